This is an optimization exercise on Yosys and OpenROAD, whose aim is small area, not a production implementation.
The RTL was checked by simulation tests, not by an equivalence proof against the original design.
Runs are listed by start time; runs that overlapped did not see each other's results, and the first one shown may already differ from the original design.
The series may have gaps, and a smaller design here may also do less where the tests do not look.
No activity file was given, so power comes from the tool's default toggle rates.

**design/flow/run.sh**
```bash
#!/bin/bash
# synth_recipe.tcl (not shown) runs the flow's synth.tcl, then flattens the netlist and writes it again
# the make line also repeats each setting of config.mk as NAME=value (left out here)
make -C /OpenROAD-flow-scripts/flow DESIGN_CONFIG=/design/flow/config.mk WORK_HOME=/design/flow/orfs CLKGATE_MAP_FILE= SYNTH_SCRIPT=/design/flow/synth_recipe.tcl finish
```
**design/flow/config.mk**
```make
export PLATFORM = sky130hd
export DESIGN_NAME = register_file_mp
export DESIGN_NICKNAME = register_file_mp
export VERILOG_FILES = /design/flow/design.v
export SDC_FILE = /design/flow/constraint.sdc
export NUM_CORES = 8
export LEC_CHECK = 0
export ABC_CLOCK_PERIOD_IN_PS = 5000
export CAP_MARGIN = 20
export CORE_MARGIN = 2
export CORE_UTILIZATION = 40
export SETUP_SLACK_MARGIN = 0.5
export SLEW_MARGIN = 20
export SYNTH_HIERARCHICAL = 1
```
**design/flow/constraint.sdc**
```tcl
create_clock -name core_clock -period 8.0 [get_ports {clock}]
set_input_delay 1.6000 -clock core_clock [delete_from_list [all_inputs] [get_ports {clock}]]
set_output_delay 1.6000 -clock core_clock [all_outputs]
set_load 0.01 [all_outputs]
```
**design/flow/design.v**
```verilog
module register_file_mp #(
  parameter int DATA_WIDTH = 32,
  parameter int ADDR_WIDTH = 5,
  parameter int NUM_READ   = 2,
  parameter int ZERO_REG   = 1,
  parameter int BYPASS     = 1
) (
  input  logic                           clock,
  input  logic                           reset,
  input  logic [NUM_READ*ADDR_WIDTH-1:0] read_reg,
  output logic [NUM_READ*DATA_WIDTH-1:0] read_data,
  input  logic                           write_enable_0,
  input  logic [ADDR_WIDTH-1:0]          write_reg_0,
  input  logic [DATA_WIDTH-1:0]          write_data_0,
  input  logic                           write_enable_1,
  input  logic [ADDR_WIDTH-1:0]          write_reg_1,
  input  logic [DATA_WIDTH-1:0]          write_data_1
);
  localparam int DEPTH = 1 << ADDR_WIDTH;
  localparam int FIRST = (ZERO_REG != 0) ? 1 : 0;   
  localparam int NE    = DEPTH - FIRST;             
  if (NUM_READ < 1 || NUM_READ > 8) begin : g_bad_num_read
    $error("register_file_mp: NUM_READ must be in 1..8");
  end
  logic we0_nz, we1_nz;
  assign we0_nz = write_enable_0 && !((ZERO_REG != 0) && (write_reg_0 == '0));
  assign we1_nz = write_enable_1 && !((ZERO_REG != 0) && (write_reg_1 == '0));
  logic [DATA_WIDTH-1:0] regs_n [NE];
  logic [DATA_WIDTH-1:0] next_n [NE];
  logic [NE-1:0]         valid_q;
  logic [NE-1:0]         s1, s0, hold_n;
  for (genvar e = 0; e < NE; e++) begin : g_reg
    assign s1[e]     = write_enable_1 && (write_reg_1 == ADDR_WIDTH'(FIRST + e));
    assign s0[e]     = write_enable_0 && (write_reg_0 == ADDR_WIDTH'(FIRST + e)) && !s1[e];
    assign hold_n[e] = s1[e] || s0[e];
    always_ff @(posedge clock) begin
      regs_n[e] <= next_n[e];
    end
    always_ff @(posedge clock or posedge reset) begin
      if (reset) valid_q[e] <= 1'b0;
      else       valid_q[e] <= valid_q[e] || hold_n[e];
    end
  end
  logic [NUM_READ*NE-1:0] sel_n;
  logic [NUM_READ-1:0]    byp1, byp0;
  for (genvar k = 0; k < NUM_READ; k++) begin : g_rd
    logic [ADDR_WIDTH-1:0] rd_addr;
    assign rd_addr = read_reg[k*ADDR_WIDTH +: ADDR_WIDTH];
    assign byp1[k] = (BYPASS != 0) && !reset && we1_nz && (write_reg_1 == rd_addr);
    assign byp0[k] = (BYPASS != 0) && !reset && we0_nz && (write_reg_0 == rd_addr) && !byp1[k];
    for (genvar e = 0; e < NE; e++) begin : g_sel
      assign sel_n[k*NE + e] = !(valid_q[e] && (rd_addr == ADDR_WIDTH'(FIRST + e))
                                 && !byp1[k] && !byp0[k] && !reset);
    end
  end
  for (genvar b = 0; b < DATA_WIDTH; b++) begin : g_col
    logic [NE-1:0]       q_n, d_n;
    logic [NUM_READ-1:0] y;
    for (genvar e = 0; e < NE; e++) begin : g_e
      assign q_n[e]       = regs_n[e][b];
      assign next_n[e][b] = d_n[e];
    end
    rf_col #(.NE(NE), .NUM_READ(NUM_READ)) u_col (
      .s1(s1), .s0(s0), .hold_n(hold_n), .wd1(write_data_1[b]), .wd0(write_data_0[b]),
      .q_n(q_n), .d_n(d_n), .sel_n(sel_n), .byp1(byp1), .byp0(byp0), .y(y)
    );
    for (genvar k = 0; k < NUM_READ; k++) begin : g_out
      assign read_data[k*DATA_WIDTH + b] = y[k];
    end
  end
endmodule
module rf_col #(
  parameter int NE       = 31,
  parameter int NUM_READ = 2
) (
  input  logic [NE-1:0]          s1,
  input  logic [NE-1:0]          s0,
  input  logic [NE-1:0]          hold_n,
  input  logic                   wd1,
  input  logic                   wd0,
  input  logic [NE-1:0]          q_n,
  output logic [NE-1:0]          d_n,
  input  logic [NUM_READ*NE-1:0] sel_n,
  input  logic [NUM_READ-1:0]    byp1,
  input  logic [NUM_READ-1:0]    byp0,
  output logic [NUM_READ-1:0]    y
);
  localparam int NPAIR = (NE - 1) / 2;   
  localparam int ODD   = (NE - 1) % 2;   
  for (genvar e = 0; e < NE; e++) begin : g_w
    assign d_n[e] = !((s1[e] && wd1) || (s0[e] && wd0) || !(hold_n[e] || q_n[e]));
  end
  for (genvar k = 0; k < NUM_READ; k++) begin : g_r
    logic [NE-1:0]    sn;
    logic [NPAIR-1:0] pair;
    logic             odd, last_n;
    assign sn = sel_n[k*NE +: NE];
    for (genvar p = 0; p < NPAIR; p++) begin : g_pair
      assign pair[p] = !((sn[2*p] || q_n[2*p]) && (sn[2*p+1] || q_n[2*p+1]));
    end
    if (ODD != 0) begin : g_odd
      assign odd = !(sn[NE-2] || q_n[NE-2]);
    end else begin : g_even
      assign odd = 1'b0;
    end
    assign last_n = !((byp1[k] && wd1) || (byp0[k] && wd0) || !(sn[NE-1] || q_n[NE-1]));
    assign y[k] = (|pair) || odd || !last_n;
  end
endmodule
```
==> impl_metrics.ini, run 1 <==
[synthesis]
syn_avg_cell_area_um2 = 8.57
netlist_area_um2 = 46500
syn-instance-count = 5420
synth-edff-count = 0
synth_seq_cells = 1023
synthDistinctLibCells = 41
syn-num-nets = 5508
synthArstFlopShare = 0.0303
ys.flop_type = dfxtp_1
yosysWarningCount = 9
ys_seq_area_frac = 0.444

[worst_setup_path]
path_cells = clkdlybuf4s50_1 > xnor2_1 > nand3_1 > or3_1 > buf_12 > nand3_2 > buf_12 > o22ai_1 > nor3_1 > nand3_1 > or4_1 > clkdlybuf4s50_1
critPathKind = input pin to output pin
worst_setup_path_end_kind = output pin
crit_slowest_cell = clkdlybuf4s50_1
path_max_fanout = 33
required_ps = 6400
critPathArrivalTime_ps = 5890
reg2reg_depth = 1
crit_path_start_kind = input pin
slowest_delay_ps = 940

[clocking]
clkTransAtPathRegs_ps = 60
worstSkewPairLatency_ps = 720
cts_root_buf = clkbuf_16
clockBufferDepth = 3
htree_levels = 3
ctsHoldBuffers = 0
cts.sinks = 1023
numCtsBuffers = 110
cts_tree = built

[pwr]
p_comb_frac = 0.169
powerDensity_nw_per_um2 = 288
pwr-share-seq = 0.497
p_int_w = 0.0111
switching_share = 0.309
power.leakage_nw = 20.4
p_clk_frac = 0.334
ir_drop_uv = 170
power_w = 0.0161
p_sw_w = 0.00496

[final_layout]
utilization = 0.482
multi_input_area_um2 = 25500
stdcell_area_um2 = 55800
final_common_cell = nor2_1
regArea_um2 = 20600
fill_cells = 11100
syn2layout_area_growth_pct = 20.1
layout_common_cells = 1454 x nor2_1, 992 x a221oi_1, 992 x dfxtp_1
nNetsFinal = 5771
drive_gt1_frac = 0.111

[sta]
timing.fmax_mhz = 133
fin_setup_tns_ps = 0
slew_violations = 0
fin_crit_sh = 0.937
hold_viol = 0
fin_skew_ps = 0
rsz0062_at_grt = no
relSlewSlack = 0.155
setup_violations = 0
layout_min_cycle_time_ps = 7490
fin_ws_ps = 505
tightest_slew_ps = 1260

[route]
wl_um = 272000
met1Wirelength_um = 95800
vias_per_cell = 7.77
route.vias.total = 56800
met2_length_um = 105000
routed.top_layer = met5
antenna_left = 0
initialDrtViolationCount = 11400
route.met3.wl_um = 45900
first_pass_iters = 7
route.detailed.drc = 0
wire_per_inst_um = 37.2

[min_path]
hold_path.class = flip-flop to flip-flop
holdPathStages = 1

[floorplan]
dieArea_um2 = 119000
core-area_um2 = 116000
die_x_um = 345
die-height_um = 345
initial_utilization = 0.402
num_rows = 125
pin_count = 152

[placed_design]
io_buffers = 151
post-dp-hpwl_um = 159000
pre_cts_ws_ps = 512
placed_area_um2 = 52000
place.gp.congestion = 1.04

[global_routing]
grt_pass1_vias = 52900
grt_pass1_wl_um = 383000
antenna_found_initial = 8
grt-ovfl-total = 0
grtUsageTotal = 0.440
grt_max_degree = 37

[outcome]
status = finished clean

[job]
maxCapViolCount = 0
==> layout make-up <==
cell class,instances,share of cell area
clock buffers,168,0.0589
multi-input cells,4102,0.457
diodes,4,0.000179
clock inverters,39,0.00805
well taps,1524,0.0342
repair buffers,443,0.0720
inverters,3,0.000202
flip-flops and latches,1023,0.370
==> sequential cells by signal, indices dropped and copies added (netlist names) <==
| register | count |
|---|---|
| valid_q | 31 |
| regs_n | 992 |
==> repair_timing <==
item                                    4_1_cts  5_1_grt
endpoints found under the setup margin        1       35
setup buffers                                 0        1
resized for setup                             1        4
hold endpoints to repair                      0        0
gates cloned                                  0        0
==> routing by layer <==
| metal | global-route usage | vias up |
|---|---|---|
| li1 | - | 22500 |
| met1 | 0.551 | 26800 |
| met2 | 0.598 | 5932 |
| met3 | 0.188 | 1530 |
| met4 | 0.318 | 12 |
| met5 | 0.0152 | - |
==> cell usage after synthesis (31+ instances only) <==
library cell	instances	area share
nor3_1	81	0.0087
nand4_1	69	0.0093
or4_1	65	0.010
dfrtp_1	31	0.017
o22ai_1	897	0.12
nand3_2	38	0.0082
dfxtp_1	992	0.43
a211oi_1	128	0.021
a221oi_1	992	0.19
nand2_1	34	0.0027
clkbuf_2	32	0.0034
nor2_1	1512	0.12
buf_2	51	0.0055
nand3_1	98	0.011
and3_1	64	0.0086
clkbuf_1	201	0.016
==> critical path, delay by kind of cell <==
family / cells / cell delay (ps)
AND/OR/NAND/NOR: 6 / 2050
AO/OA/AOI/OAI: 1 / 110
XOR/XNOR: 1 / 190
buffers and inverters: 4 / 1900
==> power groups by stage <==
stage	clock network (W)	registers, W	logic, W
after floorplan	0	0.00758	0.00197
after global placement	0	0.00799	0.00253
after detailed placement	0	0.00799	0.00261
after CTS	0.00535	0.00791	0.00263
after global routing	0.00556	0.00813	0.00299
final	0.00537	0.00798	0.00271
==> cells by family (layout without fill, tap and decap cells) <==
logic type | Yosys count | in the layout | share of synthesized area
flip-flops | 1023 | 1023 | 0.444
buffers and inverters | 295 | 653 | 0.0275
AO/OA/AOI/OAI | 2055 | 2055 | 0.333
other | 0 | 4 | 0
AND/OR/NAND/NOR | 2027 | 2027 | 0.191
XOR/XNOR | 20 | 20 | 0.00377
==> metrics by stage <==
| stage | hold slack (ps) | std cells |
|---|---|---|
| after floorplan | 445 | 5420 |
| after CTS | 480 | 7299 |
| after detailed placement | 466 | 7092 |
| after global placement | 461 | 7089 |
| after global routing | 507 | 7303 |
| final | 480 | 7306 |
==> worst paths after layout <==
kind,startpoint,endpoint,slack (ps)
worst max-delay path,read_reg[0],read_data[23],510
worst min-delay path,valid_q[29],valid_q[29],480
worst max register to register,valid_q[15],valid_q[15],6960
worst min register to register,valid_q[29],valid_q[29],480
max in group asynchronous,reset,valid_q[25],6070
min in group asynchronous,reset,valid_q[8],1560
==> run 2, diff against run 1 <==
--- a/design/flow/design.v
+++ b/design/flow/design.v
@@ -42,15 +42,15 @@
     end
   end
   logic [NUM_READ*NE-1:0] sel_n;
-  logic [NUM_READ-1:0]    byp1, byp0;
+  logic [NUM_READ-1:0]    byp1, byp0, byp;
   for (genvar k = 0; k < NUM_READ; k++) begin : g_rd
     logic [ADDR_WIDTH-1:0] rd_addr;
     assign rd_addr = read_reg[k*ADDR_WIDTH +: ADDR_WIDTH];
     assign byp1[k] = (BYPASS != 0) && !reset && we1_nz && (write_reg_1 == rd_addr);
     assign byp0[k] = (BYPASS != 0) && !reset && we0_nz && (write_reg_0 == rd_addr) && !byp1[k];
+    assign byp[k]  = byp1[k] || byp0[k];
     for (genvar e = 0; e < NE; e++) begin : g_sel
-      assign sel_n[k*NE + e] = !(valid_q[e] && (rd_addr == ADDR_WIDTH'(FIRST + e))
-                                 && !byp1[k] && !byp0[k] && !reset);
+      assign sel_n[k*NE + e] = !(valid_q[e] && (rd_addr == ADDR_WIDTH'(FIRST + e)) && !reset);
     end
   end
   for (genvar b = 0; b < DATA_WIDTH; b++) begin : g_col
@@ -62,7 +62,7 @@
     end
     rf_col #(.NE(NE), .NUM_READ(NUM_READ)) u_col (
       .s1(s1), .s0(s0), .hold_n(hold_n), .wd1(write_data_1[b]), .wd0(write_data_0[b]),
-      .q_n(q_n), .d_n(d_n), .sel_n(sel_n), .byp1(byp1), .byp0(byp0), .y(y)
+      .q_n(q_n), .d_n(d_n), .sel_n(sel_n), .byp1(byp1), .byp0(byp0), .byp(byp), .y(y)
     );
     for (genvar k = 0; k < NUM_READ; k++) begin : g_out
       assign read_data[k*DATA_WIDTH + b] = y[k];
@@ -81,29 +81,31 @@
   input  logic [NE-1:0]          q_n,
   output logic [NE-1:0]          d_n,
   input  logic [NUM_READ*NE-1:0] sel_n,
-  input  logic [NUM_READ-1:0]    byp1,
+  input  logic [NUM_READ-1:0]    byp1,   
   input  logic [NUM_READ-1:0]    byp0,
+  input  logic [NUM_READ-1:0]    byp,    
   output logic [NUM_READ-1:0]    y
 );
-  localparam int NPAIR = (NE - 1) / 2;   
-  localparam int ODD   = (NE - 1) % 2;   
+  localparam int NPAIR = NE / 2;       
+  localparam int ODD   = NE % 2;       
   for (genvar e = 0; e < NE; e++) begin : g_w
     assign d_n[e] = !((s1[e] && wd1) || (s0[e] && wd0) || !(hold_n[e] || q_n[e]));
   end
   for (genvar k = 0; k < NUM_READ; k++) begin : g_r
     logic [NE-1:0]    sn;
     logic [NPAIR-1:0] pair;
-    logic             odd, last_n;
+    logic             odd, stored_n, byp_n;
     assign sn = sel_n[k*NE +: NE];
     for (genvar p = 0; p < NPAIR; p++) begin : g_pair
       assign pair[p] = !((sn[2*p] || q_n[2*p]) && (sn[2*p+1] || q_n[2*p+1]));
     end
     if (ODD != 0) begin : g_odd
-      assign odd = !(sn[NE-2] || q_n[NE-2]);
+      assign odd = !(sn[NE-1] || q_n[NE-1]);
     end else begin : g_even
       assign odd = 1'b0;
     end
-    assign last_n = !((byp1[k] && wd1) || (byp0[k] && wd0) || !(sn[NE-1] || q_n[NE-1]));
-    assign y[k] = (|pair) || odd || !last_n;
+    assign stored_n = !((|pair) || odd);
+    assign byp_n    = !((byp1[k] && wd1) || (byp0[k] && wd0));
+    assign y[k]     = !((stored_n || byp[k]) && byp_n);
   end
 endmodule
--- a/design/flow/config.mk
+++ b/design/flow/config.mk
@@ -9,6 +9,9 @@
 export CAP_MARGIN = 20
 export CORE_MARGIN = 2
 export CORE_UTILIZATION = 40
+export CTS_BUF_LIST = sky130_fd_sc_hd__clkbuf_16
+export CTS_CLUSTER_DIAMETER = 70
+export CTS_CLUSTER_SIZE = 26
 export SETUP_SLACK_MARGIN = 0.5
 export SLEW_MARGIN = 20
 export SYNTH_HIERARCHICAL = 1
==> impl_metrics.ini, run 2 <==
[synthesis]
synthDistinctLibCells = 46
synth_area_leaders = dfxtp_1 43%, a221oi_1 19%, o22ai_1 11%, nor2_1 9.3%, nor4_2 2.6%
ys.flop_type = dfxtp_1
yosysTopAreaCellShare = 0.432
synthArstFlopShare = 0.0303
yosys.area.top_type = dfxtp_1
synth_common_cells = 1132 x nor2_1, 992 x a221oi_1, 992 x dfxtp_1, 833 x o22ai_1, 269 x clkbuf_1
synthXorXnorAreaFrac = 0.00381
ys_seq_area_frac = 0.449
netlist_area_um2 = 45900
yosysWarningCount = 9
synthSimpleGateAreaFrac = 0.165
synthMuxAreaShare = 0
synth_seq_cells = 1023
synth_comb_area_leader = compound AO/OA/AOI/OAI gates
synth_fa_ha_area_frac = 0
synth.most_common_cell = nor2_1
synth_compound_area_frac = 0.358
syn-num-nets = 5122
syn_avg_cell_area_um2 = 9.12
synth-edff-count = 0
syn-instance-count = 5034

[final_layout]
syn2layout_area_growth_pct = 17.6
reg_top3 = regs_n: 992 flops, valid_q: 31 flops
largest_reg_flops = 992
largest_register = regs_n
final_common_cell = nor2_1
layout_common_cells = 1073 x nor2_1, 992 x a221oi_1, 992 x dfxtp_1
drive_gt1_frac = 0.124
fin_cells = 6807
utilization = 0.473
fill_cells = 11000
nNetsFinal = 5325
stdcell_area_um2 = 54000

[sta]
fin_ws_ps = 387
setup_violations = 0
fin_setup_tns_ps = 0
layout_min_cycle_time_ps = 7610
hold_viol = 0
fin_crit_sh = 0.952
fin_skew_ps = 0
rsz0062_at_grt = no
timing.fmax_mhz = 131
relSlewSlack = 0.116
tightest_slew_ps = 1320
slew_violations = 0

[clocking]
ctsHoldBuffers = 0
htree_levels = 3
cts_tree = built
cts.sinks = 1023
cts_root_buf = clkbuf_16
clkTransAtPathRegs_ps = 90
numCtsBuffers = 68
worstSkewPairLatency_ps = 690
clockBufferDepth = 3

[placed_design]
place.gp.congestion = 1.02
post-dp-hpwl_um = 158000
dp.cells = 6679
pre_cts_ws_ps = 760
placed_area_um2 = 51500
io_buffers = 151

[job]
maxCapViolCount = 0

[route]
antenna_left = 0
route.vias.total = 56100
route.detailed.drc = 0
vias_per_cell = 8.24
wl_um = 275000
wire_per_inst_um = 40.4
initialDrtViolationCount = 11500
first_pass_iters = 9

[worst_setup_path]
required_ps = 6400
slowest_delay_ps = 830
crit_top_cell = clkdlybuf4s50_1
critPathArrivalTime_ps = 6010
path_max_fanout = 18
path_cells = clkdlybuf4s50_1 > inv_1 > nand2_1 > nor2_1 > nand3_2 > buf_12 > o22ai_1 > nor4_1 > a41oi_1 > a221o_1 > clkdlybuf4s50_1
r2r_slack_ps = 6920
critPathKind = input pin to output pin
worst_setup_path_end_kind = output pin
crit_slowest_cell = nand3_2
crit_path_start_kind = input pin

[floorplan]
num_rows = 124
core-area_um2 = 114000
initial_utilization = 0.402
pin_count = 152
die_x_um = 343
dieArea_um2 = 118000
die-height_um = 343

[global_routing]
antenna_found_initial = 5
grtUsageTotal = 0.447
grt-ovfl-total = 0
grt_pass1_vias = 51900
grt_pass1_wl_um = 383000
grt_max_degree = 36

[min_path]
hold_path.class = flip-flop to flip-flop

[pwr]
power.leakage_nw = 18.3
ir_drop_uv = 159
powerDensity_nw_per_um2 = 276

[outcome]
status = finished clean
run 2: cell types whose count changed in the layout (fill, tap and decap cells not counted), sizes merged, moves of 68 or more:
cell    change
nand3      -68
a211oi    -128
clkbuf     -95
nor4      +193
nor2      -379
run 2: cells by family after synthesis:
group / count (synthesis)
flops: 1023
compound gates: 2119
simple gates: 1585
buf+inv: 287
xor+xnor: 20
run 2: worst max-delay path: cells and delay by family:
kind / cells / cell delay [ps]
buffers and inverters: 4 / 1990
and+or+nand+nor: 4 / 1550
AOI/OAI and AO/OA: 3 / 810
run 2: worst paths after layout:
path,start,cells past startpoint,end
setup / recovery,reset,11,read_data[10]
hold / removal,regs_n[16][22],2,regs_n[16][22]
min in group asynchronous,reset,3,valid_q[21]
hold reg to reg,regs_n[16][22],2,regs_n[16][22]
setup reg to reg,valid_q[11],1,valid_q[11]
max in group asynchronous,reset,3,valid_q[23]
run 2: metrics by stage:
step | hold WS (ps) | power (W)
2_1_floorplan | 456 | 0.00961
3_3_place_gp | 500 | 0.0106
3_5_place_dp | 501 | 0.0107
4_1_cts | 519 | 0.0147
5_1_grt | 533 | 0.0154
6_report | 521 | 0.0149
run 2: repair_timing:
item,CTS,global route
gates resized for setup,0,2
setup buffers,0,0
endpoints found under the setup margin,0,13
run 2: cell type report:
type | instances | area [um2] | share of cell area
Tap cell | 1512 | 1890 | 0.0350
Clock inverter | 50 | 663 | 0.0123
Antenna cell | 5 | 12.5 | 0.000232
Multi-Input combinational cell | 3724 | 25300 | 0.469
Sequential cell | 1023 | 20600 | 0.382
Inverter | 1 | 3.75 | 0.0000695
Timing Repair Buffer | 419 | 3660 | 0.0678
Clock buffer | 73 | 1830 | 0.0338
run 2: power breakdown:
| group | switching [W] | internal, W | leakage, nW |
|---|---|---|---|
| Sequential | 0.00134 | 0.00663 | 8.69 |
| Clock | 0.00222 | 0.00191 | 1.20 |
| Combinational | 0.00136 | 0.00142 | 8.40 |
run 2: metal layers:
layer  wire (um)  part of all wire  global-route usage  vias to the layer above
li1            -                 -                   -                    21500
met1       94900              0.34               0.551                    26700
met2      106000              0.39               0.614                     6105
met3       47300              0.17               0.196                     1822
met4       26600             0.097               0.324                       10
met5         282            0.0010              0.0168                        -
==> run 3, diff against run 2 <==
--- a/design/flow/design.v
+++ b/design/flow/design.v
@@ -50,7 +50,7 @@
     assign byp0[k] = (BYPASS != 0) && !reset && we0_nz && (write_reg_0 == rd_addr) && !byp1[k];
     assign byp[k]  = byp1[k] || byp0[k];
     for (genvar e = 0; e < NE; e++) begin : g_sel
-      assign sel_n[k*NE + e] = !(valid_q[e] && (rd_addr == ADDR_WIDTH'(FIRST + e)) && !reset);
+      assign sel_n[k*NE + e] = !(valid_q[e] && (rd_addr == ADDR_WIDTH'(FIRST + e)));
     end
   end
   for (genvar b = 0; b < DATA_WIDTH; b++) begin : g_col
--- a/design/flow/config.mk
+++ b/design/flow/config.mk
@@ -10,8 +10,8 @@
 export CORE_MARGIN = 2
 export CORE_UTILIZATION = 40
 export CTS_BUF_LIST = sky130_fd_sc_hd__clkbuf_16
-export CTS_CLUSTER_DIAMETER = 70
-export CTS_CLUSTER_SIZE = 26
-export SETUP_SLACK_MARGIN = 0.5
+export CTS_CLUSTER_DIAMETER = 80
+export CTS_CLUSTER_SIZE = 28
+export SETUP_SLACK_MARGIN = 0.1
 export SLEW_MARGIN = 20
 export SYNTH_HIERARCHICAL = 1
==> impl_metrics.ini, run 3 <==
[pwr]
switching_share = 0.341
ir_drop_uv = 188
power.leakage_nw = 18.0
p_clk_frac = 0.229
p_sw_w = 0.00494
p_comb_frac = 0.219
pwr-share-seq = 0.552
p_int_w = 0.00954
powerDensity_nw_per_um2 = 272

[global_routing]
grt_max_degree = 36
grt_pass1_wl_um = 384000
grtUsageTotal = 0.451
antenna_found_initial = 12
grt_pass1_vias = 51900
grt-ovfl-total = 0

[route]
antenna_left = 0
route.vias.total = 55800
wire_per_inst_um = 40.8
initialDrtViolationCount = 11000
route.detailed.drc = 0
wl_um = 277000
first_pass_iters = 8
vias_per_cell = 8.22

[worst_setup_path]
required_ps = 6400
critPathArrivalTime_ps = 6270
path_cells = clkdlybuf4s50_1 > nor2b_1 > nand3_2 > buf_4 > o22ai_1 > nor4_1 > a41oi_1 > a221o_1 > clkdlybuf4s50_1
r2r_start = valid_q[7]
crit_slowest_cell = nand3_2
crit_path_start = read_reg[1]
worst_setup_path_end_kind = output pin
crit_top_cell = clkdlybuf4s50_1
path_max_fanout = 16
slowest_delay_ps = 1070
critPathKind = input pin to output pin
crit_path_start_kind = input pin

[clocking]
worstSkewPairLatency_ps = 730
ctsHoldBuffers = 0
cts_resized = 0
clkTransAtPathRegs_ps = 120
post_cts_buffers = 0
cts_tree = built
cts_root_buf = clkbuf_16
clockBufferDepth = 3
numCtsBuffers = 49
cts.sinks = 1023
htree_levels = 2

[final_layout]
fin_cells = 6786
syn2layout_area_growth_pct = 16.0
reg_top3 = regs_n: 992 flops, valid_q: 31 flops
nNetsFinal = 5316
largest_register = regs_n
final_common_cell = nor2_1
layout_common_cells = 1069 x nor2_1, 992 x a221oi_1, 992 x dfxtp_1
drive_gt1_frac = 0.118
largest_reg_flops = 992

[synthesis]
ys_seq_area_frac = 0.450
syn-num-nets = 5108
ys.flop_type = dfxtp_1
syn-instance-count = 5020
synth_area_leaders = dfxtp_1 43%, a221oi_1 19%, o22ai_1 11%, nor2_1 9.2%, nor4_2 2.6%
synth_seq_cells = 1023
synthArstFlopShare = 0.0303
synthDistinctLibCells = 42
synth-edff-count = 0
yosysWarningCount = 9
netlist_area_um2 = 45900
yosysTopAreaCellShare = 0.433
yosys.area.top_type = dfxtp_1
syn_avg_cell_area_um2 = 9.14
synth.most_common_cell = nor2_1
synth_common_cells = 1129 x nor2_1, 992 x a221oi_1, 992 x dfxtp_1, 833 x o22ai_1, 259 x clkbuf_1

[floorplan]
pin_count = 152
initial_utilization = 0.402
die-height_um = 343
dieArea_um2 = 117000
core-area_um2 = 114000
die_x_um = 343
num_rows = 124

[outcome]
status = finished clean

[sta]
fin_crit_sh = 0.983
timing.fmax_mhz = 127
fin_skew_ps = 0
relSlewSlack = 0.122
slew_violations = 0
layout_min_cycle_time_ps = 7870
rsz0062_at_grt = no
fin_setup_tns_ps = 0
setup_violations = 0
tightest_slew_ps = 1310
hold_viol = 0

[placed_design]
post-dp-hpwl_um = 161000
dp.cells = 6689
place.gp.congestion = 1.05
io_buffers = 151

[job]
maxCapViolCount = 0

[min_path]
min_from = regs_n[2][29]
hold_path.class = flip-flop to flip-flop
## run 3: cells by family after synthesis
logic type	synth area share
AO/OA/AOI/OAI	0.359
XOR/XNOR	0.00382
buffers and inverters	0.0238
flip-flops	0.450
AND/OR/NAND/NOR	0.164
## run 3: critical path, delay by kind of cell
family,cells,cell delay [ps]
compound gates,3,1030
buf+inv,3,1710
simple gates,3,1870
## run 3: path summary, 6_finish.rpt
| check | endpoint | slack (ps) | cells after the start |
|---|---|---|---|
| min in group asynchronous | valid_q[5] | 1360 | 3 |
| hold / removal | regs_n[2][29] | 520 | 2 |
| hold reg to reg | regs_n[2][29] | 520 | 2 |
| max in group asynchronous | valid_q[7] | 6300 | 3 |
| setup reg to reg | valid_q[7] | 6930 | 1 |
| setup / recovery | read_data[10] | 130 | 9 |
## run 3: layer usage
layer | global-route usage | wire length [um] | vias up
li1 | - | - | 21400
met4 | 0.338 | 26500 | 16
met2 | 0.612 | 107000 | 6016
met5 | 0.0176 | 295 | -
met3 | 0.205 | 47000 | 1769
met1 | 0.553 | 96800 | 26500
## run 3: power groups by stage
stage	clock network, W	logic (W)	registers (W)
finish	0.00332	0.00317	0.00799
global route	0.00343	0.00344	0.00814
CTS	0.00326	0.00307	0.00791
detailed placement	0	0.00305	0.00801
global placement	0	0.00297	0.00800
floorplan	0	0.00220	0.00759
## run 3: final cells by class
type,count,area [um2]
fillers,11000,60800
repair buffers,438,3810
multi-input cells,3715,25200
flip-flops and latches,1023,20600
well taps,1512,1890
clock inverters,29,365
clock buffers,51,1280
inverters,1,3.75
diodes,17,42.5
## run 3: stage by stage
stage	utilization	hold slack (ps)	setup WS [ps]	power (W)	area (um2)
2_1_floorplan	-	462	616	0.00979	45900
3_3_place_gp	0.452	499	572	0.0110	51500
3_5_place_dp	0.452	499	594	0.0111	51500
4_1_cts	0.466	521	595	0.0142	53200
5_1_grt	0.466	530	402	0.0150	53200
6_report	0.467	524	134	0.0145	53200
==> run 4, diff against run 3 <==
--- a/design/flow/design.v
+++ b/design/flow/design.v
@@ -50,7 +50,7 @@
     assign byp0[k] = (BYPASS != 0) && !reset && we0_nz && (write_reg_0 == rd_addr) && !byp1[k];
     assign byp[k]  = byp1[k] || byp0[k];
     for (genvar e = 0; e < NE; e++) begin : g_sel
-      assign sel_n[k*NE + e] = !(valid_q[e] && (rd_addr == ADDR_WIDTH'(FIRST + e)));
+      assign sel_n[k*NE + e] = !(valid_q[e] && (rd_addr == ADDR_WIDTH'(FIRST + e)) && !reset);
     end
   end
   for (genvar b = 0; b < DATA_WIDTH; b++) begin : g_col
==> design/flow/flow/run.sh (new file) <==
#!/bin/bash
# The standard layout (standard.sh, ORFS from synthesis to the final layout) with two
# ORFS settings added:
#  - every port gets a sky130_fd_sc_hd__buf_2 as its port buffer, in place of the delay buffer
#    that buffer_ports picks by itself;
#  - clock tree synthesis runs with its usual arguments, larger sink clusters and clkbuf_16
#    buffers only, and without dummy loads.
# make's full output goes to make.log here; ORFS's per-step logs stay under orfs/logs/.
set -euo pipefail
cd "$(dirname "$0")/.."
cts_args="-sink_clustering_enable -repair_clock_nets -dont_use_dummy_load"
cts_args+=" -sink_clustering_size 26 -sink_clustering_max_diameter 70"
cts_args+=" -buf_list sky130_fd_sc_hd__clkbuf_16"
bash standard.sh \
  "BUFFER_PORTS_ARGS=-buffer_cell sky130_fd_sc_hd__buf_2" \
  "CTS_ARGS=$cts_args" \
  finish > make.log 2>&1
==> design/flow/standard.sh (new file) <==
#!/bin/bash
# synth_recipe.tcl (not shown) runs the flow's synth.tcl, then flattens the netlist and writes it again
# the make line also repeats each setting of config.mk as NAME=value (left out here)
make -C /OpenROAD-flow-scripts/flow DESIGN_CONFIG=/design/flow/config.mk WORK_HOME=/design/flow/orfs CLKGATE_MAP_FILE= SYNTH_SCRIPT=/design/flow/synth_recipe.tcl "${@:-finish}"
--- a/design/flow/config.mk
+++ b/design/flow/config.mk
@@ -9,9 +9,6 @@
 export CAP_MARGIN = 20
 export CORE_MARGIN = 2
 export CORE_UTILIZATION = 40
-export CTS_BUF_LIST = sky130_fd_sc_hd__clkbuf_16
-export CTS_CLUSTER_DIAMETER = 80
-export CTS_CLUSTER_SIZE = 28
-export SETUP_SLACK_MARGIN = 0.1
+export SETUP_SLACK_MARGIN = 0.5
 export SLEW_MARGIN = 20
 export SYNTH_HIERARCHICAL = 1
removed: design/flow/run.sh
==> impl_metrics.ini, run 4 <==
[sta]
tightest_slew_ps = 1320
rsz0062_at_grt = no
fin_setup_tns_ps = 0
layout_min_cycle_time_ps = 7180
fin_skew_ps = 0
setup_violations = 0
hold_viol = 0
fin_crit_sh = 0.897
fin_ws_ps = 824
slew_violations = 0
timing.fmax_mhz = 139
relSlewSlack = 0.116

[final_layout]
drive_gt1_frac = 0.131
layout_common_cells = 1073 x nor2_1, 992 x a221oi_1, 992 x dfxtp_1
syn2layout_area_growth_pct = 12.5
fill_cells = 11100
largest_register = regs_n
fin_cells = 6684
utilization = 0.453
reg_top3 = regs_n: 992 flops, valid_q: 31 flops
final_common_cell = nor2_1
largest_reg_flops = 992
nNetsFinal = 5246

[clocking]
cts_root_buf = clkbuf_16
htree_levels = 2
clkTransAtPathRegs_ps = 70
worstSkewPairLatency_ps = 710
clockBufferDepth = 3
cts_resized = 0
cts_tree = built
numCtsBuffers = 60
cts.sinks = 1023
ctsHoldBuffers = 0
post_cts_buffers = 0

[pwr]
pwr-share-seq = 0.577
p_comb_frac = 0.193
switching_share = 0.331
p_clk_frac = 0.229
powerDensity_nw_per_um2 = 268
power.leakage_nw = 17.6
p_int_w = 0.00927
ir_drop_uv = 198
p_sw_w = 0.00458

[worst_setup_path]
reg2reg_depth = 1
worst_setup_path_end_kind = output pin
r2r-end = valid_q[7]
required_ps = 6400
path_max_fanout = 20
critPathArrivalTime_ps = 5580
r2r_start = valid_q[7]
critPathKind = input pin to output pin
r2r_slack_ps = 6950
crit_path_start_kind = input pin

[synthesis]
synthDistinctLibCells = 46
synth_common_cells = 1132 x nor2_1, 992 x a221oi_1, 992 x dfxtp_1, 833 x o22ai_1, 269 x clkbuf_1
yosysWarningCount = 9
ys_seq_area_frac = 0.449
synth_seq_cells = 1023
ys.flop_type = dfxtp_1
synthArstFlopShare = 0.0303
synth_area_leaders = dfxtp_1 43%, a221oi_1 19%, o22ai_1 11%, nor2_1 9.3%, nor4_2 2.6%
syn_avg_cell_area_um2 = 9.12
yosys.area.top_type = dfxtp_1
syn-instance-count = 5034
synth-edff-count = 0
netlist_area_um2 = 45900
yosysTopAreaCellShare = 0.432
syn-num-nets = 5122
synth.most_common_cell = nor2_1

[global_routing]
grt_most_used_layer = met2
use_met3 = 0.238
grt_pass1_wl_um = 389000
antenna_found_initial = 16
grt_max_degree = 36
grtUsageTotal = 0.459
use_met1 = 0.564
grt_pass1_vias = 51200
grtUsageMet2 = 0.608
grt-ovfl-total = 0

[route]
route.detailed.drc = 0
route.vias.total = 56700
antenna_left = 0
first_pass_iters = 17
initialDrtViolationCount = 11800
wl_um = 282000
vias_per_cell = 8.49
wire_per_inst_um = 42.2

[floorplan]
initial_utilization = 0.402
core-area_um2 = 114000
num_rows = 124
die_x_um = 343
dieArea_um2 = 118000
die-height_um = 343
pin_count = 152

[placed_design]
post-dp-hpwl_um = 158000
pre_cts_ws_ps = 1260
place.gp.congestion = 1.04
dp.cells = 6605
io_buffers = 151

[min_path]
holdPathStages = 2
min_to = regs_n[29][23]
hold_path.class = flip-flop to flip-flop
min_from = regs_n[29][23]

[job]
maxCapViolCount = 0

[outcome]
status = finished clean
run 4: per-layer routing:
layer	part of all wire	wire (um)
met1	0.35	97500
met5	0.0023	637
met4	0.097	27300
met3	0.18	51100
met2	0.37	105000
run 4: stage by stage:
step	hold WS, ps	instance area [um2]	total power (W)
global route	535	51700	0.0144
floorplan	456	45900	0.00961
finish	517	51700	0.0138
CTS	516	51600	0.0136
detailed placement	499	50100	0.0106
global placement	499	50100	0.0105
run 4: worst max path at each step:
stage	from	endpoint	slack [ps]	cells past startpoint
after detailed placement	read_reg[1]	read_data[9]	1260	9
after global routing	read_reg[1]	read_data[26]	970	8
after CTS	read_reg[1]	read_data[2]	1250	9
after floorplan	reset	read_data[0]	940	5
final	read_reg[1]	read_data[26]	820	8
after global placement	read_reg[1]	read_data[6]	1250	9
run 4: power by group through the flow:
| stage | clock, W | combinational, W | sequential, W |
|---|---|---|---|
| finish | 0.00318 | 0.00268 | 0.00800 |
| global route | 0.00328 | 0.00293 | 0.00814 |
| CTS | 0.00312 | 0.00258 | 0.00791 |
| detailed placement | 0 | 0.00256 | 0.00801 |
| global placement | 0 | 0.00248 | 0.00800 |
| floorplan | 0 | 0.00202 | 0.00759 |
run 4: final cells by class:
type / count / area [um2] / area share
inverter: 1 / 3.75 / 0.0000726
clock buffer: 60 / 1500 / 0.0290
antenna: 16 / 40.0 / 0.000775
timing repair buffer: 348 / 2320 / 0.0448
multi-input combinational: 3724 / 25300 / 0.490
sequential: 1023 / 20600 / 0.399
tap: 1512 / 1890 / 0.0366
run 4: cells by family after synthesis:
family                    share of synthesized area
AOI/OAI and AO/OA                             0.358
and+or+nand+nor                               0.165
xor gates and xnor gates                    0.00381
DFF                                           0.449
buffers and inverters                        0.0242
run 4: worst max-delay path, cell delays in order:
cell and delay [ps]:
buf_2 200, nor2b_1 860, nand3_2 1220, o22ai_1 590
nor4_2 110, a41oi_1 650, a221o_1 210, buf_2 130
==> run 5, diff against run 4 <==
--- a/design/flow/design.v
+++ b/design/flow/design.v
@@ -50,7 +50,7 @@
     assign byp0[k] = (BYPASS != 0) && !reset && we0_nz && (write_reg_0 == rd_addr) && !byp1[k];
     assign byp[k]  = byp1[k] || byp0[k];
     for (genvar e = 0; e < NE; e++) begin : g_sel
-      assign sel_n[k*NE + e] = !(valid_q[e] && (rd_addr == ADDR_WIDTH'(FIRST + e)) && !reset);
+      assign sel_n[k*NE + e] = !(valid_q[e] && (rd_addr == ADDR_WIDTH'(FIRST + e)));
     end
   end
   for (genvar b = 0; b < DATA_WIDTH; b++) begin : g_col
==> design/flow/flow/run.sh (replaced) <==
#!/bin/bash
# The standard layout (standard.sh, ORFS from synthesis to the final layout) with these
# ORFS settings added:
#  - every port gets a sky130_fd_sc_hd__buf_1 as its port buffer, in place of the delay buffer
#    that buffer_ports picks by itself;
#  - clock tree synthesis runs with its usual arguments, larger sink clusters and clkbuf_16
#    buffers only, and without dummy loads;
#  - at the end of floorplanning, flow/downsize.tcl sets each logic gate that synthesis sized
#    up but that drives at most two pins back to the smallest cell of its function; timing
#    repair later in the flow sizes up again wherever a path needs it.
# make's full output goes to make.log here; ORFS's per-step logs stay under orfs/logs/.
set -euo pipefail
cd "$(dirname "$0")/.."
cts_args="-sink_clustering_enable -repair_clock_nets -dont_use_dummy_load"
cts_args+=" -sink_clustering_size 27 -sink_clustering_max_diameter 75"
cts_args+=" -buf_list sky130_fd_sc_hd__clkbuf_16"
bash standard.sh \
  "BUFFER_PORTS_ARGS=-buffer_cell sky130_fd_sc_hd__buf_1" \
  "CTS_ARGS=$cts_args" \
  "POST_FLOORPLAN_TCL=$PWD/flow/downsize.tcl" \
  finish > make.log 2>&1
==> design/flow/flow/downsize.tcl (new file) <==
# Downsize logic gates that synthesis sized up but that drive at most MAXFO pins, to the smallest
# cell of the same function. Timing repair later in the flow sizes up again where needed.
set maxfo 2
if {[info exists ::env(DOWNSIZE_MAX_FANOUT)]} { set maxfo $::env(DOWNSIZE_MAX_FANOUT) }
set db [ord::get_db]
set block [ord::get_db_block]
set n 0
set saved 0.0
foreach inst [$block getInsts] {
  set m [$inst getMaster]
  set name [$m getName]
  if {![regexp {^sky130_fd_sc_hd__([a-z0-9]+)_([0-9]+)$} $name -> base size]} continue
  if {$size <= 1} continue
  if {[regexp {^(buf|clkbuf|clkinv|inv|bufinv|clkdlybuf|dlygate|df|edf|sdf|dl|conb|tap|fill|decap|diode)} $base]} continue
  set fo 0
  set ok 1
  foreach it [$inst getITerms] {
    if {[$it isOutputSignal]} {
      set net [$it getNet]
      if {$net eq "NULL"} { set ok 0; break }
      if {[llength [$net getBTerms]] > 0} { set ok 0 }
      incr fo [expr {[llength [$net getITerms]] - 1}]
    }
  }
  if {!$ok || $fo > $maxfo} continue
  set best ""
  foreach s {0 1} {
    set cand [$db findMaster "sky130_fd_sc_hd__${base}_$s"]
    if {$cand ne "NULL"} { set best $cand; break }
  }
  if {$best eq "" || [$best getName] eq $name} continue
  if {[$best getWidth] >= [$m getWidth]} continue
  set saved [expr {$saved + ([$m getWidth] - [$best getWidth]) * [$m getHeight] / 1e6}]
  $inst swapMaster $best
  incr n
}
puts "downsize: $n instances, [format %.1f $saved] um2"
--- a/design/flow/config.mk
+++ b/design/flow/config.mk
@@ -9,6 +9,6 @@
 export CAP_MARGIN = 20
 export CORE_MARGIN = 2
 export CORE_UTILIZATION = 40
-export SETUP_SLACK_MARGIN = 0.5
+export SETUP_SLACK_MARGIN = 0.1
 export SLEW_MARGIN = 20
 export SYNTH_HIERARCHICAL = 1
==> impl_metrics.ini, run 5 <==
[outcome]
status = finished clean

[clocking]
cts.sinks = 1023
clockBufferDepth = 3
worstSkewPairLatency_ps = 720
htree_levels = 2
ctsHoldBuffers = 0
cts_root_buf = clkbuf_16
cts_resized = 0
cts_tree = built
clkTransAtPathRegs_ps = 100
numCtsBuffers = 55
post_cts_buffers = 0

[synthesis]
synth-edff-count = 0
synth_seq_cells = 1023
synth_area_leaders = dfxtp_1 43%, a221oi_1 19%, o22ai_1 11%, nor2_1 9.2%, nor4_2 2.6%
synthDistinctLibCells = 42
netlist_area_um2 = 45900
synth.most_common_cell = nor2_1
synth_common_cells = 1129 x nor2_1, 992 x a221oi_1, 992 x dfxtp_1, 833 x o22ai_1, 259 x clkbuf_1
yosysWarningCount = 9
ys.flop_type = dfxtp_1
ys_seq_area_frac = 0.450
synthArstFlopShare = 0.0303
syn-instance-count = 5020
syn_avg_cell_area_um2 = 9.14
syn-num-nets = 5108
yosysTopAreaCellShare = 0.433
yosys.area.top_type = dfxtp_1

[worst_setup_path]
critPathKind = input pin to output pin
r2r-end = valid_q[7]
path_max_fanout = 17
reg2reg_depth = 1
r2r_start = valid_q[7]
critPathArrivalTime_ps = 5520
worst_setup_path_end_kind = output pin
crit_path_start_kind = input pin
required_ps = 6400
r2r_slack_ps = 6900

[route]
met1Wirelength_um = 95900
wl_um = 277000
initialDrtViolationCount = 11400
route.met3.wl_um = 49800
antenna_left = 0
route.vias.total = 56400
met2_length_um = 104000
first_pass_iters = 13
routed.top_layer = met5
route.detailed.drc = 0
vias_per_cell = 8.36
wire_per_inst_um = 41.1

[sta]
setup_violations = 0
fin_skew_ps = 0
fin_setup_tns_ps = 0
relSlewSlack = 0.143
layout_min_cycle_time_ps = 7120
rsz0062_at_grt = no
hold_viol = 0
timing.fmax_mhz = 140
fin_crit_sh = 0.890
tightest_slew_ps = 1280
whs_ps = 520
slew_violations = 0

[min_path]
holdPathStages = 2
min_from = regs_n[29][7]
hold_path.class = flip-flop to flip-flop
min_to = regs_n[29][7]

[placed_design]
post-dp-hpwl_um = 156000
place.gp.congestion = 1.04
io_buffers = 151
placed_area_um2 = 49800

[job]
maxCapViolCount = 0

[pwr]
ir_drop_uv = 197
p_sw_w = 0.00475
power_w = 0.0140
p_comb_frac = 0.213
power.leakage_nw = 17.2
p_int_w = 0.00927
switching_share = 0.339
pwr-share-seq = 0.569
p_clk_frac = 0.219
powerDensity_nw_per_um2 = 274

[floorplan]
dieArea_um2 = 117000
num_rows = 124
die-height_um = 343
pin_count = 152
initial_utilization = 0.402
core-area_um2 = 114000
die_x_um = 343

[final_layout]
fill_cells = 11000
nNetsFinal = 5301
largest_register = regs_n
utilization = 0.449
largest_reg_flops = 992
stdcell_area_um2 = 51200
final_common_cell = nor2_1
layout_common_cells = 1069 x nor2_1, 992 x a221oi_1, 992 x dfxtp_1
reg_top3 = regs_n: 992 flops, valid_q: 31 flops
drive_gt1_frac = 0.0921
syn2layout_area_growth_pct = 11.7

[global_routing]
grt_pass1_wl_um = 381000
grtUsageTotal = 0.448
antenna_found_initial = 12
grt_max_degree = 36
grt-ovfl-total = 0
grt_pass1_vias = 51200
[run 5: cell types whose count changed after synthesis, moves of 3 or more]
cell	change
nor3_1	-6
nand4_1	+10
nand2b_1	-4
nor2b_1	+5
nand3_1	-10
and2_1	+3
clkbuf_1	-10
nor2_1	-3
buf_2	+7
[run 5: logic make-up (layout without fill, tap and decap cells)]
group,after synthesis,in the layout,synth area share
AO/OA/AOI/OAI,2119,2119,0.359
other,0,17,0
buffers and inverters,282,473,0.0238
flip-flops,1023,1023,0.450
AND/OR/NAND/NOR,1576,1576,0.164
XOR/XNOR,20,20,0.00382
[run 5: cell type report]
cell class | instances | area [um2] | area share
Tap cell | 1512 | 1890 | 0.0369
Multi-Input combinational cell | 3715 | 24600 | 0.480
Antenna cell | 17 | 42.5 | 0.000830
Inverter | 1 | 3.75 | 0.0000733
Timing Repair Buffer | 417 | 2700 | 0.0527
Sequential cell | 1023 | 20600 | 0.403
Clock buffer | 55 | 1380 | 0.0269
[run 5: stage by stage]
| step | worst slack, ps | instances |
|---|---|---|
| 2_1_floorplan | 616 | 5020 |
| 3_3_place_gp | 1290 | 6664 |
| 3_5_place_dp | 1250 | 6666 |
| 4_1_cts | 1240 | 6721 |
| 5_1_grt | 888 | 6723 |
| 6_report | 879 | 6740 |
[run 5: layer usage]
metal  global-route usage  vias to the layer above
met5              0.00801                        -
met4                0.328                       18
met3                0.228                     1860
met2                0.600                     6438
met1                0.545                    26700
li1                     -                    21400
[run 5: critical path, stage by stage]
cell and delay, ps:
buf_1 470, nor2b_1 500, nor2b_1 440, nand3_2 680, buf_4 500, o221ai_1 230, nor3_1 110, a41oi_1 350
a221o_1 400, buf_1 210
[run 5: how the worst max path moves through the flow]
stage / startpoint / to / slack (ps) / cells past startpoint
final: read_reg[0] / read_data[4] / 880 / 10
after global routing: read_reg[0] / read_data[4] / 890 / 10
after CTS: read_reg[0] / read_data[4] / 1240 / 10
after detailed placement: read_reg[0] / read_data[4] / 1250 / 10
after global placement: write_reg_1[2] / read_data[11] / 1290 / 10
after floorplan: reset / read_data[0] / 620 / 5
[run 5: power groups by stage]
stage	logic [W]	registers (W)	clock network, W
floorplan	0.00220	0.00759	0
global placement	0.00277	0.00798	0
detailed placement	0.00285	0.00799	0
CTS	0.00287	0.00789	0.00301
global route	0.00324	0.00811	0.00319
finish	0.00298	0.00797	0.00306
==> run 6, diff against run 5 <==
--- a/design/flow/flow/run.sh
+++ b/design/flow/flow/run.sh
@@ -1,7 +1,7 @@
 #!/bin/bash
 # The standard layout (standard.sh, ORFS from synthesis to the final layout) with these
 # ORFS settings added:
-#  - every port gets a sky130_fd_sc_hd__buf_1 as its port buffer, in place of the delay buffer
+#  - every port gets a sky130_fd_sc_hd__buf_2 as its port buffer, in place of the delay buffer
 #    that buffer_ports picks by itself;
 #  - clock tree synthesis runs with its usual arguments, larger sink clusters and clkbuf_16
 #    buffers only, and without dummy loads;
@@ -15,7 +15,7 @@
 cts_args+=" -sink_clustering_size 27 -sink_clustering_max_diameter 75"
 cts_args+=" -buf_list sky130_fd_sc_hd__clkbuf_16"
 bash standard.sh \
-  "BUFFER_PORTS_ARGS=-buffer_cell sky130_fd_sc_hd__buf_1" \
+  "BUFFER_PORTS_ARGS=-buffer_cell sky130_fd_sc_hd__buf_2" \
   "CTS_ARGS=$cts_args" \
   "POST_FLOORPLAN_TCL=$PWD/flow/downsize.tcl" \
   finish > make.log 2>&1
==> impl_metrics.ini, run 6 <==
[synthesis]
ys.flop_type = dfxtp_1
ys_seq_area_frac = 0.450
synthArstFlopShare = 0.0303
netlist_area_um2 = 45900
synth_area_leaders = dfxtp_1 43%, a221oi_1 19%, o22ai_1 11%, nor2_1 9.2%, nor4_2 2.6%
syn_avg_cell_area_um2 = 9.14
syn-num-nets = 5108
yosysWarningCount = 9
synthDistinctLibCells = 42
synth.most_common_cell = nor2_1
syn-instance-count = 5020
synth_seq_cells = 1023
yosysTopAreaCellShare = 0.433
yosys.area.top_type = dfxtp_1
synth-edff-count = 0
synth_common_cells = 1129 x nor2_1, 992 x a221oi_1, 992 x dfxtp_1, 833 x o22ai_1, 259 x clkbuf_1

[sta]
setup_violations = 0
layout_min_cycle_time_ps = 7110
relSlewSlack = 0.130
slew_violations = 0
rsz0062_at_grt = no
fin_crit_sh = 0.889
timing.fmax_mhz = 141
fin_skew_ps = 0
hold_viol = 0
tightest_slew_ps = 1310
fin_setup_tns_ps = 0
whs_ps = 517

[route]
wire_per_inst_um = 42.3
wl_um = 282000
route.detailed.drc = 0
initialDrtViolationCount = 12200
first_pass_iters = 13
route.vias.total = 56300
antenna_left = 0
vias_per_cell = 8.45

[final_layout]
largest_reg_flops = 992
final_common_cell = nor2_1
reg_top3 = regs_n: 992 flops, valid_q: 31 flops
syn2layout_area_growth_pct = 10.6
nNetsFinal = 5225
utilization = 0.445
layout_common_cells = 1069 x nor2_1, 992 x a221oi_1, 992 x dfxtp_1
largest_register = regs_n
drive_gt1_frac = 0.108

[global_routing]
antenna_found_initial = 16
grt-ovfl-total = 0
grt_max_degree = 36
grt_pass1_wl_um = 388000
grtUsageTotal = 0.458
grt_pass1_vias = 51300

[clocking]
numCtsBuffers = 55
clkTransAtPathRegs_ps = 60
cts_resized = 0
clockBufferDepth = 3
post_cts_buffers = 0
htree_levels = 2
worstSkewPairLatency_ps = 680
ctsHoldBuffers = 0
cts_root_buf = clkbuf_16
cts.sinks = 1023
cts_tree = built

[floorplan]
die-height_um = 343
num_rows = 124
die_x_um = 343
pin_count = 152
dieArea_um2 = 117000
initial_utilization = 0.402
core-area_um2 = 114000

[pwr]
ir_drop_uv = 195
powerDensity_nw_per_um2 = 277
power.leakage_nw = 17.2

[worst_setup_path]
crit_path_start_kind = input pin
path_max_fanout = 18
critPathArrivalTime_ps = 5510
worst_setup_path_end_kind = output pin
required_ps = 6400
critPathKind = input pin to output pin

[outcome]
status = finished clean

[placed_design]
io_buffers = 151
post-dp-hpwl_um = 158000
place.gp.congestion = 1.05

[job]
maxCapViolCount = 0

[min_path]
hold_path.class = flip-flop to flip-flop
## run 6: cell counts after synthesis
Identical to the previous run, type by type.
## run 6: routing by layer
metal / wire length (um) / vias up / global-route usage
li1: - / 21200 / -
met1: 97400 / 26700 / 0.567
met2: 106000 / 6394 / 0.605
met3: 52400 / 1992 / 0.238
met4: 26500 / 14 / 0.319
met5: 135 / - / 0.00441
## run 6: final timing paths
check | start | endpoint | slack [ps] | cells after the start
min in group asynchronous | reset | valid_q[18] | 1030 | 3
min | regs_n[13][31] | regs_n[13][31] | 520 | 2
min reg2reg | regs_n[13][31] | regs_n[13][31] | 520 | 2
max in group asynchronous | reset | valid_q[10] | 6600 | 3
max reg2reg | valid_q[3] | valid_q[3] | 6950 | 1
max | read_reg[6] | read_data[36] | 890 | 10
## run 6: logic make-up after synthesis
group | Yosys count | synth area share
buf+inv | 282 | 0.0238
simple gates | 1576 | 0.164
compound gates | 2119 | 0.359
flops | 1023 | 0.450
xor+xnor | 20 | 0.00382
## run 6: worst max-delay path, stage by stage
cell	delay, ps
buf_2	240
nor2b_1	460
nor2b_1	410
nand3_2	940
buf_4	660
o22ai_1	250
nor4_1	90
a41oi_1	290
a221o_1	360
buf_2	200
## run 6: per-stage QoR
stage               cell area, um2  total power [W]  setup WS [ps]  std cells
floorplan                    45900          0.00979            616       5020
detailed placement           49300           0.0109           1430       6591
global route                 50700           0.0146           1060       6649
global placement             49300           0.0108           1430       6591
finish                       50800           0.0140            886       6663
CTS                          50700           0.0138           1430       6646
## run 6: layout make-up
type / count / area, um2
fill: 11100 / 63300
sequential: 1023 / 20600
inverter: 1 / 3.75
antenna: 16 / 40.0
tap: 1512 / 1890
multi-input combinational: 3715 / 24600
clock buffer: 55 / 1380
timing repair buffer: 341 / 2220
## run 6: report_power, final
group	internal [W]	switching, W	total (W)
combinational	0.00142	0.00157	0.00299
clock	0.00122	0.00184	0.00306
sequential	0.00663	0.00137	0.00800
==> run 7, diff against run 6 <==
--- a/design/flow/flow/run.sh
+++ b/design/flow/flow/run.sh
@@ -12,7 +12,7 @@
 set -euo pipefail
 cd "$(dirname "$0")/.."
 cts_args="-sink_clustering_enable -repair_clock_nets -dont_use_dummy_load"
-cts_args+=" -sink_clustering_size 27 -sink_clustering_max_diameter 75"
+cts_args+=" -sink_clustering_size 27 -sink_clustering_max_diameter 100"
 cts_args+=" -buf_list sky130_fd_sc_hd__clkbuf_16"
 bash standard.sh \
   "BUFFER_PORTS_ARGS=-buffer_cell sky130_fd_sc_hd__buf_2" \
==> impl_metrics.ini, run 7 <==
[sta]
fin_crit_sh = 0.883
setup_violations = 0
rsz0062_at_grt = no
relSlewSlack = 0.186
fin_skew_ps = 0
timing.fmax_mhz = 142
slew_violations = 0
fin_setup_tns_ps = 0
tightest_slew_ps = 1220
fin_ws_ps = 934
hold_viol = 0
layout_min_cycle_time_ps = 7070

[global_routing]
grt_pass1_wl_um = 388000
grt-ovfl-total = 0
antenna_found_initial = 17
grt_pass1_vias = 51100
grtUsageTotal = 0.459
grt_max_degree = 36

[min_path]
min_to = valid_q[30]
hold_path.class = flip-flop to flip-flop
holdPathStages = 1
min_from = valid_q[30]

[pwr]
p_clk_frac = 0.203
p_sw_w = 0.00473
powerDensity_nw_per_um2 = 273
pwr-share-seq = 0.580
p_comb_frac = 0.217
power.leakage_nw = 17.1
switching_share = 0.343
p_int_w = 0.00906
ir_drop_uv = 169

[route]
route.vias.total = 56500
initialDrtViolationCount = 12300
wire_per_inst_um = 42.4
first_pass_iters = 12
wl_um = 283000
antenna_left = 0
route.detailed.drc = 0
vias_per_cell = 8.49

[final_layout]
drive_gt1_frac = 0.106
regArea_um2 = 20600
largest_reg_flops = 992
fin_cells = 6659
nNetsFinal = 5215
syn2layout_area_growth_pct = 10.1
final_common_cell = nor2_1
stdcell_area_um2 = 50500
layout_common_cells = 1069 x nor2_1, 992 x a221oi_1, 992 x dfxtp_1
largest_register = regs_n
reg_top3 = regs_n: 992 flops, valid_q: 31 flops
fill_cells = 11100
multi_input_area_um2 = 24600

[clocking]
htree_levels = 2
worstSkewPairLatency_ps = 700
clkTransAtPathRegs_ps = 90
post_cts_buffers = 0
cts_root_buf = clkbuf_16
cts_resized = 0
cts.sinks = 1023
ctsHoldBuffers = 0
clockBufferDepth = 3
cts_tree = built
numCtsBuffers = 45

[synthesis]
synth_seq_cells = 1023
synthDistinctLibCells = 42
yosysWarningCount = 9
ys.flop_type = dfxtp_1
synth.most_common_cell = nor2_1
yosys.area.top_type = dfxtp_1
syn_avg_cell_area_um2 = 9.14
synth_common_cells = 1129 x nor2_1, 992 x a221oi_1, 992 x dfxtp_1, 833 x o22ai_1, 259 x clkbuf_1
netlist_area_um2 = 45900
yosysTopAreaCellShare = 0.433
ys_seq_area_frac = 0.450
synth_area_leaders = dfxtp_1 43%, a221oi_1 19%, o22ai_1 11%, nor2_1 9.2%, nor4_2 2.6%
synth-edff-count = 0
syn-num-nets = 5108
synthArstFlopShare = 0.0303
syn-instance-count = 5020

[worst_setup_path]
path_buf_inv = 3
r2r_slack_ps = 6940
critPathArrivalTime_ps = 5470
required_ps = 6400
slowest_delay_ps = 910
path_cells = buf_2 > nor2b_1 > nor2b_1 > nand3_2 > buf_4 > o22ai_1 > nor4_1 > a41oi_1 > a221o_1 > buf_2
crit_path_start = read_reg[6]
r2r_start = valid_q[3]
worst_setup_path_end_kind = output pin
critPathKind = input pin to output pin
crit_slowest_cell = nand3_2
path_max_fanout = 18
r2r-end = valid_q[3]
reg2reg_depth = 1
crit_path_start_kind = input pin
critPathTopFamily = simple AND/OR/NAND/NOR gates

[floorplan]
die_x_um = 343
dieArea_um2 = 117000
initial_utilization = 0.402
num_rows = 124
core-area_um2 = 114000
pin_count = 152
die-height_um = 343

[placed_design]
place.gp.congestion = 1.05
post-dp-hpwl_um = 158000
io_buffers = 151
placed_area_um2 = 49300
dp.cells = 6591
pre_cts_ws_ps = 1430

[job]
maxCapViolCount = 0

[outcome]
status = finished clean
-- run 7: cell count changes in the layout (fill, tap and decap cells not counted), sizes merged --
cell	change
diode	+6
clkbuf	-10
-- run 7: cells by family after synthesis --
| logic type | synth area share |
|---|---|
| buffers and inverters | 0.0238 |
| AO/OA/AOI/OAI | 0.359 |
| flip-flops | 0.450 |
| XOR/XNOR | 0.00382 |
| AND/OR/NAND/NOR | 0.164 |
-- run 7: how the worst max path moves through the flow --
stage | to | depth (start not counted)
detailed placement | read_data[36] | 10
global placement | read_data[41] | 10
CTS | read_data[36] | 10
floorplan | read_data[0] | 5
finish | read_data[36] | 10
global route | read_data[45] | 9
-- run 7: cell type report --
cell class | count | area share
tap | 1512 | 0.0375
multi-input combinational | 3715 | 0.487
inverter | 1 | 0.0000743
timing repair buffer | 341 | 0.0439
antenna | 22 | 0.00109
clock buffer | 45 | 0.0223
sequential | 1023 | 0.409
-- run 7: per-layer routing --
layer | global-route usage | vias to the layer above | routed length, um
li1 | - | 21200 | -
met1 | 0.571 | 26800 | 98100
met2 | 0.607 | 6624 | 106000
met3 | 0.232 | 1984 | 51900
met4 | 0.316 | 19 | 26100
met5 | 0.0236 | - | 461
-- run 7: per-stage QoR --
step,hold slack (ps),util,power (W)
after floorplan,462,-,0.00979
after global placement,488,0.432,0.0108
after detailed placement,491,0.432,0.0109
after CTS,516,0.442,0.0135
after global routing,532,0.442,0.0143
final,518,0.443,0.0138
-- run 7: power groups by stage --
stage / logic, W / clock network (W) / registers (W)
CTS: 0.00287 / 0.00274 / 0.00791
global route: 0.00325 / 0.00292 / 0.00814
global placement: 0.00277 / 0 / 0.00800
floorplan: 0.00220 / 0 / 0.00759
detailed placement: 0.00285 / 0 / 0.00801
finish: 0.00299 / 0.00281 / 0.00800
==> run 8, diff against run 7 <==
--- a/design/flow/flow/run.sh
+++ b/design/flow/flow/run.sh
@@ -5,9 +5,10 @@
 #    that buffer_ports picks by itself;
 #  - clock tree synthesis runs with its usual arguments, larger sink clusters and clkbuf_16
 #    buffers only, and without dummy loads;
-#  - at the end of floorplanning, flow/downsize.tcl sets each logic gate that synthesis sized
-#    up but that drives at most two pins back to the smallest cell of its function; timing
-#    repair later in the flow sizes up again wherever a path needs it.
+#  - at the end of floorplanning, and again after global placement (whose repair sizes up the
+#    drivers of long nets and then buffers those nets too), flow/downsize.tcl sets each logic
+#    gate that is sized up but drives at most two pins back to the smallest cell of its
+#    function; timing repair later in the flow sizes up again wherever a path needs it.
 # make's full output goes to make.log here; ORFS's per-step logs stay under orfs/logs/.
 set -euo pipefail
 cd "$(dirname "$0")/.."
@@ -18,4 +19,5 @@
   "BUFFER_PORTS_ARGS=-buffer_cell sky130_fd_sc_hd__buf_2" \
   "CTS_ARGS=$cts_args" \
   "POST_FLOORPLAN_TCL=$PWD/flow/downsize.tcl" \
+  "POST_GLOBAL_PLACE_TCL=$PWD/flow/downsize.tcl" \
   finish > make.log 2>&1
==> impl_metrics.ini, run 8 <==
[outcome]
status = finished clean

[pwr]
power.leakage_nw = 17.0
powerDensity_nw_per_um2 = 276
ir_drop_uv = 164
p_comb_frac = 0.216
p_int_w = 0.00906
p_clk_frac = 0.203
p_sw_w = 0.00471
switching_share = 0.342
pwr-share-seq = 0.580

[synthesis]
synth-edff-count = 0
ys_seq_area_frac = 0.450
synth_seq_cells = 1023
syn_avg_cell_area_um2 = 9.14
yosysTopAreaCellShare = 0.433
synth_common_cells = 1129 x nor2_1, 992 x a221oi_1, 992 x dfxtp_1, 833 x o22ai_1, 259 x clkbuf_1
synth.most_common_cell = nor2_1
yosysWarningCount = 9
netlist_area_um2 = 45900
synth_area_leaders = dfxtp_1 43%, a221oi_1 19%, o22ai_1 11%, nor2_1 9.2%, nor4_2 2.6%
syn-num-nets = 5108
synthDistinctLibCells = 42
yosys.area.top_type = dfxtp_1
ys.flop_type = dfxtp_1
synthArstFlopShare = 0.0303
syn-instance-count = 5020

[worst_setup_path]
path_cells = buf_2 > nor2b_1 > and2_1 > nand3_2 > buf_4 > o22ai_1 > nor4_1 > a41oi_1 > a221o_1 > buf_2
crit_slowest_cell = nand3_2
crit_top_cell = buf_2
slowest_delay_ps = 920
critPathTopFamily = simple AND/OR/NAND/NOR gates
required_ps = 6400
worst_setup_path_end_kind = output pin
r2r_start = valid_q[7]
path_max_fanout = 20
critPathKind = input pin to output pin
crit_path_start_kind = input pin
crit_path_start = read_reg[7]
critPathArrivalTime_ps = 5420
path_buf_inv = 3

[job]
maxCapViolCount = 0

[min_path]
hold_path.class = flip-flop to flip-flop
min_from = regs_n[10][23]

[floorplan]
initial_utilization = 0.402
die_x_um = 343
core-area_um2 = 114000
num_rows = 124
pin_count = 152
die-height_um = 343
dieArea_um2 = 117000

[clocking]
htree_levels = 2
cts_resized = 0
cts_tree = built
clkTransAtPathRegs_ps = 80
numCtsBuffers = 45
cts.sinks = 1023
post_cts_buffers = 0
ctsHoldBuffers = 0
clockBufferDepth = 3
worstSkewPairLatency_ps = 710
cts_root_buf = clkbuf_16

[final_layout]
largest_reg_flops = 992
largest_register = regs_n
final_common_cell = nor2_1
utilization = 0.437
stdcell_area_um2 = 49800
nNetsFinal = 5214
reg_top3 = regs_n: 992 flops, valid_q: 31 flops
layout_common_cells = 1115 x nor2_1, 992 x a221oi_1, 992 x dfxtp_1
drive_gt1_frac = 0.0909
syn2layout_area_growth_pct = 8.65

[global_routing]
grtUsageTotal = 0.457
grt-ovfl-total = 0
grt_pass1_wl_um = 386000
grt_pass1_vias = 50900
grt_max_degree = 36
antenna_found_initial = 22

[sta]
fin_ws_ps = 978
whs_ps = 520
layout_min_cycle_time_ps = 7020
fin_skew_ps = 0
relSlewSlack = 0.150
setup_violations = 0
slew_violations = 0
hold_viol = 0
tightest_slew_ps = 1270
rsz0062_at_grt = no
fin_setup_tns_ps = 0
fin_crit_sh = 0.878
timing.fmax_mhz = 142

[placed_design]
post-dp-hpwl_um = 157000
pre_cts_ws_ps = 1450
io_buffers = 151
placed_area_um2 = 48600

[route]
first_pass_iters = 9
vias_per_cell = 8.47
route.vias.total = 56400
wire_per_inst_um = 42.3
antenna_left = 0
wl_um = 281000
route.detailed.drc = 0
initialDrtViolationCount = 12600
-- run 8: cell type report --
class / instances / area (um2)
Fill cell: 11300 / 64200
Multi-Input combinational cell: 3715 / 23900
Sequential cell: 1023 / 20600
Timing Repair Buffer: 340 / 2200
Tap cell: 1512 / 1890
Clock buffer: 45 / 1130
Antenna cell: 24 / 60.1
Inverter: 1 / 3.75
-- run 8: power groups by stage --
stage | Combinational, W | Clock, W | Sequential (W)
3_3_place_gp | 0.00277 | 0 | 0.00800
5_1_grt | 0.00323 | 0.00290 | 0.00813
3_5_place_dp | 0.00283 | 0 | 0.00801
6_report | 0.00297 | 0.00280 | 0.00799
2_1_floorplan | 0.00220 | 0 | 0.00759
4_1_cts | 0.00286 | 0.00274 | 0.00791
-- run 8: logic make-up (layout without fill, tap and decap cells) --
family	count (synthesis)	in the layout	share of synthesized area
buffers and inverters	282	386	0.0238
DFF	1023	1023	0.450
xor gates and xnor gates	20	20	0.00382
and+or+nand+nor	1576	1576	0.164
AOI/OAI and AO/OA	2119	2119	0.359
other	0	24	0
-- run 8: tightest hold or removal path, stage by stage, from the launching register on --
cell      delay [ps]
dfxtp_1          330
nor2_1           100
a221oi_1          50
-- run 8: path summary, 6_finish.rpt --
kind	to	cells after the start	slack, ps
setup reg to reg	valid_q[7]	1	6940
min in group asynchronous	valid_q[17]	3	1010
max in group asynchronous	valid_q[15]	3	6630
hold reg to reg	regs_n[10][23]	2	520
hold / removal	regs_n[10][23]	2	520
setup / recovery	read_data[33]	10	980
-- run 8: metal layers --
| layer | track usage | vias up | wire (um) | share of wire |
|---|---|---|---|---|
| met5 | 0.0200 | - | 336 | 0.0012 |
| met4 | 0.306 | 26 | 25300 | 0.090 |
| met3 | 0.230 | 1963 | 51800 | 0.18 |
| met2 | 0.606 | 6526 | 106000 | 0.38 |
| met1 | 0.570 | 26700 | 98100 | 0.35 |
| li1 | - | 21200 | - | - |
-- run 8: through the flow --
stage	std cells	power, W
2_1_floorplan	5020	0.00979
3_3_place_gp	6591	0.0108
3_5_place_dp	6591	0.0108
4_1_cts	6636	0.0135
5_1_grt	6638	0.0143
6_report	6660	0.0138
==> run 9, diff against run 8 <==
--- a/design/flow/flow/run.sh
+++ b/design/flow/flow/run.sh
@@ -3,8 +3,8 @@
 # ORFS settings added:
 #  - every port gets a sky130_fd_sc_hd__buf_2 as its port buffer, in place of the delay buffer
 #    that buffer_ports picks by itself;
-#  - clock tree synthesis runs with its usual arguments, larger sink clusters and clkbuf_16
-#    buffers only, and without dummy loads;
+#  - clock tree synthesis runs with its usual arguments, larger sink clusters, buf_12 buffers
+#    (smaller than clkbuf_16 for the same drive) and no dummy loads;
 #  - at the end of floorplanning, and again after global placement (whose repair sizes up the
 #    drivers of long nets and then buffers those nets too), flow/downsize.tcl sets each logic
 #    gate that is sized up but drives at most two pins back to the smallest cell of its
@@ -13,8 +13,8 @@
 set -euo pipefail
 cd "$(dirname "$0")/.."
 cts_args="-sink_clustering_enable -repair_clock_nets -dont_use_dummy_load"
-cts_args+=" -sink_clustering_size 27 -sink_clustering_max_diameter 100"
-cts_args+=" -buf_list sky130_fd_sc_hd__clkbuf_16"
+cts_args+=" -sink_clustering_size 25 -sink_clustering_max_diameter 100"
+cts_args+=" -buf_list sky130_fd_sc_hd__buf_12"
 bash standard.sh \
   "BUFFER_PORTS_ARGS=-buffer_cell sky130_fd_sc_hd__buf_2" \
   "CTS_ARGS=$cts_args" \
--- a/design/flow/flow/downsize.tcl
+++ b/design/flow/flow/downsize.tcl
@@ -1,4 +1,4 @@
-# Downsize logic gates that synthesis sized up but that drive at most MAXFO pins, to the smallest
+# Downsize logic gates that are sized up but drive at most MAXFO pins, to the smallest
 # cell of the same function. Timing repair later in the flow sizes up again where needed.
 set maxfo 2
 if {[info exists ::env(DOWNSIZE_MAX_FANOUT)]} { set maxfo $::env(DOWNSIZE_MAX_FANOUT) }
==> impl_metrics.ini, run 9 <==
[worst_setup_path]
slowest_delay_ps = 900
critPathTopFamily = simple AND/OR/NAND/NOR gates
crit_slowest_cell = nand3_2
r2r_start = valid_q[3]
critPathKind = input pin to output pin
path_max_fanout = 19
reg2reg_depth = 1
critPathArrivalTime_ps = 5500
path_cells = buf_2 > nor2b_1 > and2_1 > nand3_2 > buf_4 > o22ai_1 > nor4_1 > a41oi_1 > a221o_1 > buf_2
required_ps = 6400
worst_setup_path_end_kind = output pin
r2r_slack_ps = 6940
crit_path_start_kind = input pin
r2r-end = valid_q[3]
path_buf_inv = 3
crit_top_cell = buf_2

[synthesis]
synth_common_cells = 1129 x nor2_1, 992 x a221oi_1, 992 x dfxtp_1, 833 x o22ai_1, 259 x clkbuf_1
ys_seq_area_frac = 0.450
synth_area_leaders = dfxtp_1 43%, a221oi_1 19%, o22ai_1 11%, nor2_1 9.2%, nor4_2 2.6%
synth.most_common_cell = nor2_1
yosysTopAreaCellShare = 0.433
syn_avg_cell_area_um2 = 9.14
netlist_area_um2 = 45900
syn-instance-count = 5020
synth-edff-count = 0
yosysWarningCount = 9
synthArstFlopShare = 0.0303
syn-num-nets = 5108
yosys.area.top_type = dfxtp_1
ys.flop_type = dfxtp_1
synthDistinctLibCells = 42
synth_seq_cells = 1023

[pwr]
ir_drop_uv = 192
power.leakage_nw = 17.0
power_w = 0.0137
powerDensity_nw_per_um2 = 277

[clocking]
cts_tree = built
clkTransAtPathRegs_ps = 40
cts.sinks = 1023
cts_root_buf = buf_12
numCtsBuffers = 48
post_cts_buffers = 0
worstSkewPairLatency_ps = 640
htree_levels = 2
clockBufferDepth = 3
cts_resized = 0
ctsHoldBuffers = 0

[placed_design]
post-dp-hpwl_um = 157000
io_buffers = 151
placed_area_um2 = 48600

[sta]
setup_violations = 0
whs_ps = 522
fin_setup_tns_ps = 0
layout_min_cycle_time_ps = 7100
tightest_slew_ps = 1250
fin_skew_ps = 0
timing.fmax_mhz = 141
slew_violations = 0
hold_viol = 0
fin_crit_sh = 0.888
relSlewSlack = 0.167
rsz0062_at_grt = no

[route]
first_pass_iters = 20
wl_um = 281000
vias_per_cell = 8.49
route.detailed.drc = 0
antenna_left = 0
initialDrtViolationCount = 12300
route.vias.total = 56700
wire_per_inst_um = 42.2

[floorplan]
dieArea_um2 = 117000
num_rows = 124
die_x_um = 343
initial_utilization = 0.402
pin_count = 152
die-height_um = 343
core-area_um2 = 114000

[min_path]
min_to = regs_n[29][29]
holdPathStages = 2
hold_path.class = flip-flop to flip-flop
min_from = regs_n[29][29]

[final_layout]
final_common_cell = nor2_1
fill_cells = 11300
layout_common_cells = 1115 x nor2_1, 992 x a221oi_1, 992 x dfxtp_1
syn2layout_area_growth_pct = 8.37
largest_register = regs_n
drive_gt1_frac = 0.0917
reg_top3 = regs_n: 992 flops, valid_q: 31 flops
stdcell_area_um2 = 49700
largest_reg_flops = 992
nNetsFinal = 5218

[outcome]
status = finished clean

[global_routing]
grt_max_degree = 36
antenna_found_initial = 19
grt-ovfl-total = 0
grt_pass1_wl_um = 387000
grtUsageTotal = 0.458
grt_pass1_vias = 51000

[job]
maxCapViolCount = 0
==> run 9: changes by cell type in the layout (fill, tap and decap cells not counted) <==
cell,change
buf_12,+49
clkbuf_16,-45
diode_2,+6
==> run 9: where the power goes <==
part | internal [W] | leakage [nW] | total [W] | switching [W]
clock | 0.000933 | 0.451 | 0.00277 | 0.00184
sequential | 0.00663 | 8.69 | 0.00800 | 0.00136
combinational | 0.00141 | 7.81 | 0.00298 | 0.00156
total | 0.00898 | 17.0 | 0.0137 | 0.00476
==> run 9: cell families (layout without fill, tap and decap cells) <==
group                     Yosys count  after routing  synth area share
buffers and inverters             282            390            0.0238
AOI/OAI and AO/OA                2119           2119             0.359
xor gates and xnor gates           20             20           0.00382
and+or+nand+nor                  1576           1576             0.164
DFF                              1023           1023             0.450
other                               0             30                 0
==> run 9: layout make-up <==
cell class | instances | area [um2] | area share
Antenna cell | 30 | 75.1 | 0.00151
Clock buffer | 48 | 961 | 0.0193
Inverter | 1 | 3.75 | 0.0000755
Multi-Input combinational cell | 3715 | 23900 | 0.481
Sequential cell | 1023 | 20600 | 0.415
Tap cell | 1512 | 1890 | 0.0381
Timing Repair Buffer | 341 | 2220 | 0.0447
==> run 9: layer usage <==
layer	vias to the layer above	track usage	share of wire
li1	21200	-	-
met1	26800	0.571	0.35
met2	6621	0.607	0.37
met3	1979	0.233	0.18
met4	18	0.306	0.093
met5	-	0.0140	0.0013
==> run 9: worst max path at each step <==
stage	cells past startpoint	from	slack (ps)	end
after floorplan	5	reset	620	read_data[0]
after global placement	10	read_reg[7]	1430	read_data[41]
after detailed placement	11	read_reg[5]	1450	read_data[41]
after CTS	11	read_reg[5]	1420	read_data[41]
after global routing	10	read_reg[6]	1070	read_data[36]
final	10	read_reg[7]	900	read_data[33]
==> run 9: through the flow <==
step | setup slack, ps | util | std cells
finish | 898 | 0.436 | 6670
global route | 1070 | 0.435 | 6642
detailed placement | 1450 | 0.427 | 6591
global placement | 1430 | 0.432 | 6591
floorplan | 616 | - | 5020
CTS | 1420 | 0.435 | 6639

==> afterwards: timing with drivers on the ports <==
How much do the figures lean on ideal ports? The routed layouts below were timed once more, with nothing changed but the port constraints. Step 1 assumes that a clkbuf_16 drives the clock port and a buf_2 every other input. Step 2 moves the port delays by t, midway between the first and last clock arrival at a register: inputs arrive t later, outputs are due t later. That takes back most of the time a late clock gives input paths. Slacks: no drivers / after step 1 / after step 2; pairs: no drivers / after step 1.
run	t, ns	slack for setup (ns)	hold WS [ns]
run 1	0.789	0.505 / 0.483 / 0.483	0.480 / 0.480 / 0.480
run 2	0.760	0.387 / 0.365 / 0.365	0.521 / 0.521 / 0.521
run 3	0.805	0.134 / 0.109 / 0.109	0.524 / 0.524 / 0.524
run 4	0.792	0.824 / 0.804 / 0.804	0.517 / 0.517 / 0.517
run 5	0.791	0.879 / 0.855 / 0.855	0.520 / 0.520 / 0.520
run 6	0.789	0.886 / 0.862 / 0.862	0.517 / 0.517 / 0.517
run 7	0.778	0.934 / 0.909 / 0.909	0.518 / 0.518 / 0.518
run 8	0.754	0.978 / 0.958 / 0.958	0.520 / 0.520 / 0.520
run 9	0.730	0.898 / 0.878 / 0.878	0.522 / 0.522 / 0.522
After both steps setup and hold are still met in every run listed.
